This is an optimization exercise on Yosys and OpenROAD, whose aim is small area, a short achievable clock period and few clock cycles per item, not a production implementation.
Where RTL was checked, it was by simulation tests only, not by an equivalence proof against the original.
Runs are listed by start time; runs that overlapped did not see each other's results, and the first one shown may already differ from the original design.
The series may have gaps, and a smaller design here may also do less where the tests do not look.
For run 3, only the layout was checked, not whether the RTL still works.
Power figures rest on the tool's default switching activity, not on a simulated workload.

==> design.v <==
`timescale 1ns / 1ps
package frb_pkg;
    localparam int MaxFragDef   = 16;
    localparam int HandleBitsDef = 8;
    localparam int InDataBits   = 64;
    localparam int FragBits     = 58;
    typedef enum logic [1:0] {
        ACT_HELD    = 2'd0,
        ACT_RELEASE = 2'd1,
        ACT_DISCARD = 2'd2,
        ACT_REJECT  = 2'd3
    } t_action;
    typedef struct packed {
        logic [15:0] datagram_id;
        logic [12:0] frag_offset;
        logic [15:0] total_length;
        logic [3:0]  header_words;
        logic        more_fragments;
        logic [7:0]  handle;
    } t_frag;
endpackage
`timescale 1ns / 1ps
module frb_front (
    input  logic                                i_clk,
    input  logic                                i_rst_n,
    input  logic                                i_s_tvalid,
    output logic                                o_s_tready,
    input  logic [frb_pkg::InDataBits-1:0]      i_s_tdata,
    output logic                                o_q_valid,
    output logic [53:0]                         o_q_frag,
    input  logic                                i_q_pop
);
    logic        r_valid;
    logic [53:0] r_frag;
    logic [15:0] w_end;
    assign w_end      = {i_s_tdata[28:16], 3'b000} + i_s_tdata[44:29]
                        - {10'd0, i_s_tdata[48:45], 2'b00};
    assign o_s_tready = !r_valid || i_q_pop;
    assign o_q_valid  = r_valid;
    assign o_q_frag   = r_frag;
    always_ff @(posedge i_clk) begin
        if (o_s_tready) begin
            r_frag <= {i_s_tdata[57:49], w_end, i_s_tdata[28:0]};
        end
    end
    always_ff @(posedge i_clk) begin
        if (!i_rst_n) begin
            r_valid <= 1'b0;
        end else if (o_s_tready) begin
            r_valid <= i_s_tvalid;
        end
    end
endmodule
`timescale 1ns / 1ps
module frb_back #(
    parameter int MAX_FRAGMENTS = frb_pkg::MaxFragDef,
    parameter int HANDLE_BITS   = frb_pkg::HandleBitsDef
) (
    input  logic            i_clk,
    input  logic            i_rst_n,
    input  logic            i_q_valid,
    input  logic [53:0]     i_q_frag,
    output logic            o_q_pop,
    output logic            o_m_tvalid,
    input  logic            i_m_tready,
    output logic [7:0]      o_m_tdata,    
    output logic [1:0]      o_m_tuser,    
    output logic            o_m_tlast     
);
    localparam int N  = MAX_FRAGMENTS;
    localparam int IW = $clog2(MAX_FRAGMENTS);
    localparam logic [1:0] ModeNew = 2'd0;
    localparam logic [1:0] ModeRel = 2'd1;
    localparam logic [1:0] ModeDis = 2'd2;
    logic [12:0]            r_off [N];
    logic [15:0]            r_end [N];
    logic [HANDLE_BITS-1:0] r_hd  [N];
    logic [N-1:0]           r_vld;
    logic [N-1:0]           r_lnk;
    logic                   r_lmf;
    logic [15:0]            r_held_id;
    logic [1:0]             r_mode;
    logic [IW-1:0]          r_idx;
    logic                   r_ov, r_sv;
    logic [10:0]            r_ow, r_sw;
    logic [15:0] w_id;
    logic [12:0] w_off;
    logic [15:0] w_nend;
    logic        w_mf;
    logic [7:0]  w_hd;
    assign w_id   = i_q_frag[15:0];
    assign w_off  = i_q_frag[28:16];
    assign w_nend = i_q_frag[44:29];
    assign w_mf   = i_q_frag[45];
    assign w_hd   = i_q_frag[53:46];
    logic [N-1:0] w_ge;       
    logic [N-1:0] w_at;       
    logic [N-1:0] w_pred;     
    logic [15:0]  w_pend;     
    logic [12:0]  w_soff;     
    logic         w_has_succ;
    logic         w_pl, w_sl, w_others, w_lmf, w_complete;
    always_comb begin
        for (int i = 0; i < N; i++) begin
            w_ge[i] = r_vld[i] && (r_off[i] <= w_off);
        end
        for (int i = 0; i < N; i++) begin
            w_at[i]   = ((i == 0) ? 1'b1 : w_ge[(i > 0) ? i - 1 : 0]) && !w_ge[i];
            w_pred[i] = w_ge[i] && ((i == N - 1) ? 1'b1 : !w_ge[(i < N - 1) ? i + 1 : 0]);
        end
        w_pend = '0;
        w_soff = '0;
        for (int i = 0; i < N; i++) begin
            w_pend = w_pend | (w_pred[i] ? r_end[i] : 16'd0);
            w_soff = w_soff | ((w_at[i] && r_vld[i]) ? r_off[i] : 13'd0);
        end
        w_has_succ = |(w_at & r_vld);
        w_pl = w_ge[0] ? (w_pend == {w_off, 3'b000}) : (w_off == 13'd0);
        w_sl = (w_soff == w_nend[15:3]) && (w_nend[2:0] == 3'b000);
        w_others = &(~r_vld | r_lnk | w_at);
        w_lmf = w_has_succ ? r_lmf : w_mf;
        w_complete = w_pl && (!w_has_succ || w_sl) && w_others && !w_lmf;
    end
    logic         w_free;       
    logic         w_emit;
    logic [10:0]  w_word;
    logic         w_ins, w_flush;
    logic [1:0]   n_mode;
    logic [IW-1:0] n_idx;
    logic         w_idx_last;
    logic         w_diff;
    assign w_free     = !r_sv;
    assign w_idx_last = (r_idx == IW'(N - 1)) || !r_vld[r_idx + IW'(1)];
    assign w_diff     = r_vld[0] && (w_id != r_held_id);
    always_comb begin
        w_emit  = 1'b0;
        w_word  = '0;
        w_ins   = 1'b0;
        w_flush = 1'b0;
        o_q_pop = 1'b0;
        n_mode  = r_mode;
        n_idx   = r_idx;
        if (w_free) begin
            case (r_mode)
                ModeRel: begin
                    w_emit = 1'b1;
                    w_word = {w_idx_last, frb_pkg::ACT_RELEASE, r_hd[r_idx]};
                    n_idx  = r_idx + IW'(1);
                    if (w_idx_last) begin
                        w_flush = 1'b1;
                        n_mode  = ModeNew;
                    end
                end
                ModeDis: begin
                    w_emit = 1'b1;
                    w_word = {1'b0, frb_pkg::ACT_DISCARD, r_hd[r_idx]};
                    n_idx  = r_idx + IW'(1);
                    if (w_idx_last) begin
                        w_flush = 1'b1;
                        n_mode  = ModeNew;
                    end
                end
                default: begin
                    if (i_q_valid) begin
                        w_emit = 1'b1;
                        if (w_diff) begin
                            w_word = {1'b0, frb_pkg::ACT_DISCARD, r_hd[0]};
                            n_idx  = IW'(1);
                            if (!r_vld[1]) begin
                                w_flush = 1'b1;
                            end else begin
                                n_mode = ModeDis;
                            end
                        end else if (r_vld[N-1]) begin
                            o_q_pop = 1'b1;
                            w_word  = {1'b1, frb_pkg::ACT_REJECT, w_hd};
                        end else begin
                            o_q_pop = 1'b1;
                            w_ins   = 1'b1;
                            if (!w_complete) begin
                                w_word = {1'b1, frb_pkg::ACT_HELD, w_hd};
                            end else if (!r_vld[0]) begin
                                w_word  = {1'b1, frb_pkg::ACT_RELEASE, w_hd};
                                w_flush = 1'b1;
                            end else begin
                                w_word = {1'b0, frb_pkg::ACT_RELEASE,
                                          w_ge[0] ? r_hd[0] : w_hd};
                                n_idx  = IW'(1);
                                n_mode = ModeRel;
                            end
                        end
                    end
                end
            endcase
        end
    end
    always_ff @(posedge i_clk) begin
        if (!i_rst_n) begin
            r_mode <= ModeNew;
            r_vld  <= '0;
            r_ov   <= 1'b0;
            r_sv   <= 1'b0;
        end else begin
            r_mode <= n_mode;
            if (w_flush) begin
                r_vld <= '0;
            end else if (w_ins) begin
                r_vld <= {r_vld[N-2:0], 1'b1};
            end
            if (!r_ov || i_m_tready) begin
                r_ov <= r_sv || w_emit;
                r_sv <= 1'b0;
            end else if (w_emit) begin
                r_sv <= 1'b1;
            end
        end
    end
    always_ff @(posedge i_clk) begin
        r_idx <= n_idx;
        if (!r_ov || i_m_tready) begin
            r_ow <= r_sv ? r_sw : w_word;
        end
        if (w_emit) begin
            r_sw <= w_word;
        end
        if (w_ins) begin
            if (!r_vld[0]) r_held_id <= w_id;
            if (!w_has_succ) r_lmf <= w_mf;
        end
    end
    always_ff @(posedge i_clk) begin
        for (int i = 0; i < N; i++) begin
            if (w_ins && !w_ge[i]) begin
                if (w_at[i]) begin
                    r_off[i] <= w_off;
                    r_end[i] <= w_nend;
                    r_hd[i]  <= w_hd;
                    r_lnk[i] <= w_pl;
                end else begin
                    r_off[i] <= r_off[(i > 0) ? i - 1 : 0];
                    r_end[i] <= r_end[(i > 0) ? i - 1 : 0];
                    r_hd[i]  <= r_hd[(i > 0) ? i - 1 : 0];
                    r_lnk[i] <= w_at[(i > 0) ? i - 1 : 0] ? w_sl : r_lnk[(i > 0) ? i - 1 : 0];
                end
            end
        end
    end
    assign o_m_tvalid = r_ov;
    assign {o_m_tlast, o_m_tuser, o_m_tdata} = r_ow;
endmodule
`timescale 1ns / 1ps
module ip_fragment_reorder_buffer #(
    parameter int MAX_FRAGMENTS = frb_pkg::MaxFragDef,
    parameter int HANDLE_BITS   = frb_pkg::HandleBitsDef
) (
    input  logic                            i_clk,
    input  logic                            i_rst_n,
    input  logic                            i_s_tvalid,
    output logic                            o_s_tready,
    input  logic [frb_pkg::InDataBits-1:0]  i_s_tdata,
    output logic                            o_m_tvalid,
    input  logic                            i_m_tready,
    output logic [7:0]                      o_m_tdata,    
    output logic [1:0]                      o_m_tuser,    
    output logic                            o_m_tlast     
);
    logic        w_q_valid, w_q_pop;
    logic [53:0] w_q_frag;
    frb_front u_front (
        .i_clk      (i_clk),
        .i_rst_n    (i_rst_n),
        .i_s_tvalid (i_s_tvalid),
        .o_s_tready (o_s_tready),
        .i_s_tdata  (i_s_tdata),
        .o_q_valid  (w_q_valid),
        .o_q_frag   (w_q_frag),
        .i_q_pop    (w_q_pop)
    );
    frb_back #(
        .MAX_FRAGMENTS (MAX_FRAGMENTS),
        .HANDLE_BITS   (HANDLE_BITS)
    ) u_back (
        .i_clk      (i_clk),
        .i_rst_n    (i_rst_n),
        .i_q_valid  (w_q_valid),
        .i_q_frag   (w_q_frag),
        .o_q_pop    (w_q_pop),
        .o_m_tvalid (o_m_tvalid),
        .i_m_tready (i_m_tready),
        .o_m_tdata  (o_m_tdata),
        .o_m_tuser  (o_m_tuser),
        .o_m_tlast  (o_m_tlast)
    );
endmodule
==> run.sh <==
#!/bin/bash
# synth_recipe.tcl (not shown) runs the flow's synth.tcl, then flattens the netlist and writes it again
# the make line also repeats each setting of config.mk as NAME=value (left out here)
make -C /OpenROAD-flow-scripts/flow DESIGN_CONFIG=/design/flow/config.mk WORK_HOME=/design/flow/orfs CLKGATE_MAP_FILE= SYNTH_SCRIPT=/design/flow/synth_recipe.tcl finish
==> config.mk <==
export PLATFORM = sky130hd
export DESIGN_NAME = ip_fragment_reorder_buffer
export DESIGN_NICKNAME = ip_fragment_reorder_buffer
export VERILOG_FILES = /design/flow/design.v
export SDC_FILE = /design/flow/constraint.sdc
export NUM_CORES = 4
export LEC_CHECK = 0
export CAP_MARGIN = 20
export CORE_MARGIN = 2
export CORE_UTILIZATION = 40
export SLEW_MARGIN = 20
==> constraint.sdc <==
create_clock -name core_clock -period 10.0 [get_ports {i_clk}]
set_input_delay 2.0000 -clock core_clock [delete_from_list [all_inputs] [get_ports {i_clk}]]
set_output_delay 2.0000 -clock core_clock [all_outputs]
set_load 0.01 [all_outputs]
==> impl_metrics.toml, run 1 <==
[route]
drcViolationCount = 0
dr.pass1.iters = 6
drtIter0Drc = 4625
final_antenna_net_count = 0
wl_mm = 149
wire_per_inst_um = 28.8
via_per_inst = 6.27
vias = 32400

[floorplanning]
dieHeight_um = 321
rows = 116
floorplan.initialDensity_pct = 40.2
ios = 81
core_um2 = 99900
die_area_um2 = 103000
die_x_um = 321

[place]
dpl_worst_slack_ns = 2.40
gp_congestion = 0.973
place.port_buffers = 74
dpl.hpwl_mm = 97.8

[yosys]
synth.most_common_cell = "nand2_1"
synth_seq_cells = 726
syn_nets = 4063
synthTopCellsByArea = "edfxtp_1, nand2_1, ha_1"
synth_area_um2 = 40200
synth_area_leader_cell = "edfxtp_1"
async_flop_share_pct = 0
avgSynthCellArea_um2 = 10.7
yosysWarnings = 5
synth-edff-count = 705
synth_common_cells = "nand2_1, edfxtp_1, o21ai_0, ha_1, clkbuf_1"
ys.flop_type = "edfxtp_1"
syn_inst = 3754
yosys.area.top_type_share_pct = 52.7
ys_types = 82
ys_seq_area_share_pct = 53.7

[finish]
regArea_um2 = 21600
nNetsFinal = 4105
final_layout_size_suffix_gt1_share_pct = 13.2
nFillCells = 9265
multi_input_area_um2 = 17400
syn_to_final_growth_pct = 13.4

[sta]
worst_slew_pin_slew_ns = 1.15
final-hold-violation-count = 0
setup_violations = 0
finalClockSkew_ns = 0.0245
layout_worst_path_cycle_share_pct = 80.2
setup_slack_ns = 1.98
rsz0062_at_grt = "false"
min_period_ns = 8.02
fmax_mhz = 125
fin_hold_ws_ns = 0.465
tns_ns = 0
relSlewSlack_pct = 23.5
drv_slew = 0

[cts]
postCtsSetupRepairBufs = 0
cts.sinks = 726
ctsResizeCount = 0
cts_made_buffers = 84
cts_hold_buf = 0
clkSlewWorstSetupHoldPaths_ns = 0.06
cts_root_buf = "clkbuf_16"
cts_buffer_depth = 3
htree_levels = 3
cts_tree = "done"
clock_latency_ns = 0.67

[power_and_ir_drop]
power_frac_comb_pct = 12.0
intPower_w = 0.00577
peakVddDrop_mv = 0.140
power_density_nw_per_um2 = 176
power.leakage_nw = 17.2
pwr-share-seq_pct = 49.0
p_sw_share_pct = 28.1
p_clk_share_pct = 39.0
p_sw_w = 0.00225
p_total_w = 0.00803

[global_routing]
first_global_vias = 30900
overflow = 0
grt_max_degree = 53
grt_pass1_wl_mm = 214
grt_usage_pct = 28.5
antenna_found_initial = 3

[worst_setup_path]
cp.arrival_ns = 8.53
ff2ff_setup_slack_ns = 1.98
worstSetupStartpointType = "flop"
required_ns = 10.51
r2r-start = "u_front.r_frag[21]$_DFFE_PP_"
critPathKind = "flop to flop"
crit_start = "u_front.r_frag[21]$_DFFE_PP_"
endpoint_kind = "flop"
crit_fanout = 27

[hold_path]
worstHoldStart = "u_front.r_frag[10]$_DFFE_PP_"
hp-class = "flop to flop"

[status]
outcome = "timing/DRC/antenna clean"

[job]
drv_cap = 0
## registers in the layout, indices dropped and copies added, names as in the netlist, 2 cells and up
register and count:
u_back.r_end 256, u_back.r_hd 128, u_back.r_held_id 16, u_back.r_idx 4, u_back.r_lnk 16, u_back.r_mode 2
u_back.r_off 208, u_back.r_ow 11, u_back.r_sw 11, u_back.r_vld 16, u_front.r_frag 54
## layer usage
| metal | routed length (um) | up-vias | global-route usage, % |
|---|---|---|---|
| li1 | - | 14100 | - |
| met1 | 57900 | 15700 | 38.3 |
| met2 | 64900 | 2175 | 43.6 |
| met3 | 17500 | 421 | 5.79 |
| met4 | 8500 | 2 | 14.6 |
| met5 | 13 | - | 0 |
## final cells by class
cell class / instances / area share [%]
Clock buffer: 107 / 4.82
Inverter: 133 / 1.10
Clock inverter: 48 / 1.14
Tap cell: 1298 / 3.56
Sequential cell: 726 / 47.4
Timing Repair Buffer: 204 / 3.79
Multi-Input combinational cell: 2647 / 38.2
Antenna cell: 1 / 0.00549
## critical path: stages, from the launching register on
cell and delay [ns]:
edfxtp_1 0.84, inv_1 0.45, buf_4 0.34, ha_1 0.30, nand4_1 0.11, nor3_1 0.65, o211a_1 0.27, a41o_1 0.81
and3_1 0.95, a22oi_1 0.19, and4_1 0.20, and4_1 0.20, nor4_1 0.76, nand4_1 0.17, buf_4 0.26, o21a_2 0.42
nor4_4 0.73, a21oi_1 0.16
## stage by stage
step | utilization (%) | area (um2) | cells
2_1_floorplan | - | 40200 | 3754
3_3_place_gp | 42.9 | 42800 | 5008
3_5_place_dp | 42.9 | 42800 | 5008
4_1_cts | 45.6 | 45500 | 5163
5_1_grt | 45.6 | 45600 | 5163
6_report | 45.6 | 45600 | 5164
## power by group through the flow
stage | Combinational [W] | Sequential, W | Clock, W
floorplan | 0.000624 | 0.00381 | 0
global placement | 0.000923 | 0.00398 | 0
detailed placement | 0.000945 | 0.00398 | 0
CTS | 0.000950 | 0.00392 | 0.00315
global route | 0.00106 | 0.00394 | 0.00326
finish | 0.000966 | 0.00394 | 0.00313
## cell usage in the layout (no fill, tap or decap), drive strengths merged, types with 10 or more instances in the layout
cell	count
a21boi	12
o21a	21
nor4	29
a211oi	21
a222oi	48
ha	238
a32oi	15
clkdlybuf4s50	74
or3	12
a22o	27
nand2b	13
clkbuf	107
inv	133
or4	13
a21oi	108
a31oi	25
o21ai	257
mux2	188
and3	28
nand2	947
dfxtp	21
nand3	73
and2	10
nor2	75
and4	24
mux2i	18
o31ai	18
nor2b	18
o211ai	11
edfxtp	705
nor3	39
a21o	12
o311ai	11
nand4	65
buf	130
a221oi	18
o21bai	15
a22oi	94
clkinv	38
xnor2	33
## cell families (layout without fill, tap and decap cells)
group	count (synthesis)	count (layout)	synth area share, %
AO/OA/AOI/OAI	790	790	13.3
XOR/XNOR	37	37	0.806
adder cells (fa/ha/maj)	241	241	7.56
buffers and inverters	381	492	3.60
flip-flops	726	726	53.7
multiplexers	213	213	6.11
other	0	1	0
AND/OR/NAND/NOR	1366	1366	14.9
## worst paths after layout
kind                                         end  cells after the start
hold / removal    u_back.r_held_id[10]$_DFFE_PP_                      0
setup reg to reg   u_back.r_vld[11]$_SDFFE_PP0P_                     17
hold reg to reg   u_back.r_held_id[10]$_DFFE_PP_                      0
setup / recovery   u_back.r_vld[11]$_SDFFE_PP0P_                     17
Testbench counts, summed over its fixed seeds: cycles 17,438, items 9,628.
==> run 2, diff against run 1 <==
--- a/design.v
+++ b/design.v
@@ -27,11 +27,11 @@
     output logic                                o_s_tready,
     input  logic [frb_pkg::InDataBits-1:0]      i_s_tdata,
     output logic                                o_q_valid,
-    output logic [53:0]                         o_q_frag,
+    output logic [51:0]                         o_q_frag,
     input  logic                                i_q_pop
 );
     logic        r_valid;
-    logic [53:0] r_frag;
+    logic [51:0] r_frag;
     logic [15:0] w_end;
     assign w_end      = {i_s_tdata[28:16], 3'b000} + i_s_tdata[44:29]
                         - {10'd0, i_s_tdata[48:45], 2'b00};
@@ -40,7 +40,7 @@
     assign o_q_frag   = r_frag;
     always_ff @(posedge i_clk) begin
         if (o_s_tready) begin
-            r_frag <= {i_s_tdata[57:49], w_end, i_s_tdata[28:0]};
+            r_frag <= {i_s_tdata[57:49], w_end[2:0] == 3'b000, w_end[15:3], i_s_tdata[28:0]};
         end
     end
     always_ff @(posedge i_clk) begin
@@ -59,7 +59,7 @@
     input  logic            i_clk,
     input  logic            i_rst_n,
     input  logic            i_q_valid,
-    input  logic [53:0]     i_q_frag,
+    input  logic [51:0]     i_q_frag,
     output logic            o_q_pop,
     output logic            o_m_tvalid,
     input  logic            i_m_tready,
@@ -73,7 +73,8 @@
     localparam logic [1:0] ModeRel = 2'd1;
     localparam logic [1:0] ModeDis = 2'd2;
     logic [12:0]            r_off [N];
-    logic [15:0]            r_end [N];
+    logic [12:0]            r_end [N];    
+    logic [N-1:0]           r_ea;         
     logic [HANDLE_BITS-1:0] r_hd  [N];
     logic [N-1:0]           r_vld;
     logic [N-1:0]           r_lnk;
@@ -85,38 +86,48 @@
     logic [10:0]            r_ow, r_sw;
     logic [15:0] w_id;
     logic [12:0] w_off;
-    logic [15:0] w_nend;
+    logic [12:0] w_nend;
+    logic        w_nea;
     logic        w_mf;
     logic [7:0]  w_hd;
     assign w_id   = i_q_frag[15:0];
     assign w_off  = i_q_frag[28:16];
-    assign w_nend = i_q_frag[44:29];
-    assign w_mf   = i_q_frag[45];
-    assign w_hd   = i_q_frag[53:46];
+    assign w_nend = i_q_frag[41:29];
+    assign w_nea  = i_q_frag[42];
+    assign w_mf   = i_q_frag[43];
+    assign w_hd   = i_q_frag[51:44];
+    function automatic logic gt13(input logic [12:0] a, input logic [12:0] b);
+        logic [15:0] g, e;
+        g = {3'b000, a & ~b};
+        e = {3'b111, ~(a ^ b)};
+        for (int w = 1; w < 16; w = w * 2) begin
+            for (int k = 0; k < 16; k = k + 2 * w) begin
+                g[k] = g[k + w] | (e[k + w] & g[k]);
+                e[k] = e[k + w] & e[k];
+            end
+        end
+        gt13 = g[0];
+    endfunction
     logic [N-1:0] w_ge;       
     logic [N-1:0] w_at;       
     logic [N-1:0] w_pred;     
-    logic [15:0]  w_pend;     
-    logic [12:0]  w_soff;     
+    logic [N-1:0] w_peq;      
+    logic [N-1:0] w_seq;      
     logic         w_has_succ;
     logic         w_pl, w_sl, w_others, w_lmf, w_complete;
     always_comb begin
         for (int i = 0; i < N; i++) begin
-            w_ge[i] = r_vld[i] && (r_off[i] <= w_off);
+            w_ge[i]  = r_vld[i] && !gt13(r_off[i], w_off);
+            w_peq[i] = r_ea[i] && (r_end[i] == w_off);
+            w_seq[i] = r_off[i] == w_nend;
         end
         for (int i = 0; i < N; i++) begin
             w_at[i]   = ((i == 0) ? 1'b1 : w_ge[(i > 0) ? i - 1 : 0]) && !w_ge[i];
             w_pred[i] = w_ge[i] && ((i == N - 1) ? 1'b1 : !w_ge[(i < N - 1) ? i + 1 : 0]);
         end
-        w_pend = '0;
-        w_soff = '0;
-        for (int i = 0; i < N; i++) begin
-            w_pend = w_pend | (w_pred[i] ? r_end[i] : 16'd0);
-            w_soff = w_soff | ((w_at[i] && r_vld[i]) ? r_off[i] : 13'd0);
-        end
         w_has_succ = |(w_at & r_vld);
-        w_pl = w_ge[0] ? (w_pend == {w_off, 3'b000}) : (w_off == 13'd0);
-        w_sl = (w_soff == w_nend[15:3]) && (w_nend[2:0] == 3'b000);
+        w_pl = w_ge[0] ? |(w_pred & w_peq) : (w_off == 13'd0);
+        w_sl = w_nea && |(w_at & r_vld & w_seq);
         w_others = &(~r_vld | r_lnk | w_at);
         w_lmf = w_has_succ ? r_lmf : w_mf;
         w_complete = w_pl && (!w_has_succ || w_sl) && w_others && !w_lmf;
@@ -234,11 +245,13 @@
                 if (w_at[i]) begin
                     r_off[i] <= w_off;
                     r_end[i] <= w_nend;
+                    r_ea[i]  <= w_nea;
                     r_hd[i]  <= w_hd;
                     r_lnk[i] <= w_pl;
                 end else begin
                     r_off[i] <= r_off[(i > 0) ? i - 1 : 0];
                     r_end[i] <= r_end[(i > 0) ? i - 1 : 0];
+                    r_ea[i]  <= r_ea[(i > 0) ? i - 1 : 0];
                     r_hd[i]  <= r_hd[(i > 0) ? i - 1 : 0];
                     r_lnk[i] <= w_at[(i > 0) ? i - 1 : 0] ? w_sl : r_lnk[(i > 0) ? i - 1 : 0];
                 end
@@ -265,7 +278,7 @@
     output logic                            o_m_tlast     
 );
     logic        w_q_valid, w_q_pop;
-    logic [53:0] w_q_frag;
+    logic [51:0] w_q_frag;
     frb_front u_front (
         .i_clk      (i_clk),
         .i_rst_n    (i_rst_n),
--- a/config.mk
+++ b/config.mk
@@ -8,4 +8,5 @@
 export CAP_MARGIN = 20
 export CORE_MARGIN = 2
 export CORE_UTILIZATION = 40
+export SETUP_SLACK_MARGIN = 5
 export SLEW_MARGIN = 20
==> impl_metrics.toml, run 2 <==
[finish]
final_common_cell = "edfxtp_1"
antenna_cells = 0
final_layout_size_suffix_gt1_share_pct = 18.0
reg_top3 = "u_back.r_end x208, u_back.r_off x208, u_back.r_hd x128"
utilization_pct = 45.8
syn_to_final_growth_pct = 13.9
mostFrequentLayoutCells = "edfxtp_1, nand2_1, mux2_2"
nNetsFinal = 3917

[power_and_ir_drop]
peakVddDrop_mv = 0.153
power.leakage_nw = 16.7
p_total_w = 0.00966
power_density_nw_per_um2 = 208

[worst_setup_path]
endpoint_kind = "flop"
critPathKind = "flop to flop"
slowest_stage = "a2111o_2"
slowest_delay_ns = 0.52
crit_path_cell_trace = "buf_6 -> clkinvlp_4 -> buf_4 -> ha_1 -> a21oi_1 -> o21ai_0 -> a21oi_2 -> and2_2 -> nand2_2 -> a2111oi_1 -> nand4_1 -> buf_4 -> a2111o_2 -> nor3_4 -> o21a_2"
required_ns = 10.35
crit_fanout = 23
worstSetupStartpointType = "flop"
cp.arrival_ns = 5.15
crit_top_cell = "buf_4"

[sta]
drv_slew = 0
final-hold-violation-count = 0
tns_ns = 0
setup_violations = 0
rsz0062_at_grt = "false"
min_period_ns = 4.81
layout_worst_path_cycle_share_pct = 48.1
relSlewSlack_pct = 27.7
fmax_mhz = 208
finalClockSkew_ns = 0.0417
worst_slew_pin_slew_ns = 1.08

[yosys]
synth.most_common_cell = "edfxtp_1"
synth_area_um2 = 40800
syn_nets = 3870
synth_seq_cells = 692
async_flop_share_pct = 0
syn_inst = 3577
yosysWarnings = 5
ys_types = 87
synthTopCellsByArea = "edfxtp_1, mux2_2, ha_1"
synth-edff-count = 671
ys.flop_type = "edfxtp_1"
yosys.area.top_type_share_pct = 49.4
avgSynthCellArea_um2 = 11.4
synth_common_cells = "edfxtp_1, nand2_1, mux2_2, xnor2_1, ha_1"
ys_seq_area_share_pct = 50.5
synth_area_leader_cell = "edfxtp_1"

[floorplanning]
ios = 81
floorplan.initialDensity_pct = 40.2
die_x_um = 323
die_area_um2 = 104000
core_um2 = 101000
rows = 117
dieHeight_um = 323

[global_routing]
overflow = 0
first_global_vias = 28500
gr-max-usage-layer = "met2"
use_met2_pct = 37.9
met1_usage_pct = 32.0
grt_usage_pct = 23.7
antenna_found_initial = 2
grt.met3_usage_pct = 4.26
grt_max_degree = 54
grt_pass1_wl_mm = 185

[route]
drcViolationCount = 0
vias = 28800
drtIter0Drc = 2671
via_per_inst = 5.71
final_antenna_net_count = 0
wire_per_inst_um = 24.5
dr.pass1.iters = 5
wl_mm = 124

[cts]
cts_tree = "done"
clkSlewWorstSetupHoldPaths_ns = 0.06
cts_buffer_depth = 3
clock_latency_ns = 0.66
cts_made_buffers = 79
htree_levels = 3
cts.sinks = 692
cts_root_buf = "clkbuf_16"

[place]
gp_congestion = 0.944
dpl.hpwl_mm = 81.2
place.port_buffers = 74

[job]
drv_cap = 0

[hold_path]
hp-class = "flop to flop"

[status]
outcome = "timing/DRC/antenna clean"
## run 2: cell types whose count changed after synthesis, moves of 21 or more
| cell | previous run | this run |
|---|---|---|
| nand2_1 | 947 | 533 |
| xnor2_1 | 33 | 267 |
| xor2_1 | 4 | 178 |
| mux2_2 | 188 | 316 |
| a22oi_1 | 94 | 20 |
| o21ai_0 | 255 | 196 |
| a222oi_1 | 48 | 8 |
| inv_1 | 129 | 90 |
| buf_2 | 6 | 41 |
| edfxtp_1 | 705 | 671 |
| nand4_1 | 65 | 93 |
| nor4_1 | 28 | 55 |
| a22o_1 | 27 | 6 |
| nand3_1 | 73 | 52 |
## run 2: critical path, delay by kind of cell, from the launching register on
kind / cells / cell delay, ns
buffers and inverters: 4 / 1.03
and+or+nand+nor: 4 / 0.93
DFF: 1 / 0.34
adders and majority gates: 1 / 0.31
AOI/OAI and AO/OA: 6 / 1.85
## run 2: report_power, final
part,switching (W),leakage [nW],internal (W)
combinational,0.00168,8.97,0.000997
clock,0.00121,1.23,0.00165
sequential,0.000345,6.51,0.00378
total,0.00323,16.7,0.00643
## run 2: what timing repair did
action | in CTS | in global routing
gates cloned | 1 | 2
gates resized for setup | 45 | 42
pin swaps | 12 | 5
setup endpoints to repair | 59 | 47
hold buffers | 0 | 0
setup buffers | 23 | 7
## run 2: worst paths after layout
kind	startpoint	end	slack (ns)	cells after the start
max	u_front.r_frag[27]$_DFFE_PP_	u_back.r_idx[2]$_SDFFCE_PP0P_	5.19	15
min reg2reg	u_front.r_frag[12]$_DFFE_PP_	u_back.r_held_id[12]$_DFFE_PP_	0.47	0
max reg2reg	u_front.r_frag[27]$_DFFE_PP_	u_back.r_idx[2]$_SDFFCE_PP0P_	5.19	15
min	u_front.r_frag[12]$_DFFE_PP_	u_back.r_held_id[12]$_DFFE_PP_	0.47	0
## run 2: layer usage
metal	wire length, um	share of wire, %
met1	53100	43
met2	56900	46
met3	9610	7.7
met4	4370	3.5
met5	13	0.010
## run 2: area by class of cell
cell class / count / area [um2]
sequential: 692 / 20600
clock buffer: 104 / 2160
timing repair buffer: 209 / 1990
tap: 1368 / 1710
fill: 9240 / 55000
inverter: 91 / 358
multi-input combinational: 2551 / 19300
clock inverter: 37 / 330
## run 2: cell families (layout without fill, tap and decap cells)
logic type               after synthesis  in the layout  synth area share, %
XOR/XNOR                             445            445                 9.56
AND/OR/NAND/NOR                      987            988                 11.2
AO/OA/AOI/OAI                        548            550                 8.93
flip-flops                           692            692                 50.5
buffers and inverters                337            441                 3.24
multiplexers                         343            343                 9.58
adder cells (fa/ha/maj)              225            225                 6.96
## run 2: per-stage QoR
stage	setup WS (ns)	cell area [um2]	instances	hold slack, ns
after floorplan	5.03	40800	3577	0.424
after global placement	3.80	43200	4873	0.457
after detailed placement	3.77	43200	4875	0.460
after CTS	4.88	46100	5040	0.474
after global routing	5.00	46400	5052	0.489
final	5.19	46400	5052	0.472
Testbench counts for the RTL of run 2, summed over its fixed seeds: cycles 17,438, items 9,628.
==> run 3, diff against run 2 <==
--- a/design.v
+++ b/design.v
@@ -21,35 +21,14 @@
 endpackage
 `timescale 1ns / 1ps
 module frb_front (
-    input  logic                                i_clk,
-    input  logic                                i_rst_n,
-    input  logic                                i_s_tvalid,
-    output logic                                o_s_tready,
     input  logic [frb_pkg::InDataBits-1:0]      i_s_tdata,
-    output logic                                o_q_valid,
-    output logic [51:0]                         o_q_frag,
-    input  logic                                i_q_pop
+    output logic [52:0]                         o_frag
 );
-    logic        r_valid;
-    logic [51:0] r_frag;
     logic [15:0] w_end;
-    assign w_end      = {i_s_tdata[28:16], 3'b000} + i_s_tdata[44:29]
-                        - {10'd0, i_s_tdata[48:45], 2'b00};
-    assign o_s_tready = !r_valid || i_q_pop;
-    assign o_q_valid  = r_valid;
-    assign o_q_frag   = r_frag;
-    always_ff @(posedge i_clk) begin
-        if (o_s_tready) begin
-            r_frag <= {i_s_tdata[57:49], w_end[2:0] == 3'b000, w_end[15:3], i_s_tdata[28:0]};
-        end
-    end
-    always_ff @(posedge i_clk) begin
-        if (!i_rst_n) begin
-            r_valid <= 1'b0;
-        end else if (o_s_tready) begin
-            r_valid <= i_s_tvalid;
-        end
-    end
+    assign w_end  = {i_s_tdata[28:16], 3'b000} + i_s_tdata[44:29]
+                    - {10'd0, i_s_tdata[48:45], 2'b00};
+    assign o_frag = {i_s_tdata[28:16] == 13'd0, i_s_tdata[57:49],
+                     w_end[2:0] == 3'b000, w_end[15:3], i_s_tdata[28:0]};
 endmodule
 `timescale 1ns / 1ps
 module frb_back #(
@@ -58,9 +37,9 @@
 ) (
     input  logic            i_clk,
     input  logic            i_rst_n,
-    input  logic            i_q_valid,
-    input  logic [51:0]     i_q_frag,
-    output logic            o_q_pop,
+    input  logic            i_s_tvalid,
+    output logic            o_s_tready,
+    input  logic [52:0]     i_frag,
     output logic            o_m_tvalid,
     input  logic            i_m_tready,
     output logic [7:0]      o_m_tdata,    
@@ -72,6 +51,23 @@
     localparam logic [1:0] ModeNew = 2'd0;
     localparam logic [1:0] ModeRel = 2'd1;
     localparam logic [1:0] ModeDis = 2'd2;
+    function automatic logic gt13(input logic [12:0] a, input logic [12:0] b);
+        logic [15:0] g, e;
+        g = {3'b000, a & ~b};
+        e = {3'b111, ~(a ^ b)};
+        for (int w = 1; w < 16; w = w * 2) begin
+            for (int k = 0; k < 16; k = k + 2 * w) begin
+                g[k] = g[k + w] | (e[k + w] & g[k]);
+                e[k] = e[k + w] & e[k];
+            end
+        end
+        gt13 = g[0];
+    endfunction
+    logic                   r_qv, r_rdy;
+    logic [52:0]            r_q;
+    logic [N-1:0]           r_ple;        
+    logic [N-1:0]           r_ppeq;       
+    logic                   r_ideq;       
     logic [12:0]            r_off [N];
     logic [12:0]            r_end [N];    
     logic [N-1:0]           r_ea;         
@@ -87,38 +83,24 @@
     logic [15:0] w_id;
     logic [12:0] w_off;
     logic [12:0] w_nend;
-    logic        w_nea;
-    logic        w_mf;
+    logic        w_nea, w_mf, w_off0;
     logic [7:0]  w_hd;
-    assign w_id   = i_q_frag[15:0];
-    assign w_off  = i_q_frag[28:16];
-    assign w_nend = i_q_frag[41:29];
-    assign w_nea  = i_q_frag[42];
-    assign w_mf   = i_q_frag[43];
-    assign w_hd   = i_q_frag[51:44];
-    function automatic logic gt13(input logic [12:0] a, input logic [12:0] b);
-        logic [15:0] g, e;
-        g = {3'b000, a & ~b};
-        e = {3'b111, ~(a ^ b)};
-        for (int w = 1; w < 16; w = w * 2) begin
-            for (int k = 0; k < 16; k = k + 2 * w) begin
-                g[k] = g[k + w] | (e[k + w] & g[k]);
-                e[k] = e[k + w] & e[k];
-            end
-        end
-        gt13 = g[0];
-    endfunction
+    assign w_id   = r_q[15:0];
+    assign w_off  = r_q[28:16];
+    assign w_nend = r_q[41:29];
+    assign w_nea  = r_q[42];
+    assign w_mf   = r_q[43];
+    assign w_hd   = r_q[51:44];
+    assign w_off0 = r_q[52];
     logic [N-1:0] w_ge;       
     logic [N-1:0] w_at;       
     logic [N-1:0] w_pred;     
-    logic [N-1:0] w_peq;      
     logic [N-1:0] w_seq;      
     logic         w_has_succ;
     logic         w_pl, w_sl, w_others, w_lmf, w_complete;
     always_comb begin
+        w_ge = r_ple & r_vld;
         for (int i = 0; i < N; i++) begin
-            w_ge[i]  = r_vld[i] && !gt13(r_off[i], w_off);
-            w_peq[i] = r_ea[i] && (r_end[i] == w_off);
             w_seq[i] = r_off[i] == w_nend;
         end
         for (int i = 0; i < N; i++) begin
@@ -126,13 +108,12 @@
             w_pred[i] = w_ge[i] && ((i == N - 1) ? 1'b1 : !w_ge[(i < N - 1) ? i + 1 : 0]);
         end
         w_has_succ = |(w_at & r_vld);
-        w_pl = w_ge[0] ? |(w_pred & w_peq) : (w_off == 13'd0);
+        w_pl = w_ge[0] ? |(w_pred & r_ppeq) : w_off0;
         w_sl = w_nea && |(w_at & r_vld & w_seq);
         w_others = &(~r_vld | r_lnk | w_at);
         w_lmf = w_has_succ ? r_lmf : w_mf;
         w_complete = w_pl && (!w_has_succ || w_sl) && w_others && !w_lmf;
     end
-    logic         w_free;       
     logic         w_emit;
     logic [10:0]  w_word;
     logic         w_ins, w_flush;
@@ -140,18 +121,16 @@
     logic [IW-1:0] n_idx;
     logic         w_idx_last;
     logic         w_diff;
-    assign w_free     = !r_sv;
     assign w_idx_last = (r_idx == IW'(N - 1)) || !r_vld[r_idx + IW'(1)];
-    assign w_diff     = r_vld[0] && (w_id != r_held_id);
+    assign w_diff     = r_vld[0] && !r_ideq;
     always_comb begin
         w_emit  = 1'b0;
         w_word  = '0;
         w_ins   = 1'b0;
         w_flush = 1'b0;
-        o_q_pop = 1'b0;
         n_mode  = r_mode;
         n_idx   = r_idx;
-        if (w_free) begin
+        if (!r_sv) begin
             case (r_mode)
                 ModeRel: begin
                     w_emit = 1'b1;
@@ -172,7 +151,7 @@
                     end
                 end
                 default: begin
-                    if (i_q_valid) begin
+                    if (r_qv) begin
                         w_emit = 1'b1;
                         if (w_diff) begin
                             w_word = {1'b0, frb_pkg::ACT_DISCARD, r_hd[0]};
@@ -183,10 +162,8 @@
                                 n_mode = ModeDis;
                             end
                         end else if (r_vld[N-1]) begin
-                            o_q_pop = 1'b1;
                             w_word  = {1'b1, frb_pkg::ACT_REJECT, w_hd};
                         end else begin
-                            o_q_pop = 1'b1;
                             w_ins   = 1'b1;
                             if (!w_complete) begin
                                 w_word = {1'b1, frb_pkg::ACT_HELD, w_hd};
@@ -205,30 +182,76 @@
             endcase
         end
     end
+    logic         w_oload;      
+    logic         n_sv;
+    logic [N-1:0] n_vld;
+    logic         n_qv, n_ideq, n_rdy;
+    logic [N-1:0] w_cle, w_cpeq, n_ple, n_ppeq;
+    logic         w_dle, w_dpeq;
+    assign w_oload = !r_ov || i_m_tready;
+    assign n_sv    = !w_oload && (r_sv || w_emit);
+    assign n_vld   = w_flush ? '0 : (w_ins ? {r_vld[N-2:0], 1'b1} : r_vld);
+    assign n_qv    = r_rdy ? i_s_tvalid : 1'b1;
+    always_comb begin
+        for (int i = 0; i < N; i++) begin
+            w_cle[i]  = !gt13(r_off[i], i_frag[28:16]);
+            w_cpeq[i] = r_ea[i] && (r_end[i] == i_frag[28:16]);
+        end
+        w_dle  = !gt13(w_off, i_frag[28:16]);
+        w_dpeq = w_nea && (w_nend == i_frag[28:16]);
+        for (int i = 0; i < N; i++) begin
+            if (w_ins && !w_ge[i]) begin
+                if (w_at[i]) begin
+                    n_ple[i]  = w_dle;
+                    n_ppeq[i] = w_dpeq;
+                end else begin
+                    n_ple[i]  = w_cle[(i > 0) ? i - 1 : 0];
+                    n_ppeq[i] = w_cpeq[(i > 0) ? i - 1 : 0];
+                end
+            end else begin
+                n_ple[i]  = w_cle[i];
+                n_ppeq[i] = w_cpeq[i];
+            end
+        end
+        if (r_rdy) begin
+            if (w_ins && !r_vld[0]) begin
+                n_ideq = i_frag[15:0] == w_id;
+            end else begin
+                n_ideq = i_frag[15:0] == r_held_id;
+            end
+        end else begin
+            n_ideq = r_ideq;
+        end
+        n_rdy = !n_qv || (n_mode == ModeNew && !n_sv && (!n_vld[0] || n_ideq));
+    end
     always_ff @(posedge i_clk) begin
         if (!i_rst_n) begin
+            r_qv   <= 1'b0;
+            r_rdy  <= 1'b1;
             r_mode <= ModeNew;
             r_vld  <= '0;
             r_ov   <= 1'b0;
             r_sv   <= 1'b0;
         end else begin
+            r_qv   <= n_qv;
+            r_rdy  <= n_rdy;
             r_mode <= n_mode;
-            if (w_flush) begin
-                r_vld <= '0;
-            end else if (w_ins) begin
-                r_vld <= {r_vld[N-2:0], 1'b1};
-            end
-            if (!r_ov || i_m_tready) begin
+            r_vld  <= n_vld;
+            if (w_oload) begin
                 r_ov <= r_sv || w_emit;
-                r_sv <= 1'b0;
-            end else if (w_emit) begin
-                r_sv <= 1'b1;
             end
+            r_sv   <= n_sv;
         end
     end
     always_ff @(posedge i_clk) begin
-        r_idx <= n_idx;
-        if (!r_ov || i_m_tready) begin
+        if (r_rdy) begin
+            r_q    <= i_frag;
+            r_ple  <= n_ple;
+            r_ppeq <= n_ppeq;
+        end
+        r_ideq <= n_ideq;
+        r_idx  <= n_idx;
+        if (w_oload) begin
             r_ow <= r_sv ? r_sw : w_word;
         end
         if (w_emit) begin
@@ -258,6 +281,7 @@
             end
         end
     end
+    assign o_s_tready = r_rdy;
     assign o_m_tvalid = r_ov;
     assign {o_m_tlast, o_m_tuser, o_m_tdata} = r_ow;
 endmodule
@@ -277,17 +301,10 @@
     output logic [1:0]                      o_m_tuser,    
     output logic                            o_m_tlast     
 );
-    logic        w_q_valid, w_q_pop;
-    logic [51:0] w_q_frag;
+    logic [52:0] w_frag;
     frb_front u_front (
-        .i_clk      (i_clk),
-        .i_rst_n    (i_rst_n),
-        .i_s_tvalid (i_s_tvalid),
-        .o_s_tready (o_s_tready),
         .i_s_tdata  (i_s_tdata),
-        .o_q_valid  (w_q_valid),
-        .o_q_frag   (w_q_frag),
-        .i_q_pop    (w_q_pop)
+        .o_frag     (w_frag)
     );
     frb_back #(
         .MAX_FRAGMENTS (MAX_FRAGMENTS),
@@ -295,9 +312,9 @@
     ) u_back (
         .i_clk      (i_clk),
         .i_rst_n    (i_rst_n),
-        .i_q_valid  (w_q_valid),
-        .i_q_frag   (w_q_frag),
-        .o_q_pop    (w_q_pop),
+        .i_s_tvalid (i_s_tvalid),
+        .o_s_tready (o_s_tready),
+        .i_frag     (w_frag),
         .o_m_tvalid (o_m_tvalid),
         .i_m_tready (i_m_tready),
         .o_m_tdata  (o_m_tdata),
==> flow/run.sh (new file) <==
#!/bin/bash
set -e
echo "export SETUP_SLACK_MARGIN = 7" >> config.mk
bash standard.sh > standard.log 2>&1
==> standard.sh (new file) <==
#!/bin/bash
# synth_recipe.tcl (not shown) runs the flow's synth.tcl, then flattens the netlist and writes it again
# the make line also repeats each setting of config.mk as NAME=value (left out here)
make -C /OpenROAD-flow-scripts/flow DESIGN_CONFIG=/design/flow/config.mk WORK_HOME=/design/flow/orfs CLKGATE_MAP_FILE= SYNTH_SCRIPT=/design/flow/synth_recipe.tcl "${@:-finish}"
--- a/config.mk
+++ b/config.mk
@@ -8,5 +8,5 @@
 export CAP_MARGIN = 20
 export CORE_MARGIN = 2
 export CORE_UTILIZATION = 40
-export SETUP_SLACK_MARGIN = 5
 export SLEW_MARGIN = 20
+export SETUP_SLACK_MARGIN = 7
removed: run.sh
==> impl_metrics.toml, run 3 <==
[cts]
cts_buffer_depth = 3
cts.sinks = 727
htree_levels = 3
cts_tree = "done"
clkSlewWorstSetupHoldPaths_ns = 0.06
cts_made_buffers = 84
cts_root_buf = "clkbuf_16"
clock_latency_ns = 0.69

[yosys]
synth.most_common_cell = "nand2_1"
synth_area_um2 = 43600
synth_area_leader_cell = "edfxtp_1"
synth_seq_cells = 727
synth_common_cells = "nand2_1, edfxtp_1, mux2_2, xnor2_1, ha_1"
ys_seq_area_share_pct = 49.5
synth-edff-count = 704
syn_inst = 3871
async_flop_share_pct = 0
ys_types = 89
ys.flop_type = "edfxtp_1"
yosysWarnings = 4
synthTopCellsByArea = "edfxtp_1, mux2_2, ha_1"
yosys.area.top_type_share_pct = 48.5
avgSynthCellArea_um2 = 11.3
syn_nets = 4176

[global_routing]
overflow = 0
grt_max_degree = 43
antenna_found_initial = 3
first_global_vias = 32100
grt_usage_pct = 26.8
grt_pass1_wl_mm = 220

[status]
outcome = "timing/DRC/antenna clean"

[power_and_ir_drop]
power.leakage_nw = 20.5
power_density_nw_per_um2 = 177
p_total_w = 0.00960
peakVddDrop_mv = 0.127

[finish]
multi_input_area_um2 = 22400
mostFrequentLayoutCells = "nand2_1, edfxtp_1, mux2_2"
utilization_pct = 49.8
regArea_um2 = 21600
nFillCells = 9407
final_layout_size_suffix_gt1_share_pct = 27.7
reg_top3 = "u_back.r_end x208, u_back.r_off x208, u_back.r_hd x128"
syn_to_final_growth_pct = 24.1
nNetsFinal = 4477
final_common_cell = "nand2_1"

[floorplanning]
dieHeight_um = 334
rows = 121
core_um2 = 109000
die_area_um2 = 112000
ios = 81
floorplan.initialDensity_pct = 40.2
die_x_um = 334

[hold_path]
hp-class = "flop to flop"

[sta]
min_period_ns = 4.05
relSlewSlack_pct = 26.0
fin_hold_ws_ns = 0.450
rsz0062_at_grt = "true"
worst_slew_pin_slew_ns = 1.11
drv_slew = 0
finalClockSkew_ns = 0.0442
fmax_mhz = 247
tns_ns = 0
setup_violations = 0
setup_slack_ns = 5.95
layout_worst_path_cycle_share_pct = 40.5
final-hold-violation-count = 0

[place]
gp_congestion = 0.943
dpl_worst_slack_ns = 3.60
place.port_buffers = 74
dpl.hpwl_mm = 92.8

[worst_setup_path]
required_ns = 10.41
endpoint_kind = "flop"
crit_fanout = 3
worstSetupStartpointType = "input port"
critPathKind = "input port to flop"
cp.arrival_ns = 4.47

[route]
final_antenna_net_count = 0
dr.pass1.iters = 6
drtIter0Drc = 4056
via_per_inst = 5.93
wire_per_inst_um = 27.3
wl_mm = 154
vias = 33600
drcViolationCount = 0

[job]
drv_cap = 0
run 3: cell types whose count changed after synthesis, sizes merged, moves of 20 or more:
cell | before | now
nand2 | 533 | 731
o21ai | 201 | 108
clkbuf | 176 | 148
nor3 | 49 | 29
buf | 70 | 90
a21oi | 126 | 102
nor2 | 88 | 129
mux2 | 316 | 343
mux2i | 21 | 53
edfxtp | 671 | 704
o21a | 6 | 68
a211oi | 34 | 3
run 3: cell families after synthesis:
family | Yosys count | share of synthesized area [%]
flops | 727 | 49.5
fa+ha+maj | 237 | 6.85
simple gates | 1266 | 13.5
xor+xnor | 460 | 9.26
mux | 405 | 10.6
compound gates | 447 | 7.00
buf+inv | 329 | 3.21
run 3: what timing repair did:
| action | 4_1_cts | 5_1_grt |
|---|---|---|
| pin swaps | 135 | 139 |
| hold buffers | 0 | 0 |
| resized for setup | 530 | 163 |
| setup buffers | 177 | 73 |
| endpoints found under the setup margin | 668 | 496 |
| cloned | 23 | 4 |
| endpoints found under the hold margin | 0 | 0 |
run 3: critical path, stage by stage:
cell and delay [ns]:
clkdlybuf4s50_1 0.45, inv_1 0.04, fa_1 0.49, inv_2 0.04, ha_4 0.21, a21boi_2 0.16, o21a_1 0.20, o21ai_2 0.19
a21oi_2 0.09, a41o_1 0.23, o41ai_4 0.25, xnor2_1 0.12
run 3: layout make-up:
type	count	share of cell area (%)
multi-input combinational	2818	41.4
clock buffer	112	4.16
clock inverter	44	0.803
timing repair buffer	443	9.54
sequential	727	40.0
tap	1414	3.27
timing repair inverter	7	0.0925
inverter	91	0.796
antenna	2	0.00925
run 3: routing by layer:
metal | routed length, um | track usage [%]
met1 | 62200 | 36.3
met2 | 67700 | 41.5
met3 | 16000 | 5.40
met4 | 8310 | 12.1
met5 | 13 | 0
run 3: worst paths after layout:
| check | startpoint | slack (ns) | cells after the start | endpoint |
|---|---|---|---|---|
| min | u_back.r_q[1]$_DFFE_PP_ | 0.45 | 0 | u_back.r_held_id[1]$_DFFE_PP_ |
| max reg2reg | u_back.r_q[41]$_DFFE_PP_ | 6.55 | 14 | u_back.r_ow[10]$_DFFE_PP_ |
| max | i_s_tdata[34] | 5.95 | 12 | u_back.r_q[41]$_DFFE_PP_ |
| min reg2reg | u_back.r_q[1]$_DFFE_PP_ | 0.45 | 0 | u_back.r_held_id[1]$_DFFE_PP_ |
run 3: power by group:
group	switching, W	internal [W]
Combinational	0.00151	0.00111
Sequential	0.000223	0.00367
Clock	0.00133	0.00175
Total	0.00307	0.00653
run 3: stage by stage:
| step | instance area, um2 | instances |
|---|---|---|
| after CTS | 52600 | 5579 |
| after floorplan | 44200 | 3871 |
| after global placement | 46100 | 5220 |
| final | 54100 | 5658 |
| after global routing | 54100 | 5656 |
| after detailed placement | 46200 | 5223 |
==> run 4, diff against run 3 <==
--- a/design.v
+++ b/design.v
@@ -24,9 +24,26 @@
     input  logic [frb_pkg::InDataBits-1:0]      i_s_tdata,
     output logic [52:0]                         o_frag
 );
-    logic [15:0] w_end;
-    assign w_end  = {i_s_tdata[28:16], 3'b000} + i_s_tdata[44:29]
-                    - {10'd0, i_s_tdata[48:45], 2'b00};
+    logic [15:0] w_x, w_y, w_z, w_s, w_c, w_end;
+    function automatic logic [15:0] add16(input logic [15:0] a, input logic [15:0] b);
+        logic [15:0] g, p, pp;
+        g  = a & b;
+        p  = a ^ b;
+        pp = p;
+        for (int d = 1; d < 16; d = d * 2) begin
+            for (int i = 15; i >= d; i--) begin
+                g[i]  = g[i] | (pp[i] & g[i - d]);
+                pp[i] = pp[i] & pp[i - d];
+            end
+        end
+        add16 = p ^ {g[14:0], 1'b0};
+    endfunction
+    assign w_x   = {i_s_tdata[28:16], 3'b000};
+    assign w_y   = i_s_tdata[44:29];
+    assign w_z   = ~{10'd0, i_s_tdata[48:45], 2'b00};
+    assign w_s   = w_x ^ w_y ^ w_z;
+    assign w_c   = {(w_x[14:0] & w_y[14:0]) | (w_x[14:0] & w_z[14:0]) | (w_y[14:0] & w_z[14:0]), 1'b1};
+    assign w_end = add16(w_s, w_c);
     assign o_frag = {i_s_tdata[28:16] == 13'd0, i_s_tdata[57:49],
                      w_end[2:0] == 3'b000, w_end[15:3], i_s_tdata[28:0]};
 endmodule
@@ -66,7 +83,6 @@
     logic                   r_qv, r_rdy;
     logic [52:0]            r_q;
     logic [N-1:0]           r_ple;        
-    logic [N-1:0]           r_ppeq;       
     logic                   r_ideq;       
     logic [12:0]            r_off [N];
     logic [12:0]            r_end [N];    
@@ -95,21 +111,28 @@
     logic [N-1:0] w_ge;       
     logic [N-1:0] w_at;       
     logic [N-1:0] w_pred;     
-    logic [N-1:0] w_seq;      
+    logic [12:0]  w_pend;     
+    logic         w_pea;      
+    logic [12:0]  w_soff;     
     logic         w_has_succ;
     logic         w_pl, w_sl, w_others, w_lmf, w_complete;
     always_comb begin
         w_ge = r_ple & r_vld;
         for (int i = 0; i < N; i++) begin
-            w_seq[i] = r_off[i] == w_nend;
-        end
-        for (int i = 0; i < N; i++) begin
             w_at[i]   = ((i == 0) ? 1'b1 : w_ge[(i > 0) ? i - 1 : 0]) && !w_ge[i];
             w_pred[i] = w_ge[i] && ((i == N - 1) ? 1'b1 : !w_ge[(i < N - 1) ? i + 1 : 0]);
         end
+        w_pend = '0;
+        w_pea  = 1'b0;
+        w_soff = '0;
+        for (int i = 0; i < N; i++) begin
+            w_pend = w_pend | (w_pred[i] ? r_end[i] : 13'd0);
+            w_pea  = w_pea | (w_pred[i] && r_ea[i]);
+            w_soff = w_soff | ((w_at[i] && r_vld[i]) ? r_off[i] : 13'd0);
+        end
         w_has_succ = |(w_at & r_vld);
-        w_pl = w_ge[0] ? |(w_pred & r_ppeq) : w_off0;
-        w_sl = w_nea && |(w_at & r_vld & w_seq);
+        w_pl = w_ge[0] ? (w_pea && w_pend == w_off) : w_off0;
+        w_sl = w_nea && w_soff == w_nend;
         w_others = &(~r_vld | r_lnk | w_at);
         w_lmf = w_has_succ ? r_lmf : w_mf;
         w_complete = w_pl && (!w_has_succ || w_sl) && w_others && !w_lmf;
@@ -186,8 +209,8 @@
     logic         n_sv;
     logic [N-1:0] n_vld;
     logic         n_qv, n_ideq, n_rdy;
-    logic [N-1:0] w_cle, w_cpeq, n_ple, n_ppeq;
-    logic         w_dle, w_dpeq;
+    logic [N-1:0] w_cle, n_ple;
+    logic         w_dle;
     assign w_oload = !r_ov || i_m_tready;
     assign n_sv    = !w_oload && (r_sv || w_emit);
     assign n_vld   = w_flush ? '0 : (w_ins ? {r_vld[N-2:0], 1'b1} : r_vld);
@@ -195,22 +218,17 @@
     always_comb begin
         for (int i = 0; i < N; i++) begin
             w_cle[i]  = !gt13(r_off[i], i_frag[28:16]);
-            w_cpeq[i] = r_ea[i] && (r_end[i] == i_frag[28:16]);
         end
         w_dle  = !gt13(w_off, i_frag[28:16]);
-        w_dpeq = w_nea && (w_nend == i_frag[28:16]);
         for (int i = 0; i < N; i++) begin
             if (w_ins && !w_ge[i]) begin
                 if (w_at[i]) begin
                     n_ple[i]  = w_dle;
-                    n_ppeq[i] = w_dpeq;
                 end else begin
                     n_ple[i]  = w_cle[(i > 0) ? i - 1 : 0];
-                    n_ppeq[i] = w_cpeq[(i > 0) ? i - 1 : 0];
                 end
             end else begin
                 n_ple[i]  = w_cle[i];
-                n_ppeq[i] = w_cpeq[i];
             end
         end
         if (r_rdy) begin
@@ -247,7 +265,6 @@
         if (r_rdy) begin
             r_q    <= i_frag;
             r_ple  <= n_ple;
-            r_ppeq <= n_ppeq;
         end
         r_ideq <= n_ideq;
         r_idx  <= n_idx;
==> flow/run.sh (replaced) <==
#!/bin/bash
set -e
echo "export SETUP_SLACK_MARGIN = 6" >> config.mk
bash standard.sh > standard.log 2>&1
--- a/config.mk
+++ b/config.mk
@@ -7,6 +7,6 @@
 export LEC_CHECK = 0
 export CAP_MARGIN = 20
 export CORE_MARGIN = 2
-export CORE_UTILIZATION = 40
+export CORE_UTILIZATION = 65
 export SLEW_MARGIN = 20
-export SETUP_SLACK_MARGIN = 7
+export SETUP_SLACK_MARGIN = 6
==> impl_metrics.toml, run 4 <==
[sta]
finalClockSkew_ns = 0.0347
fmax_mhz = 233
layout_worst_path_cycle_share_pct = 42.9
rsz0062_at_grt = "true"
setup_violations = 0
worst_slew_pin_slew_ns = 1.23
fin_hold_ws_ns = 0.454
tns_ns = 0
min_period_ns = 4.29
drv_slew = 0
setup_slack_ns = 5.71
relSlewSlack_pct = 18.0
final-hold-violation-count = 0

[global_routing]
overflow = 0
grt_max_degree = 50
antenna_found_initial = 2
grt_usage_pct = 45.2
grt_pass1_wl_mm = 207
first_global_vias = 31900

[finish]
final_layout_size_suffix_gt1_share_pct = 22.1
nNetsFinal = 3990
finish.instance_area_um2 = 46000
mostFrequentLayoutCells = "nand2_1, edfxtp_1, mux2_2"
reg_top3 = "u_back.r_end x208, u_back.r_off x208, u_back.r_hd x128"
utilization_pct = 76.3
syn_to_final_growth_pct = 16.1
final_common_cell = "nand2_1"

[route]
wire_per_inst_um = 32.0
via_per_inst = 7.24
drtIter0Drc = 5627
vias = 32800
dr.pass1.iters = 7
wl_mm = 145
drcViolationCount = 0
final_antenna_net_count = 0

[place]
dpl_worst_slack_ns = 4.10
gp_congestion = 0.994
place.port_buffers = 74
place_area_um2 = 41400
dpl.hpwl_mm = 86.3

[yosys]
synth_area_leader_cell = "edfxtp_1"
syn_inst = 3567
synth_common_cells = "nand2_1, edfxtp_1, mux2_2, ha_1, clkbuf_1"
ys_seq_area_share_pct = 53.3
synth-edff-count = 688
yosysWarnings = 5
synth_area_um2 = 39600
avgSynthCellArea_um2 = 11.1
synthTopCellsByArea = "edfxtp_1, mux2_2, nand2_1"
ys.flop_type = "edfxtp_1"
synth.most_common_cell = "nand2_1"
yosys.area.top_type_share_pct = 52.2
synth_seq_cells = 711
async_flop_share_pct = 0
syn_nets = 3873
ys_types = 74

[power_and_ir_drop]
power_density_nw_per_um2 = 168
peakVddDrop_mv = 0.131
power.leakage_nw = 18.0

[worst_setup_path]
crit_fanout = 7
worstSetupStartpointType = "input port"
cp.arrival_ns = 4.68
reg2regPathDepth = 16
required_ns = 10.39
critPathKind = "input port to flop"
endpoint_kind = "flop"

[cts]
cts_root_buf = "clkbuf_16"
htree_levels = 3
cts.sinks = 711
cts_buffer_depth = 3
clkSlewWorstSetupHoldPaths_ns = 0.06
clock_latency_ns = 0.65
cts_made_buffers = 76
cts_tree = "done"

[floorplanning]
ios = 81
floorplan.initialDensity_pct = 65.7
rows = 90
core_um2 = 60200
die_area_um2 = 62900
dieHeight_um = 251
die_x_um = 251

[status]
outcome = "timing/DRC/antenna clean"

[job]
drv_cap = 0

[hold_path]
hold-path-cell-count = 0
hp-class = "flop to flop"
[run 4: changes by cell type after synthesis, moves of 67 or more]
cell,before,now
nand2_1,727,881
a21o_1,12,79
nand3_1,64,164
xnor2_1,267,25
xor2_1,192,26
a22oi_1,15,100
[run 4: layer usage]
metal	global-route usage, %	routed length [um]
met1	60.1	50800
met4	25.8	9630
met2	66.6	61600
met3	13.1	22700
met5	0.618	0
[run 4: what timing repair did]
item	in CTS	in global routing
gates resized for setup	227	87
endpoints found under the setup margin	366	64
pin swaps	112	57
cloned	6	2
hold buffers	0	0
setup buffers	63	24
[run 4: path summary, 6_finish.rpt]
kind                              startpoint                             to  slack (ns)
setup reg to reg  u_back.r_ple[14]$_DFFE_PP_        u_back.r_rdy$_SDFF_PN1_        6.01
hold / removal       u_back.r_q[8]$_DFFE_PP_  u_back.r_held_id[8]$_DFFE_PP_        0.45
setup / recovery               i_s_tdata[17]       u_back.r_q[40]$_DFFE_PP_        5.71
hold reg to reg      u_back.r_q[8]$_DFFE_PP_  u_back.r_held_id[8]$_DFFE_PP_        0.45
[run 4: critical path, stage by stage]
cell	delay, ns
buf_8	0.07
clkinvlp_4	0.12
buf_6	0.16
buf_16	0.15
fa_1	0.51
inv_2	0.05
ha_4	0.23
a21boi_4	0.14
o21ai_2	0.20
a21boi_2	0.09
o21ai_2	0.17
a21oi_2	0.09
a211o_1	0.29
a21o_1	0.17
a21oi_2	0.13
xnor2_1	0.08
[run 4: cell type report]
class	count	area, um2
Multi-Input combinational cell	2559	18500
Tap cell	782	978
Timing Repair Buffer	258	2580
Inverter	78	335
Sequential cell	711	21200
Antenna cell	1	2.50
Clock buffer	98	2060
Fill cell	3867	14300
Clock inverter	44	375
[run 4: stage by stage]
step	instances	total power [W]
floorplan	3567	0.00431
global placement	4292	0.00468
detailed placement	4292	0.00473
CTS	4503	0.00759
global route	4530	0.00786
finish	4531	0.00771
[run 4: cell families after synthesis]
logic type	Yosys count	synth area share, %
AO/OA/AOI/OAI	556	9.84
XOR/XNOR	51	1.13
flip-flops	711	53.3
adder cells (fa/ha/maj)	238	7.58
AND/OR/NAND/NOR	1356	15.1
buffers and inverters	301	2.92
multiplexers	354	10.1
[run 4: power by group]
| part | total, W | internal [W] | switching, W |
|---|---|---|---|
| Combinational | 0.00101 | 0.000413 | 0.000600 |
| Sequential | 0.00387 | 0.00356 | 0.000316 |
| Clock | 0.00282 | 0.00157 | 0.00125 |
| Total | 0.00771 | 0.00553 | 0.00217 |
Testbench counts for the RTL of run 4, summed over its fixed seeds: cycles 17,438, items 9,628.
==> run 5, diff against run 4 <==
--- a/design.v
+++ b/design.v
@@ -21,9 +21,17 @@
 endpackage
 `timescale 1ns / 1ps
 module frb_front (
+    input  logic                                i_clk,
+    input  logic                                i_load,
     input  logic [frb_pkg::InDataBits-1:0]      i_s_tdata,
     output logic [52:0]                         o_frag
 );
+    logic [57:0] r_in;
+    always_ff @(posedge i_clk) begin
+        if (i_load) begin
+            r_in <= i_s_tdata[57:0];
+        end
+    end
     logic [15:0] w_x, w_y, w_z, w_s, w_c, w_end;
     function automatic logic [15:0] add16(input logic [15:0] a, input logic [15:0] b);
         logic [15:0] g, p, pp;
@@ -38,14 +46,14 @@
         end
         add16 = p ^ {g[14:0], 1'b0};
     endfunction
-    assign w_x   = {i_s_tdata[28:16], 3'b000};
-    assign w_y   = i_s_tdata[44:29];
-    assign w_z   = ~{10'd0, i_s_tdata[48:45], 2'b00};
+    assign w_x   = {r_in[28:16], 3'b000};
+    assign w_y   = r_in[44:29];
+    assign w_z   = ~{10'd0, r_in[48:45], 2'b00};
     assign w_s   = w_x ^ w_y ^ w_z;
     assign w_c   = {(w_x[14:0] & w_y[14:0]) | (w_x[14:0] & w_z[14:0]) | (w_y[14:0] & w_z[14:0]), 1'b1};
     assign w_end = add16(w_s, w_c);
-    assign o_frag = {i_s_tdata[28:16] == 13'd0, i_s_tdata[57:49],
-                     w_end[2:0] == 3'b000, w_end[15:3], i_s_tdata[28:0]};
+    assign o_frag = {r_in[28:16] == 13'd0, r_in[57:49],
+                     w_end[2:0] == 3'b000, w_end[15:3], r_in[28:0]};
 endmodule
 `timescale 1ns / 1ps
 module frb_back #(
@@ -80,7 +88,7 @@
         end
         gt13 = g[0];
     endfunction
-    logic                   r_qv, r_rdy;
+    logic                   r_iv, r_qv, r_rdy;
     logic [52:0]            r_q;
     logic [N-1:0]           r_ple;        
     logic                   r_ideq;       
@@ -206,15 +214,18 @@
         end
     end
     logic         w_oload;      
+    logic         w_load;       
     logic         n_sv;
     logic [N-1:0] n_vld;
-    logic         n_qv, n_ideq, n_rdy;
+    logic         n_iv, n_qv, n_ideq, n_rdy;
     logic [N-1:0] w_cle, n_ple;
     logic         w_dle;
     assign w_oload = !r_ov || i_m_tready;
     assign n_sv    = !w_oload && (r_sv || w_emit);
     assign n_vld   = w_flush ? '0 : (w_ins ? {r_vld[N-2:0], 1'b1} : r_vld);
-    assign n_qv    = r_rdy ? i_s_tvalid : 1'b1;
+    assign w_load  = !r_qv || (r_mode == ModeNew && !r_sv && !w_diff);
+    assign n_iv    = r_rdy ? i_s_tvalid : (r_iv && !w_load);
+    assign n_qv    = w_load ? r_iv : 1'b1;
     always_comb begin
         for (int i = 0; i < N; i++) begin
             w_cle[i]  = !gt13(r_off[i], i_frag[28:16]);
@@ -231,7 +242,7 @@
                 n_ple[i]  = w_cle[i];
             end
         end
-        if (r_rdy) begin
+        if (w_load) begin
             if (w_ins && !r_vld[0]) begin
                 n_ideq = i_frag[15:0] == w_id;
             end else begin
@@ -240,10 +251,11 @@
         end else begin
             n_ideq = r_ideq;
         end
-        n_rdy = !n_qv || (n_mode == ModeNew && !n_sv && (!n_vld[0] || n_ideq));
+        n_rdy = !n_iv || !n_qv || (n_mode == ModeNew && !n_sv && (!n_vld[0] || n_ideq));
     end
     always_ff @(posedge i_clk) begin
         if (!i_rst_n) begin
+            r_iv   <= 1'b0;
             r_qv   <= 1'b0;
             r_rdy  <= 1'b1;
             r_mode <= ModeNew;
@@ -251,6 +263,7 @@
             r_ov   <= 1'b0;
             r_sv   <= 1'b0;
         end else begin
+            r_iv   <= n_iv;
             r_qv   <= n_qv;
             r_rdy  <= n_rdy;
             r_mode <= n_mode;
@@ -262,7 +275,7 @@
         end
     end
     always_ff @(posedge i_clk) begin
-        if (r_rdy) begin
+        if (w_load) begin
             r_q    <= i_frag;
             r_ple  <= n_ple;
         end
@@ -320,6 +333,8 @@
 );
     logic [52:0] w_frag;
     frb_front u_front (
+        .i_clk      (i_clk),
+        .i_load     (o_s_tready),
         .i_s_tdata  (i_s_tdata),
         .o_frag     (w_frag)
     );
==> flow/run.sh (replaced) <==
#!/bin/bash
set -e
echo "export SETUP_SLACK_MARGIN = 7" >> config.mk
bash standard.sh > standard.log 2>&1
--- a/config.mk
+++ b/config.mk
@@ -5,8 +5,9 @@
 export SDC_FILE = /design/flow/constraint.sdc
 export NUM_CORES = 4
 export LEC_CHECK = 0
+export ABC_AREA = 1
 export CAP_MARGIN = 20
 export CORE_MARGIN = 2
 export CORE_UTILIZATION = 65
 export SLEW_MARGIN = 20
-export SETUP_SLACK_MARGIN = 6
+export SETUP_SLACK_MARGIN = 7
==> impl_metrics.toml, run 5 <==
[global_routing]
grt_max_degree = 76
grt_pass1_wl_mm = 225
overflow = 0
antenna_found_initial = 7
grt_usage_pct = 45.5
first_global_vias = 35900

[finish]
nFillCells = 4355
nNetsFinal = 5231
reg_top3 = "u_back.r_end x208, u_back.r_off x208, u_back.r_hd x128"
final_layout_size_suffix_gt1_share_pct = 14.3
mostFrequentLayoutCells = "nand2_1, edfxtp_1, o21ai_0"
finish.instance_area_um2 = 50400
final_common_cell = "nand2_1"
finalNonFillerCells = 5850
syn_to_final_growth_pct = 18.3

[worst_setup_path]
crit_top_cell = "nand2_1"
crit_fanout = 6
required_ns = 10.41
worstSetupStartpointType = "flop"
cp.arrival_ns = 3.88
path_buf_inv = 2
slowest_delay_ns = 0.52
critPathTopFamily = "simple AND/OR/NAND/NOR gates"
critPathKind = "flop to flop"
slowest_stage = "edfxtp_1"
endpoint_kind = "flop"

[yosys]
synth.most_common_cell = "nand2_1"
synthTopCellsByArea = "edfxtp_1, nand2_1, o21ai_0"
ys.flop_type = "edfxtp_1"
async_flop_share_pct = 0
ys_seq_area_share_pct = 53.8
syn_inst = 4715
yosys.area.top_type_share_pct = 52.7
synth_area_leader_cell = "edfxtp_1"
synth-edff-count = 746
yosysWarnings = 5
ys_types = 57
synth_area_um2 = 42500
synth_seq_cells = 770
avgSynthCellArea_um2 = 9.02
synth_common_cells = "nand2_1, edfxtp_1, o21ai_0, nor2_1, inv_1"
syn_nets = 5022

[route]
drcViolationCount = 0
dr.pass1.iters = 10
wl_mm = 156
wire_per_inst_um = 26.7
via_per_inst = 6.59
drtIter0Drc = 6307
vias = 38600
final_antenna_net_count = 0

[floorplanning]
floorplan.initialDensity_pct = 65.9
dieHeight_um = 260
ios = 81
die_area_um2 = 67500
core_um2 = 64600
die_x_um = 260
rows = 93

[hold_path]
hp-class = "flop to flop"

[cts]
cts.sinks = 770
cts_tree = "done"
cts_hold_buf = 0
cts_made_buffers = 82
cts_root_buf = "clkbuf_16"
clock_latency_ns = 0.66
htree_levels = 3
clkSlewWorstSetupHoldPaths_ns = 0.06
cts_buffer_depth = 3

[sta]
final-hold-violation-count = 0
relSlewSlack_pct = 30.7
finalClockSkew_ns = 0.0192
rsz0062_at_grt = "true"
drv_slew = 0
tns_ns = 0
setup_slack_ns = 6.53
layout_worst_path_cycle_share_pct = 34.7
setup_violations = 0
worst_slew_pin_slew_ns = 1.04
min_period_ns = 3.47
fmax_mhz = 288

[power_and_ir_drop]
power_density_nw_per_um2 = 169
p_clk_share_pct = 38.8
intPower_w = 0.00606
power_frac_comb_pct = 14.6
peakVddDrop_mv = 0.167
p_sw_w = 0.00243
pwr-share-seq_pct = 46.6
p_sw_share_pct = 28.7
power.leakage_nw = 22.1

[place]
place_area_um2 = 44100
dpl.hpwl_mm = 102
gp_congestion = 1.06
place.port_buffers = 74
dpl_worst_slack_ns = 4.54
placedCellCount = 5477

[job]
drv_cap = 0

[status]
outcome = "timing/DRC/antenna clean"
## run 5: cell count changes after synthesis, moves of 27 or more
cell,previous run,this run
o21ai_0,82,619
nand2_1,881,1315
nor2_1,75,388
inv_1,76,379
mux2_2,301,0
a22oi_1,100,3
nand3_1,164,229
a21o_1,79,20
edfxtp_1,688,746
a21oi_1,117,169
nand4_1,55,104
mux2i_1,47,8
nor2b_1,32,0
and3_1,27,0
## run 5: power by group through the flow
stage / logic (W) / clock network, W / registers [W]
2_1_floorplan: 0.000641 / 0 / 0.00390
3_3_place_gp: 0.000960 / 0 / 0.00400
6_report: 0.00124 / 0.00329 / 0.00396
5_1_grt: 0.00131 / 0.00339 / 0.00395
4_1_cts: 0.00113 / 0.00327 / 0.00393
3_5_place_dp: 0.000992 / 0 / 0.00400
## run 5: final timing paths
path	slack [ns]	depth (start not counted)	from	to
hold reg to reg	0.42	0	u_front.r_in[56]$_DFFE_PP_	u_back.r_q[50]$_DFFE_PN_
setup / recovery	6.53	25	u_back.r_ple[13]$_DFFE_PN_	u_back.r_ow[4]$_DFFE_PP_
setup reg to reg	6.53	25	u_back.r_ple[13]$_DFFE_PN_	u_back.r_ow[4]$_DFFE_PP_
hold / removal	0.42	0	u_front.r_in[56]$_DFFE_PP_	u_back.r_q[50]$_DFFE_PN_
## run 5: through the flow
step	hold slack (ns)	power, W	utilization [%]
6_report	0.424	0.00849	78.0
5_1_grt	0.425	0.00866	77.9
4_1_cts	0.421	0.00834	76.7
3_5_place_dp	0.406	0.00499	68.2
3_3_place_gp	0.404	0.00496	68.1
2_1_floorplan	0.400	0.00454	-
## run 5: metal layers
| metal | global-route usage (%) | part of all wire (%) | up-vias |
|---|---|---|---|
| met4 | 36.0 | 9.8 | 8 |
| met1 | 55.5 | 33 | 17900 |
| met2 | 68.8 | 44 | 3091 |
| li1 | - | - | 16700 |
| met5 | 0 | 0.037 | - |
| met3 | 12.3 | 13 | 821 |
## run 5: what timing repair did
action                                  CTS  global route
gates resized for setup                 357           107
cloned                                   11             2
pin swaps                                86            55
endpoints found under the setup margin  705           140
setup buffers                           160            45
## run 5: layout make-up
| cell class | count | area, um2 | area share (%) |
|---|---|---|---|
| Clock buffer | 100 | 2200 | 4.37 |
| Sequential cell | 770 | 22900 | 45.5 |
| Inverter | 399 | 1700 | 3.38 |
| Clock inverter | 50 | 657 | 1.30 |
| Antenna cell | 5 | 12.5 | 0.0248 |
| Multi-Input combinational cell | 3334 | 18500 | 36.6 |
| Tap cell | 855 | 1070 | 2.12 |
| Timing Repair Buffer | 333 | 3310 | 6.57 |
| Timing Repair inverter | 4 | 25.0 | 0.0497 |
## run 5: cell families after synthesis
family | after synthesis | synth area share, %
mux | 8 | 0.188
xor+xnor | 26 | 0.535
simple gates | 2111 | 20.6
fa+ha+maj | 239 | 7.08
buf+inv | 616 | 5.69
flops | 770 | 53.8
compound gates | 945 | 12.2
## run 5: worst reg2reg max path, stage by stage (launching register included)
cell,delay (ns)
edfxtp_1,0.52
nand2_4,0.16
clkinvlp_4,0.15
nor2_4,0.31
nand2_1,0.19
nand2_1,0.15
nor2_1,0.06
nand2_1,0.10
nor2_1,0.05
nand2_1,0.06
nand2_1,0.05
nor2_1,0.09
nand2_1,0.08
nor2_2,0.14
nand2_2,0.12
nand2_8,0.10
nand2_4,0.06
nor2_4,0.20
buf_12,0.15
nand2_8,0.05
nand2_1,0.06
nand3_1,0.07
nand2_1,0.07
nand2_1,0.06
nand2_1,0.10
nand2_1,0.06
Testbench counts for the RTL of run 5, summed over its fixed seeds: cycles 17,446, items 9,628.
==> run 6, diff against run 5 <==
--- a/design.v
+++ b/design.v
@@ -99,7 +99,6 @@
     logic [N-1:0]           r_vld;
     logic [N-1:0]           r_lnk;
     logic                   r_lmf;
-    logic [15:0]            r_held_id;
     logic [1:0]             r_mode;
     logic [IW-1:0]          r_idx;
     logic                   r_ov, r_sv;
@@ -243,11 +242,7 @@
             end
         end
         if (w_load) begin
-            if (w_ins && !r_vld[0]) begin
-                n_ideq = i_frag[15:0] == w_id;
-            end else begin
-                n_ideq = i_frag[15:0] == r_held_id;
-            end
+            n_ideq = i_frag[15:0] == w_id;
         end else begin
             n_ideq = r_ideq;
         end
@@ -275,7 +270,7 @@
         end
     end
     always_ff @(posedge i_clk) begin
-        if (w_load) begin
+        if (w_load && r_iv) begin
             r_q    <= i_frag;
             r_ple  <= n_ple;
         end
@@ -287,9 +282,8 @@
         if (w_emit) begin
             r_sw <= w_word;
         end
-        if (w_ins) begin
-            if (!r_vld[0]) r_held_id <= w_id;
-            if (!w_has_succ) r_lmf <= w_mf;
+        if (w_ins && !w_has_succ) begin
+            r_lmf <= w_mf;
         end
     end
     always_ff @(posedge i_clk) begin
--- a/config.mk
+++ b/config.mk
@@ -9,5 +9,7 @@
 export CAP_MARGIN = 20
 export CORE_MARGIN = 2
 export CORE_UTILIZATION = 65
+export CTS_CLUSTER_DIAMETER = 60
+export CTS_CLUSTER_SIZE = 20
 export SLEW_MARGIN = 20
 export SETUP_SLACK_MARGIN = 7
==> impl_metrics.toml, run 6 <==
[cts]
cts_buffer_depth = 3
cts_tree = "done"
cts_hold_buf = 0
cts.sinks = 754
cts_made_buffers = 55
clock_latency_ns = 0.68
cts_root_buf = "clkbuf_16"
clkSlewWorstSetupHoldPaths_ns = 0.09
htree_levels = 2

[route]
wl_mm = 160
via_per_inst = 6.63
wire_per_inst_um = 27.8
final_antenna_net_count = 0
vias = 38100
drtIter0Drc = 6442
drcViolationCount = 0
dr.pass1.iters = 9

[yosys]
ys_seq_area_share_pct = 53.4
synth.most_common_cell = "nand2_1"
syn_inst = 4689
ys_types = 56
yosysWarnings = 5
synth-edff-count = 730
synthTopCellsByArea = "edfxtp_1, nand2_1, o21ai_0"
avgSynthCellArea_um2 = 8.95
async_flop_share_pct = 0
ys.flop_type = "edfxtp_1"
synth_area_um2 = 41900
yosys.area.top_type_share_pct = 52.3
synth_common_cells = "nand2_1, edfxtp_1, o21ai_0, nor2_1, inv_1"
synth_area_leader_cell = "edfxtp_1"
syn_nets = 4996
synth_seq_cells = 754

[hold_path]
worstHoldStart = "u_front.r_in[53]$_DFFE_PP_"
hp-class = "flop to flop"
hold_end = "u_back.r_q[47]$_DFFE_PP_"
hold-path-cell-count = 0

[finish]
regArea_um2 = 22500
reg_top3 = "u_back.r_end x208, u_back.r_off x208, u_back.r_hd x128"
final_layout_size_suffix_gt1_share_pct = 13.7
final_common_cell = "nand2_1"
nFillCells = 4547
syn_to_final_growth_pct = 15.5
multi_input_area_um2 = 18300
nNetsFinal = 5163
mostFrequentLayoutCells = "nand2_1, edfxtp_1, o21ai_0"

[sta]
setup_violations = 0
tns_ns = 0
drv_slew = 0
relSlewSlack_pct = 23.8
fin_hold_ws_ns = 0.426
finalClockSkew_ns = 0.0365
min_period_ns = 3.53
layout_worst_path_cycle_share_pct = 35.3
fmax_mhz = 284
final-hold-violation-count = 0
worst_slew_pin_slew_ns = 1.14
rsz0062_at_grt = "true"

[worst_setup_path]
worstSetupStartpointType = "flop"
critPathTopFamily = "simple AND/OR/NAND/NOR gates"
crit_top_cell = "nand2_1"
r2r-end = "u_back.r_ow[8]$_DFFE_PP_"
reg2regPathDepth = 26
slowest_stage = "edfxtp_1"
slowest_delay_ns = 0.45
path_buf_inv = 7
endpoint_kind = "flop"
ff2ff_setup_slack_ns = 6.47
cp.arrival_ns = 3.95
crit_fanout = 5
required_ns = 10.43
r2r-start = "u_back.r_ple[8]$_DFFE_PP_"
critPathKind = "flop to flop"

[global_routing]
grt_max_degree = 74
overflow = 0
antenna_found_initial = 5
first_global_vias = 34900
grt_pass1_wl_mm = 226
grt_usage_pct = 46.9

[place]
place.port_buffers = 74
dpl.hpwl_mm = 104
gp_congestion = 1.08

[power_and_ir_drop]
peakVddDrop_mv = 0.179
power.leakage_nw = 21.1
power_density_nw_per_um2 = 151

[status]
outcome = "timing/DRC/antenna clean"

[floorplanning]
die_area_um2 = 66600
rows = 93
die_x_um = 258
floorplan.initialDensity_pct = 65.4
core_um2 = 64100
ios = 81
dieHeight_um = 258

[job]
drv_cap = 0
[run 6: cell families (layout without fill, tap and decap cells)]
group | Yosys count | after routing | synth area share, %
fa+ha+maj | 239 | 239 | 7.18
flops | 754 | 754 | 53.4
xor+xnor | 28 | 28 | 0.585
other cells | 0 | 1 | 0
buf+inv | 600 | 806 | 5.59
simple gates | 2133 | 2136 | 21.0
compound gates | 935 | 935 | 12.3
[run 6: metrics by stage]
stage	worst slack [ns]	util [%]	std cells	area [um2]	power, W
global placement	4.60	68.0	5476	43600	0.00471
floorplan	6.88	-	4689	42100	0.00434
finish	6.47	75.6	5754	48500	0.00730
global route	6.41	75.6	5753	48400	0.00745
CTS	6.68	74.3	5717	47600	0.00715
detailed placement	4.58	68.0	5476	43600	0.00474
[run 6: repair_timing]
item	CTS	global route
endpoints found under the setup margin	825	259
pin swaps	93	118
gates cloned	5	1
gates resized for setup	319	162
setup buffers	137	35
[run 6: cell type report]
cell class	count	area share [%]
Sequential cell	754	46.3
Tap cell	855	2.21
Clock buffer	62	2.89
Clock inverter	37	0.914
Inverter	385	3.47
Multi-Input combinational cell	3338	37.8
Timing Repair inverter	2	0.0336
Timing Repair Buffer	320	6.30
Antenna cell	1	0.00516
[run 6: worst max-delay path by stage]
stage	startpoint	slack (ns)	cells after the start	end
2_1_floorplan	u_back.r_mode[0]$_SDFF_PN0_	6.88	11	u_back.r_ple[10]$_DFFE_PP_
3_3_place_gp	u_back.r_vld[9]$_SDFFE_PP0P_	4.60	20	u_back.r_idx[2]$_SDFFCE_PP0P_
3_5_place_dp	u_back.r_vld[9]$_SDFFE_PP0P_	4.58	20	u_back.r_idx[2]$_SDFFCE_PP0P_
4_1_cts	u_back.r_ple[6]$_DFFE_PP_	6.68	19	u_back.r_idx[3]$_SDFFCE_PP0P_
5_1_grt	u_back.r_ple[8]$_DFFE_PP_	6.41	26	u_back.r_rdy$_SDFF_PN1_
6_report	u_back.r_ple[8]$_DFFE_PP_	6.47	26	u_back.r_ow[8]$_DFFE_PP_
[run 6: power by group]
group	internal [W]	switching, W
logic	0.000361	0.000750
clock network	0.00114	0.00126
registers	0.00364	0.000146
total	0.00514	0.00215
[run 6: layer usage]
layer  track usage, %  routed length (um)  share of wire, %  vias to the layer above
met1             60.4               54200                34                    17700
met3             14.5               25200                16                      701
met5                0                  43             0.027                        -
li1                 -                   -                 -                    16500
met2             68.3               67600                42                     3248
met4             31.7               13100               8.2                        8
Testbench counts for the RTL of run 6, summed over its fixed seeds: cycles 17,446, items 9,628.
==> run 7, diff against run 6 <==
--- a/design.v
+++ b/design.v
@@ -118,9 +118,8 @@
     logic [N-1:0] w_ge;       
     logic [N-1:0] w_at;       
     logic [N-1:0] w_pred;     
-    logic [12:0]  w_pend;     
-    logic         w_pea;      
-    logic [12:0]  w_soff;     
+    logic [N-1:0] w_peq;      
+    logic [N-1:0] w_seq;      
     logic         w_has_succ;
     logic         w_pl, w_sl, w_others, w_lmf, w_complete;
     always_comb begin
@@ -129,17 +128,13 @@
             w_at[i]   = ((i == 0) ? 1'b1 : w_ge[(i > 0) ? i - 1 : 0]) && !w_ge[i];
             w_pred[i] = w_ge[i] && ((i == N - 1) ? 1'b1 : !w_ge[(i < N - 1) ? i + 1 : 0]);
         end
-        w_pend = '0;
-        w_pea  = 1'b0;
-        w_soff = '0;
         for (int i = 0; i < N; i++) begin
-            w_pend = w_pend | (w_pred[i] ? r_end[i] : 13'd0);
-            w_pea  = w_pea | (w_pred[i] && r_ea[i]);
-            w_soff = w_soff | ((w_at[i] && r_vld[i]) ? r_off[i] : 13'd0);
+            w_peq[i] = r_ea[i] && (r_end[i] == w_off);
+            w_seq[i] = r_off[i] == w_nend;
         end
         w_has_succ = |(w_at & r_vld);
-        w_pl = w_ge[0] ? (w_pea && w_pend == w_off) : w_off0;
-        w_sl = w_nea && w_soff == w_nend;
+        w_pl = w_ge[0] ? |(w_pred & w_peq) : w_off0;
+        w_sl = w_nea && |(w_at & r_vld & w_seq);
         w_others = &(~r_vld | r_lnk | w_at);
         w_lmf = w_has_succ ? r_lmf : w_mf;
         w_complete = w_pl && (!w_has_succ || w_sl) && w_others && !w_lmf;
==> impl_metrics.toml, run 7 <==
[cts]
cts_buffer_depth = 3
cts_tree = "done"
cts.sinks = 754
cts_root_buf = "clkbuf_16"
clkSlewWorstSetupHoldPaths_ns = 0.08
cts_hold_buf = 0
htree_levels = 2
cts_made_buffers = 58
clock_latency_ns = 0.67

[finish]
mostFrequentLayoutCells = "nand2_1, edfxtp_1, o21ai_0"
syn_to_final_growth_pct = 13.8
reg_top3 = "u_back.r_end x208, u_back.r_off x208, u_back.r_hd x128"
finish.instance_area_um2 = 50400
nNetsFinal = 5575
final_layout_size_suffix_gt1_share_pct = 9.88
final_common_cell = "nand2_1"
utilization_pct = 74.9
nFillCells = 4837

[hold_path]
hp-class = "flop to flop"

[yosys]
ys.flop_type = "edfxtp_1"
avgSynthCellArea_um2 = 8.52
synth.most_common_cell = "nand2_1"
synth_common_cells = "nand2_1, edfxtp_1, o21ai_0, inv_1, nor2_1"
syn_inst = 5200
synth_area_um2 = 44300
yosys.area.top_type_share_pct = 49.5
synthTopCellsByArea = "edfxtp_1, nand2_1, o21ai_0"
synth_seq_cells = 754
ys_seq_area_share_pct = 50.6
synth_area_leader_cell = "edfxtp_1"
synth-edff-count = 730
ys_types = 59
async_flop_share_pct = 0
syn_nets = 5507
yosysWarnings = 5

[sta]
rsz0062_at_grt = "true"
final-hold-violation-count = 0
finalClockSkew_ns = 0.0364
relSlewSlack_pct = 30.4
min_period_ns = 3.28
drv_slew = 0
setup_violations = 0
fin_hold_ws_ns = 0.422
fmax_mhz = 305
tns_ns = 0
worst_slew_pin_slew_ns = 1.04
layout_worst_path_cycle_share_pct = 32.8

[route]
dr.pass1.iters = 7
wl_mm = 144
wire_per_inst_um = 23.3
drtIter0Drc = 5391
vias = 38600
drcViolationCount = 0
via_per_inst = 6.23
final_antenna_net_count = 0

[floorplanning]
floorplan.initialDensity_pct = 65.8
rows = 95
die_area_um2 = 70200
core_um2 = 67300
ios = 81
dieHeight_um = 265
die_x_um = 265

[status]
outcome = "timing/DRC/antenna clean"

[power_and_ir_drop]
power.leakage_nw = 22.2
power_density_nw_per_um2 = 159
peakVddDrop_mv = 0.192
p_total_w = 0.00803

[place]
gp_congestion = 0.909
place.port_buffers = 74
place_area_um2 = 45600
dpl.hpwl_mm = 88.7

[worst_setup_path]
slowest_stage = "dfxtp_4"
worstSetupStartpointType = "flop"
crit_path_cell_trace = "buf_6"
path_buf_inv = 1
critPathTopFamily = "flip-flops"
endpoint_kind = "output pin"
critPathKind = "flop to output pin"
slowest_delay_ns = 0.47
crit_fanout = 2
required_ns = 8.00
cp.arrival_ns = 1.28

[global_routing]
grt_usage_pct = 40.2
first_global_vias = 36100
overflow = 0
grt_max_degree = 74
antenna_found_initial = 5
grt_pass1_wl_mm = 212

[job]
drv_cap = 0
## run 7: changes by cell type after synthesis, moves of 23 or more
| cell | previous run | this run |
|---|---|---|
| nand2_1 | 1332 | 1747 |
| nand3_1 | 229 | 83 |
| inv_1 | 365 | 501 |
| xnor2_1 | 9 | 74 |
| nand4_1 | 98 | 48 |
| nor2_1 | 383 | 352 |
| buf_4 | 5 | 32 |
| o21ai_0 | 617 | 640 |
## run 7: worst reg2reg max path, delay by kind of cell, from the launching register on
family / cells / cell delay (ns)
flops: 1 / 0.44
simple gates: 16 / 1.88
buf+inv: 4 / 0.70
## run 7: final timing paths
path	from	endpoint	slack, ns	cells after the start
setup / recovery	u_back.r_rdy$_SDFF_PN1_	o_s_tready	6.72	1
hold / removal	u_front.r_in[56]$_DFFE_PP_	u_back.r_q[50]$_DFFE_PP_	0.42	0
setup reg to reg	u_back.r_vld[1]$_SDFFE_PP0P_	u_back.r_ow[0]$_DFFE_PP_	6.73	20
hold reg to reg	u_front.r_in[56]$_DFFE_PP_	u_back.r_q[50]$_DFFE_PP_	0.42	0
## run 7: per-stage QoR
step	cells	setup WS, ns
floorplan	5200	6.36
global placement	5960	5.63
detailed placement	5960	5.58
CTS	6159	6.72
global route	6185	6.60
finish	6186	6.72
## run 7: area by class of cell
cell class / instances / area (um2) / area share [%]
Sequential cell: 754 / 22400 / 44.5
Inverter: 529 / 2330 / 4.63
Antenna cell: 1 / 2.50 / 0.00497
Clock buffer: 68 / 1550 / 3.08
Multi-Input combinational cell: 3671 / 19500 / 38.7
Tap cell: 873 / 1090 / 2.17
Timing Repair Buffer: 253 / 3060 / 6.08
Clock inverter: 36 / 417 / 0.827
Timing Repair inverter: 1 / 8.76 / 0.0174
## run 7: cell families (layout without fill, tap and decap cells)
group | after synthesis | count (layout) | share of synthesized area, %
other | 0 | 1 | 0
adders and majority gates | 239 | 239 | 6.80
buffers and inverters | 787 | 887 | 7.38
DFF | 754 | 754 | 50.6
AOI/OAI and AO/OA | 1019 | 1019 | 12.8
xor gates and xnor gates | 111 | 111 | 2.20
and+or+nand+nor | 2290 | 2302 | 20.3
## run 7: metal layers
layer | part of all wire (%) | vias up | wire length, um | global-route usage [%]
met5 | 0.035 | - | 50 | 0
met4 | 5.7 | 8 | 8190 | 20.6
met3 | 13 | 544 | 18700 | 9.10
met2 | 45 | 2562 | 65100 | 64.2
met1 | 36 | 17900 | 52300 | 51.8
li1 | - | 17500 | - | -
## run 7: power breakdown
group          internal [W]  switching (W)
Clock               0.00127        0.00126
Combinational      0.000548        0.00109
Sequential          0.00372       0.000135
Total               0.00554        0.00249
## run 7: timing repair
action,in CTS,in global routing
setup buffers,70,21
cloned,25,5
hold endpoints to repair,0,0
pin swaps,30,49
setup endpoints to repair,706,194
resized for setup,373,98
Testbench counts for the RTL of run 7, summed over its fixed seeds: cycles 17,446, items 9,628.
==> run 8, diff against run 7 <==
--- a/design.v
+++ b/design.v
@@ -140,67 +140,58 @@
         w_complete = w_pl && (!w_has_succ || w_sl) && w_others && !w_lmf;
     end
     logic         w_emit;
-    logic [10:0]  w_word;
-    logic         w_ins, w_flush;
-    logic [1:0]   n_mode;
+    logic [10:0]  w_word_nc;    
+    logic [10:0]  w_word_c;     
+    logic         w_ins, w_cf, w_flush_nc;
+    logic [1:0]   n_mode_nc, n_mode;
     logic [IW-1:0] n_idx;
     logic         w_idx_last;
     logic         w_diff;
     assign w_idx_last = (r_idx == IW'(N - 1)) || !r_vld[r_idx + IW'(1)];
     assign w_diff     = r_vld[0] && !r_ideq;
+    assign w_cf       = w_ins && w_complete;
+    assign w_word_c   = {!r_vld[0], frb_pkg::ACT_RELEASE, w_ge[0] ? r_hd[0] : w_hd};
+    assign n_mode     = (w_cf && r_vld[0]) ? ModeRel : n_mode_nc;
+    assign n_idx      = r_sv ? r_idx : ((r_mode == ModeNew) ? IW'(1) : r_idx + IW'(1));
     always_comb begin
-        w_emit  = 1'b0;
-        w_word  = '0;
-        w_ins   = 1'b0;
-        w_flush = 1'b0;
-        n_mode  = r_mode;
-        n_idx   = r_idx;
+        w_emit     = 1'b0;
+        w_word_nc  = '0;
+        w_ins      = 1'b0;
+        w_flush_nc = 1'b0;
+        n_mode_nc  = r_mode;
         if (!r_sv) begin
             case (r_mode)
                 ModeRel: begin
-                    w_emit = 1'b1;
-                    w_word = {w_idx_last, frb_pkg::ACT_RELEASE, r_hd[r_idx]};
-                    n_idx  = r_idx + IW'(1);
+                    w_emit    = 1'b1;
+                    w_word_nc = {w_idx_last, frb_pkg::ACT_RELEASE, r_hd[r_idx]};
                     if (w_idx_last) begin
-                        w_flush = 1'b1;
-                        n_mode  = ModeNew;
+                        w_flush_nc = 1'b1;
+                        n_mode_nc  = ModeNew;
                     end
                 end
                 ModeDis: begin
-                    w_emit = 1'b1;
-                    w_word = {1'b0, frb_pkg::ACT_DISCARD, r_hd[r_idx]};
-                    n_idx  = r_idx + IW'(1);
+                    w_emit    = 1'b1;
+                    w_word_nc = {1'b0, frb_pkg::ACT_DISCARD, r_hd[r_idx]};
                     if (w_idx_last) begin
-                        w_flush = 1'b1;
-                        n_mode  = ModeNew;
+                        w_flush_nc = 1'b1;
+                        n_mode_nc  = ModeNew;
                     end
                 end
                 default: begin
                     if (r_qv) begin
                         w_emit = 1'b1;
                         if (w_diff) begin
-                            w_word = {1'b0, frb_pkg::ACT_DISCARD, r_hd[0]};
-                            n_idx  = IW'(1);
+                            w_word_nc = {1'b0, frb_pkg::ACT_DISCARD, r_hd[0]};
                             if (!r_vld[1]) begin
-                                w_flush = 1'b1;
+                                w_flush_nc = 1'b1;
                             end else begin
-                                n_mode = ModeDis;
+                                n_mode_nc = ModeDis;
                             end
                         end else if (r_vld[N-1]) begin
-                            w_word  = {1'b1, frb_pkg::ACT_REJECT, w_hd};
+                            w_word_nc = {1'b1, frb_pkg::ACT_REJECT, w_hd};
                         end else begin
-                            w_ins   = 1'b1;
-                            if (!w_complete) begin
-                                w_word = {1'b1, frb_pkg::ACT_HELD, w_hd};
-                            end else if (!r_vld[0]) begin
-                                w_word  = {1'b1, frb_pkg::ACT_RELEASE, w_hd};
-                                w_flush = 1'b1;
-                            end else begin
-                                w_word = {1'b0, frb_pkg::ACT_RELEASE,
-                                          w_ge[0] ? r_hd[0] : w_hd};
-                                n_idx  = IW'(1);
-                                n_mode = ModeRel;
-                            end
+                            w_ins     = 1'b1;
+                            w_word_nc = {1'b1, frb_pkg::ACT_HELD, w_hd};
                         end
                     end
                 end
@@ -210,16 +201,19 @@
     logic         w_oload;      
     logic         w_load;       
     logic         n_sv;
-    logic [N-1:0] n_vld;
-    logic         n_iv, n_qv, n_ideq, n_rdy;
+    logic [N-1:0] n_vld_nc, n_vld;
+    logic         n_iv, n_qv, n_ideq, n_rdy, w_cond_nc, w_cond;
     logic [N-1:0] w_cle, n_ple;
     logic         w_dle;
-    assign w_oload = !r_ov || i_m_tready;
-    assign n_sv    = !w_oload && (r_sv || w_emit);
-    assign n_vld   = w_flush ? '0 : (w_ins ? {r_vld[N-2:0], 1'b1} : r_vld);
-    assign w_load  = !r_qv || (r_mode == ModeNew && !r_sv && !w_diff);
-    assign n_iv    = r_rdy ? i_s_tvalid : (r_iv && !w_load);
-    assign n_qv    = w_load ? r_iv : 1'b1;
+    assign w_oload  = !r_ov || i_m_tready;
+    assign n_sv     = !w_oload && (r_sv || w_emit);
+    assign n_vld_nc = w_flush_nc ? '0 : (w_ins ? {r_vld[N-2:0], 1'b1} : r_vld);
+    assign n_vld    = (w_cf && !r_vld[0]) ? '0 : n_vld_nc;
+    assign w_load   = !r_qv || (r_mode == ModeNew && !r_sv && !w_diff);
+    assign n_iv     = r_rdy ? i_s_tvalid : (r_iv && !w_load);
+    assign n_qv     = w_load ? r_iv : 1'b1;
+    assign w_cond   = w_cf ? (!r_vld[0] && !n_sv) : w_cond_nc;
+    assign n_rdy    = !n_iv || !n_qv || w_cond;
     always_comb begin
         for (int i = 0; i < N; i++) begin
             w_cle[i]  = !gt13(r_off[i], i_frag[28:16]);
@@ -241,7 +235,7 @@
         end else begin
             n_ideq = r_ideq;
         end
-        n_rdy = !n_iv || !n_qv || (n_mode == ModeNew && !n_sv && (!n_vld[0] || n_ideq));
+        w_cond_nc = n_mode_nc == ModeNew && !n_sv && (!n_vld_nc[0] || n_ideq);
     end
     always_ff @(posedge i_clk) begin
         if (!i_rst_n) begin
@@ -272,10 +266,10 @@
         r_ideq <= n_ideq;
         r_idx  <= n_idx;
         if (w_oload) begin
-            r_ow <= r_sv ? r_sw : w_word;
+            r_ow <= w_cf ? w_word_c : (r_sv ? r_sw : w_word_nc);
         end
         if (w_emit) begin
-            r_sw <= w_word;
+            r_sw <= w_cf ? w_word_c : w_word_nc;
         end
         if (w_ins && !w_has_succ) begin
             r_lmf <= w_mf;
==> impl_metrics.toml, run 8 <==
[power_and_ir_drop]
peakVddDrop_mv = 0.204
power.leakage_nw = 21.7
power_density_nw_per_um2 = 152
p_total_w = 0.00753

[worst_setup_path]
r2r-start = "u_back.r_q[17]$_DFFE_PP_"
reg2regPathDepth = 12
crit_fanout = 2
crit_path_cell_trace = "buf_6"
ff2ff_setup_slack_ns = 7.05
slowest_delay_ns = 0.41
required_ns = 8.00
cp.arrival_ns = 1.19
worstSetupStartpointType = "flop"
r2r-end = "u_back.r_ple[8]$_DFFE_PP_"
endpoint_kind = "output pin"
critPathTopFamily = "flip-flops"
slowest_stage = "dfxtp_4"
critPathKind = "flop to output pin"
path_buf_inv = 1

[hold_path]
hp-class = "flop to flop"
hold-path-cell-count = 0
hold_end = "u_back.r_q[50]$_DFFE_PP_"
worstHoldStart = "u_front.r_in[56]$_DFFE_PP_"

[yosys]
synth_common_cells = "nand2_1, edfxtp_1, o21ai_0, inv_1, nor2_1"
ys_types = 55
yosys.area.top_type_share_pct = 49.7
synth_area_um2 = 44100
async_flop_share_pct = 0
syn_nets = 5536
avgSynthCellArea_um2 = 8.43
synth-edff-count = 729
ys.flop_type = "edfxtp_1"
ys_seq_area_share_pct = 50.8
synth_area_leader_cell = "edfxtp_1"
yosysWarnings = 5
synthTopCellsByArea = "edfxtp_1, nand2_1, o21ai_0"
synth_seq_cells = 753
syn_inst = 5229
synth.most_common_cell = "nand2_1"

[sta]
relSlewSlack_pct = 26.2
rsz0062_at_grt = "true"
finalClockSkew_ns = 0.0213
tns_ns = 0
final-hold-violation-count = 0
drv_slew = 0
layout_worst_path_cycle_share_pct = 31.9
setup_violations = 0
fmax_mhz = 314
min_period_ns = 3.19
worst_slew_pin_slew_ns = 1.11

[cts]
cts_hold_buf = 0
cts.sinks = 753
cts_buffer_depth = 3
clkSlewWorstSetupHoldPaths_ns = 0.09
clock_latency_ns = 0.66
cts_made_buffers = 57
cts_tree = "done"
htree_levels = 2
cts_root_buf = "clkbuf_16"

[global_routing]
overflow = 0
grt_pass1_wl_mm = 203
first_global_vias = 34300
grt_usage_pct = 38.6
grt_max_degree = 78
antenna_found_initial = 4

[floorplanning]
floorplan.initialDensity_pct = 65.6
ios = 81
die_area_um2 = 69900
rows = 95
die_x_um = 264
core_um2 = 67200
dieHeight_um = 264

[finish]
finish.instance_area_um2 = 49600
syn_to_final_growth_pct = 12.6
regArea_um2 = 22400
final_layout_size_suffix_gt1_share_pct = 8.81
final_common_cell = "nand2_1"
multi_input_area_um2 = 19500
reg_top3 = "u_back.r_end x208, u_back.r_off x208, u_back.r_hd x128"
mostFrequentLayoutCells = "nand2_1, edfxtp_1, o21ai_0"
nNetsFinal = 5576
nFillCells = 4911

[job]
drv_cap = 0

[route]
vias = 37700
via_per_inst = 6.09
wire_per_inst_um = 22.4
drtIter0Drc = 5130
final_antenna_net_count = 0
wl_mm = 139
dr.pass1.iters = 6
drcViolationCount = 0

[place]
place.port_buffers = 74
place_area_um2 = 45300
dpl.hpwl_mm = 88.4
gp_congestion = 0.945

[status]
outcome = "timing/DRC/antenna clean"
-- run 8: logic make-up (layout without fill, tap and decap cells) --
group / Yosys count / in the layout / share of synthesized area, %
flip-flops: 753 / 753 / 50.8
adder cells (fa/ha/maj): 239 / 239 / 6.84
buffers and inverters: 736 / 804 / 6.95
AND/OR/NAND/NOR: 2442 / 2459 / 21.8
AO/OA/AOI/OAI: 947 / 947 / 11.4
XOR/XNOR: 112 / 112 / 2.23
other: 0 / 3 / 0
-- run 8: repair_timing --
item                       4_1_cts  5_1_grt
setup endpoints to repair      700      365
cloned                          16        6
gates resized for setup        237      147
setup buffers                   53       29
pin swaps                       27       20
-- run 8: per-stage QoR --
step / setup WS, ns / util (%) / std cells / hold slack [ns]
global route: 6.77 / 73.8 / 6187 / 0.428
floorplan: 6.20 / - / 5229 / 0.400
detailed placement: 5.52 / 67.4 / 5979 / 0.405
CTS: 6.79 / 72.5 / 6152 / 0.424
global placement: 5.56 / 67.4 / 5979 / 0.401
finish: 6.81 / 73.9 / 6190 / 0.421
-- run 8: power by group --
group	switching, W	internal (W)	total [W]
clock network	0.00126	0.00128	0.00254
registers	0.0000979	0.00363	0.00373
logic	0.000839	0.000413	0.00125
-- run 8: layout make-up --
cell class | instances | area share (%)
diodes | 3 | 0.0151
clock buffers | 63 | 3.01
clock inverters | 41 | 1.05
inverters | 476 | 4.07
multi-input cells | 3757 | 39.2
flip-flops and latches | 753 | 45.1
well taps | 873 | 2.20
repair buffers | 224 | 5.30
-- run 8: metal layers --
layer / up-vias / global-route usage (%) / part of all wire, %
met5: - / 0 / 0.043
met4: 8 / 18.4 / 5.6
met3: 449 / 7.34 / 12
met2: 2367 / 59.7 / 44
met1: 17400 / 52.9 / 38
li1: 17500 / - / -
-- run 8: how the worst max path moves through the flow --
stage,startpoint,end,slack [ns],cells after the start
after floorplan,u_back.r_mode[0]$_SDFF_PN0_,u_back.r_ple[0]$_DFFE_PP_,6.20,10
after CTS,u_back.r_rdy$_SDFF_PN1_,o_s_tready,6.79,1
after detailed placement,u_back.r_mode[0]$_SDFF_PN0_,u_back.r_ple[5]$_DFFE_PP_,5.52,10
after global routing,u_back.r_ow[3]$_DFFE_PP_,o_m_tdata[3],6.77,1
final,u_back.r_rdy$_SDFF_PN1_,o_s_tready,6.81,1
after global placement,u_back.r_mode[0]$_SDFF_PN0_,u_back.r_ple[5]$_DFFE_PP_,5.56,10
Testbench counts for the RTL of run 8, summed over its fixed seeds: cycles 17,446, items 9,628.
==> run 9, diff against run 8 <==
--- a/design.v
+++ b/design.v
@@ -317,7 +317,7 @@
     logic [52:0] w_frag;
     frb_front u_front (
         .i_clk      (i_clk),
-        .i_load     (o_s_tready),
+        .i_load     (o_s_tready && i_s_tvalid),
         .i_s_tdata  (i_s_tdata),
         .o_frag     (w_frag)
     );
==> flow/run.sh (replaced) <==
#!/bin/bash
set -e
echo "export SETUP_SLACK_MARGIN = 7" >> config.mk
echo "export BUFFER_PORTS_ARGS = -buffer_cell sky130_fd_sc_hd__buf_2" >> config.mk
bash standard.sh > standard.log 2>&1
--- a/config.mk
+++ b/config.mk
@@ -13,3 +13,4 @@
 export CTS_CLUSTER_SIZE = 20
 export SLEW_MARGIN = 20
 export SETUP_SLACK_MARGIN = 7
+export BUFFER_PORTS_ARGS = -buffer_cell sky130_fd_sc_hd__buf_2
==> impl_metrics.toml, run 9 <==
[status]
outcome = "timing/DRC/antenna clean"

[cts]
cts.sinks = 753
cts_tree = "done"
cts_root_buf = "clkbuf_16"
clock_latency_ns = 0.68
clkSlewWorstSetupHoldPaths_ns = 0.08
cts_hold_buf = 0
htree_levels = 2
cts_made_buffers = 58
cts_buffer_depth = 3

[finish]
syn_to_final_growth_pct = 12.9
reg_top3 = "u_back.r_end x208, u_back.r_off x208, u_back.r_hd x128"
utilization_pct = 73.9
nFillCells = 4953
final_layout_size_suffix_gt1_share_pct = 10.7
final_common_cell = "nand2_1"
nNetsFinal = 5492
antenna_cells = 0
mostFrequentLayoutCells = "nand2_1, edfxtp_1, o21ai_0"

[yosys]
synth_area_leader_cell = "edfxtp_1"
synth_common_cells = "nand2_1, edfxtp_1, o21ai_0, inv_1, nor2_1"
syn_inst = 5118
synth-edff-count = 729
syn_nets = 5425
yosysWarnings = 5
avgSynthCellArea_um2 = 8.57
ys_types = 52
ys.flop_type = "edfxtp_1"
synth_seq_cells = 753
synth.most_common_cell = "nand2_1"
yosys.area.top_type_share_pct = 49.9
synthTopCellsByArea = "edfxtp_1, nand2_1, o21ai_0"
synth_area_um2 = 43900
async_flop_share_pct = 0
ys_seq_area_share_pct = 51.0

[worst_setup_path]
cp.arrival_ns = 1.24
critPathTopFamily = "flip-flops"
endpoint_kind = "output pin"
required_ns = 8.00
crit_path_cell_trace = "buf_2"
cp_num_cells = 1
critPathKind = "flop to output pin"
slowest_delay_ns = 0.41
crit_fanout = 1
path_buf_inv = 1
reg2regPathDepth = 11
worstSetupStartpointType = "flop"
slowest_stage = "edfxtp_1"

[global_routing]
grt_pass1_wl_mm = 211
first_global_vias = 34700
grt_max_degree = 79
overflow = 0
antenna_found_initial = 2
grt_usage_pct = 40.8

[hold_path]
hold-path-cell-count = 0
hp-class = "flop to flop"

[route]
vias = 38200
wl_mm = 148
wire_per_inst_um = 24.2
dr.pass1.iters = 8
drtIter0Drc = 6071
via_per_inst = 6.25
drcViolationCount = 0
final_antenna_net_count = 0

[place]
dpl.hpwl_mm = 88.7
gp_congestion = 0.921
place.port_buffers = 74

[job]
drv_cap = 0

[floorplanning]
dieHeight_um = 264
floorplan.initialDensity_pct = 65.4
die_area_um2 = 69600
ios = 81
rows = 95
die_x_um = 264
core_um2 = 67000

[sta]
layout_worst_path_cycle_share_pct = 32.4
drv_slew = 0
fin_hold_ws_ns = 0.426
rsz0062_at_grt = "true"
tns_ns = 0
min_period_ns = 3.24
final-hold-violation-count = 0
setup_violations = 0
fmax_mhz = 308
relSlewSlack_pct = 33.0
worst_slew_pin_slew_ns = 1.00
finalClockSkew_ns = 0.0289

[power_and_ir_drop]
peakVddDrop_mv = 0.173
power.leakage_nw = 21.5
p_total_w = 0.00759
power_density_nw_per_um2 = 153
run 9: repair_timing:
action | CTS | global route
endpoints found under the setup margin | 676 | 349
pin swaps | 29 | 19
setup buffers | 56 | 33
gates resized for setup | 151 | 169
hold endpoints to repair | 0 | 0
cloned | 16 | 12
run 9: final cells by class:
cell class	instances	area, um2	share of cell area [%]
clock buffer	69	1600	3.22
clock inverter	40	485	0.980
inverter	462	1950	3.93
multi-input combinational	3664	19300	38.9
sequential	753	22400	45.2
tap	873	1090	2.20
timing repair buffer	246	2750	5.55
run 9: path summary, 6_finish.rpt:
kind	to	slack (ns)	from
setup / recovery	o_m_tdata[3]	6.76	u_back.r_ow[3]$_DFFE_PP_
hold / removal	u_back.r_q[51]$_DFFE_PP_	0.43	u_front.r_in[57]$_DFFE_PP_
setup reg to reg	u_back.r_ow[3]$_DFFE_PP_	6.98	u_back.r_idx[0]$_SDFFCE_PN1N_
hold reg to reg	u_back.r_q[51]$_DFFE_PP_	0.43	u_front.r_in[57]$_DFFE_PP_
run 9: where the power goes:
part | leakage (nW) | switching, W | internal, W
clock | 1.01 | 0.00129 | 0.00130
combinational | 13.5 | 0.000861 | 0.000410
sequential | 6.97 | 0.0000998 | 0.00363
total | 21.5 | 0.00225 | 0.00534
run 9: cell families after synthesis:
family          count (synthesis)  share of synthesized area, %
flops                         753                          51.0
xor+xnor                      134                          2.68
simple gates                 2273                          20.5
buf+inv                       716                          6.76
compound gates               1003                          12.2
fa+ha+maj                     239                          6.87
run 9: metal layers:
layer | global-route usage, % | share of wire (%) | wire length [um] | vias to the layer above
li1 | - | - | - | 17300
met1 | 55.1 | 36 | 53600 | 17700
met2 | 62.0 | 43 | 64200 | 2678
met3 | 8.70 | 14 | 20600 | 559
met4 | 22.2 | 6.4 | 9510 | 4
met5 | 0 | 0.023 | 34 | -
run 9: metrics by stage:
step	std cells	setup WS (ns)	cell area [um2]
finish	6107	6.76	49500
global route	6107	6.75	49500
CTS	6062	6.76	48400
detailed placement	5881	5.82	44800
global placement	5880	5.86	44800
floorplan	5118	5.96	43900
Testbench counts for the RTL of run 9, summed over its fixed seeds: cycles 17,446, items 9,628.
==> run 10, diff against run 9 <==
--- a/design.v
+++ b/design.v
@@ -64,6 +64,7 @@
     input  logic            i_rst_n,
     input  logic            i_s_tvalid,
     output logic            o_s_tready,
+    input  logic [15:0]     i_s_id,       
     input  logic [52:0]     i_frag,
     output logic            o_m_tvalid,
     input  logic            i_m_tready,
@@ -89,7 +90,8 @@
         gt13 = g[0];
     endfunction
     logic                   r_iv, r_qv, r_rdy;
-    logic [52:0]            r_q;
+    logic [52:16]           r_q;
+    logic                   r_ideq0;      
     logic [N-1:0]           r_ple;        
     logic                   r_ideq;       
     logic [12:0]            r_off [N];
@@ -103,12 +105,10 @@
     logic [IW-1:0]          r_idx;
     logic                   r_ov, r_sv;
     logic [10:0]            r_ow, r_sw;
-    logic [15:0] w_id;
     logic [12:0] w_off;
     logic [12:0] w_nend;
     logic        w_nea, w_mf, w_off0;
     logic [7:0]  w_hd;
-    assign w_id   = r_q[15:0];
     assign w_off  = r_q[28:16];
     assign w_nend = r_q[41:29];
     assign w_nea  = r_q[42];
@@ -231,7 +231,7 @@
             end
         end
         if (w_load) begin
-            n_ideq = i_frag[15:0] == w_id;
+            n_ideq = r_ideq0;
         end else begin
             n_ideq = r_ideq;
         end
@@ -260,10 +260,13 @@
     end
     always_ff @(posedge i_clk) begin
         if (w_load && r_iv) begin
-            r_q    <= i_frag;
+            r_q    <= i_frag[52:16];
             r_ple  <= n_ple;
         end
         r_ideq <= n_ideq;
+        if (r_rdy && i_s_tvalid) begin
+            r_ideq0 <= i_s_id == i_frag[15:0];
+        end
         r_idx  <= n_idx;
         if (w_oload) begin
             r_ow <= w_cf ? w_word_c : (r_sv ? r_sw : w_word_nc);
@@ -329,6 +332,7 @@
         .i_rst_n    (i_rst_n),
         .i_s_tvalid (i_s_tvalid),
         .o_s_tready (o_s_tready),
+        .i_s_id     (i_s_tdata[15:0]),
         .i_frag     (w_frag),
         .o_m_tvalid (o_m_tvalid),
         .i_m_tready (i_m_tready),
==> impl_metrics.toml, run 10 <==
[floorplanning]
floorplan.initialDensity_pct = 65.5
rows = 95
die_x_um = 264
die_area_um2 = 69500
dieHeight_um = 264
core_um2 = 66900
ios = 81

[cts]
cts_tree = "done"
cts.sinks = 738
cts_made_buffers = 57
cts_root_buf = "clkbuf_16"
clock_latency_ns = 0.66
htree_levels = 2
clkSlewWorstSetupHoldPaths_ns = 0.08
cts_buffer_depth = 3
cts_hold_buf = 0

[power_and_ir_drop]
peakVddDrop_mv = 0.199
power.leakage_nw = 21.6
power_density_nw_per_um2 = 151
p_total_w = 0.00733

[route]
drcViolationCount = 0
via_per_inst = 6.09
drtIter0Drc = 5685
wire_per_inst_um = 22.4
dr.pass1.iters = 6
wl_mm = 139
vias = 37700
final_antenna_net_count = 0

[worst_setup_path]
slowest_stage = "edfxtp_1"
cp_num_cells = 1
path_buf_inv = 1
crit_fanout = 1
critPathTopFamily = "flip-flops"
ff2ff_setup_slack_ns = 7.00
slowest_delay_ns = 0.38
reg2regPathDepth = 18
worstSetupStartpointType = "flop"
crit_path_cell_trace = "buf_2"
cp.arrival_ns = 1.19
endpoint_kind = "output pin"
critPathKind = "flop to output pin"
required_ns = 8.00

[global_routing]
grt_usage_pct = 38.3
antenna_found_initial = 5
first_global_vias = 33800
grt_pass1_wl_mm = 201
overflow = 0
grt_max_degree = 76

[yosys]
async_flop_share_pct = 0
synth_mux_area_share_pct = 0
avgSynthCellArea_um2 = 8.36
synth_area_um2 = 43800
ys_types = 54
ys_seq_area_share_pct = 50.0
syn_nets = 5547
synth_area_leader_cell = "edfxtp_1"
synthTopCellsByArea = "edfxtp_1, nand2_1, o21ai_0"
synth_comb_area_leader = "simple AND/OR/NAND/NOR gates"
ys.flop_type = "edfxtp_1"
synth_common_cells = "nand2_1, edfxtp_1, o21ai_0, inv_1, nor2_1"
synth.most_common_cell = "nand2_1"
synth-edff-count = 714
synthAdderAreaFrac_pct = 6.87
synth-compound-area-share_pct = 11.3
synth_xor_xnor_area_share_pct = 2.40
syn_inst = 5240
synth-simple-area-share_pct = 22.2
synth_seq_cells = 738
yosysWarnings = 5
yosys.area.top_type_share_pct = 48.9

[sta]
tns_ns = 0
relSlewSlack_pct = 40.8
layout_worst_path_cycle_share_pct = 31.9
setup_violations = 0
worst_slew_pin_slew_ns = 0.889
drv_slew = 0
fmax_mhz = 314
min_period_ns = 3.19
final-hold-violation-count = 0
finalClockSkew_ns = 0.0361
rsz0062_at_grt = "true"

[place]
place.port_buffers = 74
gp_congestion = 0.922
dpl.hpwl_mm = 87.9

[finish]
multi_input_area_um2 = 19400
nFillCells = 5060
mostFrequentLayoutCells = "nand2_1, edfxtp_1, o21ai_0"
final_common_cell = "nand2_1"
final_layout_size_suffix_gt1_share_pct = 9.97
nNetsFinal = 5565
syn_to_final_growth_pct = 10.8
regArea_um2 = 21900
reg_top3 = "u_back.r_end x208, u_back.r_off x208, u_back.r_hd x128"

[job]
drv_cap = 0

[hold_path]
hold-path-cell-count = 0
hp-class = "flop to flop"

[status]
outcome = "timing/DRC/antenna clean"
[run 10: changes by cell type in the layout (fill, tap and decap cells not counted), sizes merged, moves of 15 or more]
cell | previous run | this run
nand2 | 1729 | 1841
inv | 458 | 511
o21ai | 723 | 677
buf | 231 | 195
a21oi | 157 | 133
nand3 | 139 | 163
nor3 | 12 | 30
or2 | 18 | 36
edfxtp | 729 | 714
[run 10: final cells by class]
type	count	share of cell area [%]
antenna	5	0.0258
inverter	505	4.29
sequential	738	45.2
clock buffer	62	3.08
clock inverter	44	1.08
tap	873	2.25
timing repair buffer	206	4.12
multi-input combinational	3750	40.0
[run 10: cell families (layout without fill, tap and decap cells)]
kind of cell | Yosys count | count (layout)
AND/OR/NAND/NOR | 2454 | 2467
AO/OA/AOI/OAI | 924 | 924
buffers and inverters | 765 | 817
flip-flops | 738 | 738
adder cells (fa/ha/maj) | 239 | 239
XOR/XNOR | 120 | 120
other | 0 | 5
[run 10: through the flow]
stage	instances	instance area, um2	setup slack, ns	util, %	hold slack (ns)
3_5_place_dp	5999	44700	6.29	66.8	0.407
4_1_cts	6135	47600	6.79	71.1	0.424
5_1_grt	6178	48500	6.79	72.5	0.427
2_1_floorplan	5240	43900	6.35	-	0.400
3_3_place_gp	5999	44700	6.30	66.8	0.401
6_report	6183	48600	6.81	72.6	0.426
[run 10: power breakdown]
| part | internal (W) | switching, W |
|---|---|---|
| combinational | 0.000363 | 0.000796 |
| clock | 0.00126 | 0.00126 |
| sequential | 0.00355 | 0.0000942 |
| total | 0.00518 | 0.00215 |
[run 10: path summary, 6_finish.rpt]
path	start	endpoint
max	u_back.r_ow[10]$_DFFE_PP_	o_m_tlast
min	u_front.r_in[51]$_DFFE_PP_	u_back.r_q[45]$_DFFE_PP_
max reg2reg	u_back.r_q[30]$_DFFE_PP_	u_back.r_vld[1]$_SDFFE_PP0P_
min reg2reg	u_front.r_in[51]$_DFFE_PP_	u_back.r_q[45]$_DFFE_PP_
[run 10: repair_timing]
action	CTS	global route
cloned	9	11
gates resized for setup	149	139
setup buffers	21	30
pin swaps	16	14
setup endpoints to repair	624	418
[run 10: metal layers]
metal	part of all wire, %	vias up	global-route usage [%]
met5	0.0065	-	0
met1	38	17500	52.8
met3	13	406	7.20
li1	-	17400	-
met2	45	2342	61.2
met4	4.5	2	13.4
Testbench counts for the RTL of run 10, summed over its fixed seeds: cycles 17,446, items 9,628.
==> run 11, diff against run 10 <==
--- a/design.v
+++ b/design.v
@@ -118,8 +118,9 @@
     logic [N-1:0] w_ge;       
     logic [N-1:0] w_at;       
     logic [N-1:0] w_pred;     
-    logic [N-1:0] w_peq;      
-    logic [N-1:0] w_seq;      
+    logic [12:0]  w_pend;     
+    logic         w_pea;      
+    logic [12:0]  w_soff;     
     logic         w_has_succ;
     logic         w_pl, w_sl, w_others, w_lmf, w_complete;
     always_comb begin
@@ -128,13 +129,17 @@
             w_at[i]   = ((i == 0) ? 1'b1 : w_ge[(i > 0) ? i - 1 : 0]) && !w_ge[i];
             w_pred[i] = w_ge[i] && ((i == N - 1) ? 1'b1 : !w_ge[(i < N - 1) ? i + 1 : 0]);
         end
+        w_pend = '0;
+        w_pea  = 1'b0;
+        w_soff = '0;
         for (int i = 0; i < N; i++) begin
-            w_peq[i] = r_ea[i] && (r_end[i] == w_off);
-            w_seq[i] = r_off[i] == w_nend;
+            w_pend = w_pend | (w_pred[i] ? r_end[i] : 13'd0);
+            w_pea  = w_pea | (w_pred[i] && r_ea[i]);
+            w_soff = w_soff | ((w_at[i] && r_vld[i]) ? r_off[i] : 13'd0);
         end
         w_has_succ = |(w_at & r_vld);
-        w_pl = w_ge[0] ? |(w_pred & w_peq) : w_off0;
-        w_sl = w_nea && |(w_at & r_vld & w_seq);
+        w_pl = w_ge[0] ? (w_pea && w_pend == w_off) : w_off0;
+        w_sl = w_nea && w_soff == w_nend;
         w_others = &(~r_vld | r_lnk | w_at);
         w_lmf = w_has_succ ? r_lmf : w_mf;
         w_complete = w_pl && (!w_has_succ || w_sl) && w_others && !w_lmf;
==> impl_metrics.toml, run 11 <==
[global_routing]
first_global_vias = 32100
grt.met3_usage_pct = 16.6
antenna_found_initial = 5
use_met2_pct = 60.6
gr-max-usage-layer = "met1"
overflow = 0
grt_usage_pct = 43.2
grt_pass1_wl_mm = 208
met1_usage_pct = 61.4
grt_max_degree = 76

[yosys]
synth-simple-area-share_pct = 20.9
synth_area_leader_cell = "edfxtp_1"
synthAdderAreaFrac_pct = 7.32
avgSynthCellArea_um2 = 8.98
ys_seq_area_share_pct = 53.4
synth-compound-area-share_pct = 11.9
synth.most_common_cell = "nand2_1"
ys_types = 52
yosys.area.top_type_share_pct = 52.2
synth-edff-count = 715
synth_mux_area_share_pct = 0
synth_comb_area_leader = "simple AND/OR/NAND/NOR gates"
synthTopCellsByArea = "edfxtp_1, nand2_1, o21ai_0"
synth_common_cells = "nand2_1, edfxtp_1, o21ai_0, nor2_1, inv_1"
yosysWarnings = 5
ys.flop_type = "edfxtp_1"
synth_seq_cells = 739
syn_inst = 4582
synth_area_um2 = 41100
syn_nets = 4889
synth_xor_xnor_area_share_pct = 0.681
async_flop_share_pct = 0

[cts]
cts_buffer_depth = 3
cts_root_buf = "clkbuf_16"
htree_levels = 2
clock_latency_ns = 0.66
cts_made_buffers = 53
cts_hold_buf = 0
cts.sinks = 739
cts_tree = "done"
clkSlewWorstSetupHoldPaths_ns = 0.09

[worst_setup_path]
ff2ff_setup_slack_ns = 6.79
endpoint_kind = "flop"
slowest_delay_ns = 0.50
crit_end = "u_back.r_ow[0]$_DFFE_PP_"
r2r-end = "u_back.r_ow[0]$_DFFE_PP_"
crit_start = "u_back.r_ple[0]$_DFFE_PP_"
cp.arrival_ns = 3.63
critPathKind = "flop to flop"
crit_fanout = 7
crit_path_cell_trace = "nand2_2 -> buf_12 -> clkinv_16 -> nand3_4 -> buf_6 -> nor2_4 -> nor2_2 -> nand2_2 -> nor2_4 -> nand2_1 -> nand2_1 -> nand2_1 -> nor2_1 -> nand2_1 -> nor2_4 -> nand2_8 -> nand2_8 -> buf_4 -> nand3_2 -> nand2_2 -> nand2_1"
reg2regPathDepth = 21
critPathTopFamily = "simple AND/OR/NAND/NOR gates"
r2r-start = "u_back.r_ple[0]$_DFFE_PP_"
cp_num_cells = 21
slowest_stage = "edfxtp_1"
worstSetupStartpointType = "flop"
crit_top_cell = "nand2_1"
required_ns = 10.42
path_buf_inv = 4

[job]
drv_cap = 0

[power_and_ir_drop]
p_sw_w = 0.00196
power.leakage_nw = 20.1
power_density_nw_per_um2 = 149
power_frac_comb_pct = 13.1
pwr-share-seq_pct = 52.9
peakVddDrop_mv = 0.160
p_clk_share_pct = 34.0
p_sw_share_pct = 28.3
intPower_w = 0.00497

[place]
dpl.hpwl_mm = 98.0
place.port_buffers = 74
gp_congestion = 0.989

[floorplanning]
floorplan.initialDensity_pct = 65.5
ios = 81
die_x_um = 256
rows = 92
dieHeight_um = 256
die_area_um2 = 65300
core_um2 = 62900

[route]
vias = 36000
drcViolationCount = 0
dr.pass1.iters = 9
wl_mm = 145
drtIter0Drc = 6766
via_per_inst = 6.46
wire_per_inst_um = 26.0
final_antenna_net_count = 0

[sta]
rsz0062_at_grt = "true"
setup_violations = 0
fmax_mhz = 312
relSlewSlack_pct = 34.7
fin_hold_ws_ns = 0.419
tns_ns = 0
min_period_ns = 3.21
worst_slew_pin_slew_ns = 0.980
finalClockSkew_ns = 0.0248
layout_worst_path_cycle_share_pct = 32.1
final-hold-violation-count = 0
drv_slew = 0

[finish]
syn_to_final_growth_pct = 12.9
reg_top3 = "u_back.r_end x208, u_back.r_off x208, u_back.r_hd x128"
final_layout_size_suffix_gt1_share_pct = 13.5
nNetsFinal = 4994
regArea_um2 = 22000
mostFrequentLayoutCells = "nand2_1, edfxtp_1, o21ai_0"
final_common_cell = "nand2_1"
multi_input_area_um2 = 17900
nFillCells = 4706

[status]
outcome = "timing/DRC/antenna clean"

[hold_path]
hp-class = "flop to flop"
-- run 11: kinds of logic after synthesis --
logic type / after synthesis
compound gates: 900
xor+xnor: 32
fa+ha+maj: 239
simple gates: 2067
buf+inv: 605
flops: 739
-- run 11: per-stage QoR --
stage          util, %  total power, W  worst slack (ns)  cell area, um2  instances
3_5_place_dp      67.2         0.00451              5.53           42300       5350
5_1_grt           73.9         0.00710              6.73           46400       5575
4_1_cts           72.4         0.00683              6.77           45500       5527
6_report          73.9         0.00693              6.79           46400       5576
3_3_place_gp      67.2         0.00449              5.60           42300       5350
2_1_floorplan        -         0.00420              6.40           41200       4582
-- run 11: per-layer routing --
layer | routed length [um] | part of all wire, %
met1 | 53000 | 37
met3 | 26200 | 18
met4 | 6250 | 4.3
met5 | 27 | 0.019
met2 | 59200 | 41
-- run 11: worst min-delay path by stage --
stage,start,endpoint,slack (ns),cells past startpoint
finish,u_front.r_in[54]$_DFFE_PP_,u_back.r_q[48]$_DFFE_PP_,0.42,0
floorplan,u_front.r_in[49]$_DFFE_PP_,u_back.r_q[43]$_DFFE_PP_,0.40,0
CTS,u_front.r_in[54]$_DFFE_PP_,u_back.r_q[48]$_DFFE_PP_,0.42,0
detailed placement,u_front.r_in[52]$_DFFE_PP_,u_back.r_q[46]$_DFFE_PP_,0.40,0
global placement,u_front.r_in[49]$_DFFE_PP_,u_back.r_q[43]$_DFFE_PP_,0.40,0
global route,u_front.r_in[53]$_DFFE_PP_,u_back.r_q[47]$_DFFE_PP_,0.43,0
-- run 11: power by group through the flow --
stage                     Clock, W  Sequential [W]  Combinational [W]
after floorplan                  0         0.00368           0.000523
after detailed placement         0         0.00373           0.000788
final                      0.00235         0.00367           0.000911
after global routing       0.00244         0.00367           0.000986
after global placement           0         0.00372           0.000766
after CTS                  0.00233         0.00366           0.000841
-- run 11: repair_timing --
item,in CTS,in global routing
gates resized for setup,182,159
cloned,13,2
setup buffers,67,45
pin swaps,43,70
setup endpoints to repair,682,178
-- run 11: area by class of cell --
class	instances	area share, %
inverter	391	3.48
tap	846	2.28
clock inverter	34	0.760
sequential	739	47.4
timing repair buffer	252	4.43
antenna	1	0.00539
clock buffer	63	3.10
multi-input combinational	3250	38.6
Testbench counts for the RTL of run 11, summed over its fixed seeds: cycles 17,446, items 9,628.
==> run 12, diff against run 11 <==
--- a/design.v
+++ b/design.v
@@ -78,13 +78,13 @@
     localparam logic [1:0] ModeRel = 2'd1;
     localparam logic [1:0] ModeDis = 2'd2;
     function automatic logic gt13(input logic [12:0] a, input logic [12:0] b);
-        logic [15:0] g, e;
+        logic [15:0] g, q;
         g = {3'b000, a & ~b};
-        e = {3'b111, ~(a ^ b)};
+        q = {3'b111, a | ~b};
         for (int w = 1; w < 16; w = w * 2) begin
             for (int k = 0; k < 16; k = k + 2 * w) begin
-                g[k] = g[k + w] | (e[k + w] & g[k]);
-                e[k] = e[k + w] & e[k];
+                g[k] = g[k + w] | (q[k + w] & g[k]);
+                q[k] = g[k + w] | (q[k + w] & q[k]);
             end
         end
         gt13 = g[0];
==> impl_metrics.toml, run 12 <==
[global_routing]
antenna_found_initial = 2
overflow = 0
first_global_vias = 33700
grt_max_degree = 75
grt_usage_pct = 45.4
grt.met3_usage_pct = 16.3
use_met2_pct = 67.7
grt_pass1_wl_mm = 211
gr-max-usage-layer = "met2"
met1_usage_pct = 57.6

[floorplanning]
rows = 91
ios = 81
die_area_um2 = 63900
floorplan.initialDensity_pct = 65.5
die_x_um = 253
core_um2 = 61500
dieHeight_um = 253

[yosys]
synth_seq_cells = 738
syn_nets = 4915
synth_common_cells = "nand2_1, o21ai_0, edfxtp_1, nor2_1, inv_1"
synth-edff-count = 714
synth_area_leader_cell = "edfxtp_1"
ys.flop_type = "edfxtp_1"
synthTopCellsByArea = "edfxtp_1, nand2_1, o21ai_0"
synth.most_common_cell = "nand2_1"
syn_inst = 4812
ys_seq_area_share_pct = 54.5
ys_types = 55
synth_area_um2 = 40200
yosys.area.top_type_share_pct = 53.3
yosysWarnings = 5
avgSynthCellArea_um2 = 8.36
async_flop_share_pct = 0

[place]
gp_congestion = 1.06
placedCellCount = 5480
place.port_buffers = 74
dpl_worst_slack_ns = 4.95
dpl.hpwl_mm = 96.5

[sta]
fin_hold_ws_ns = 0.425
worst_slew_pin_slew_ns = 1.06
drv_slew = 0
relSlewSlack_pct = 29.3
finalClockSkew_ns = 0.0376
min_period_ns = 3.27
setup_slack_ns = 6.73
fmax_mhz = 306
rsz0062_at_grt = "true"
layout_worst_path_cycle_share_pct = 32.7
setup_violations = 0
tns_ns = 0
final-hold-violation-count = 0

[finish]
finalNonFillerCells = 5753
syn_to_final_growth_pct = 13.8
nNetsFinal = 5028
reg_top3 = "u_back.r_end x208, u_back.r_off x208, u_back.r_hd x128"
mostFrequentLayoutCells = "nand2_1, o21ai_0, edfxtp_1"
final_common_cell = "nand2_1"
final_layout_size_suffix_gt1_share_pct = 13.4

[cts]
clkSlewWorstSetupHoldPaths_ns = 0.09
cts_buffer_depth = 3
htree_levels = 2
cts.sinks = 738
clock_latency_ns = 0.68
cts_root_buf = "clkbuf_16"
cts_tree = "done"
cts_made_buffers = 50
cts_hold_buf = 0

[route]
drcViolationCount = 0
wire_per_inst_um = 25.9
via_per_inst = 6.56
vias = 37700
final_antenna_net_count = 0
wl_mm = 149
dr.pass1.iters = 8
drtIter0Drc = 6440

[worst_setup_path]
crit_fanout = 8
worstSetupStartpointType = "flop"
cp.arrival_ns = 3.83
endpoint_kind = "flop"
critPathKind = "flop to flop"
required_ns = 10.56

[power_and_ir_drop]
power.leakage_nw = 19.6
power_density_nw_per_um2 = 151
peakVddDrop_mv = 0.168

[job]
drv_cap = 0

[status]
outcome = "timing/DRC/antenna clean"

[hold_path]
hp-class = "flop to flop"
-- run 12: changes by cell type after synthesis, sizes merged, moves of 16 or more --
cell,change
ha,-204
nand2,+161
o21ai,+151
nor2,+84
clkbuf,+51
inv,+48
o22ai,+36
a21oi,-35
nand3,-27
a31oi,+20
a21o,-18
nor3,-16
-- run 12: final cells by class --
cell class / count / area, um2
Multi-Input combinational cell: 3374 / 16600
Timing Repair Buffer: 320 / 2780
Fill cell: 4519 / 15700
Clock inverter: 31 / 417
Tap cell: 790 / 988
Inverter: 438 / 1790
Timing Repair inverter: 3 / 15.0
Antenna cell: 1 / 2.50
Sequential cell: 738 / 22000
Clock buffer: 58 / 1300
-- run 12: where the power goes --
part	internal, W	total, W	leakage (nW)	switching [W]
Combinational	0.000277	0.000941	11.9	0.000664
Sequential	0.00355	0.00367	6.85	0.000119
Clock	0.00114	0.00231	0.837	0.00117
-- run 12: routing by layer --
metal  vias to the layer above  part of all wire [%]  wire, um
li1                      16500                     -         -
met1                     17400                    33     50000
met2                      3131                    42     63100
met3                       711                    17     25000
met4                         8                   7.3     10900
met5                         -                  0.21       310
-- run 12: what timing repair did --
item / CTS / global route
resized for setup: 221 / 116
setup buffers: 112 / 57
pin swaps: 69 / 47
gates cloned: 9 / 5
setup endpoints to repair: 738 / 187
-- run 12: worst paths after layout --
path | start | end | slack (ns) | cells after the start
max reg2reg | u_back.r_ple[4]$_DFFE_PP_ | u_back.r_vld[6]$_SDFFE_PP0P_ | 6.73 | 20
min | u_front.r_in[54]$_DFFE_PP_ | u_back.r_q[48]$_DFFE_PP_ | 0.43 | 0
max | u_back.r_ple[4]$_DFFE_PP_ | u_back.r_vld[6]$_SDFFE_PP0P_ | 6.73 | 20
min reg2reg | u_front.r_in[54]$_DFFE_PP_ | u_back.r_q[48]$_DFFE_PP_ | 0.43 | 0
-- run 12: critical path, cell delays in order (launching register included) --
cell      delay, ns
edfxtp_1       0.55
nand2_4        0.20
nor2_4         0.06
buf_6          0.11
buf_8          0.14
buf_12         0.14
nand2_4        0.06
nand2_2        0.06
nor2_2         0.12
nand2_1        0.09
o21ai_1        0.13
nand2_1        0.11
nor2_1         0.12
nand2_1        0.13
nor2_2         0.18
nand2_4        0.11
a21oi_4        0.21
buf_12         0.18
nand3_4        0.18
nand2_8        0.19
nor2_1         0.05
-- run 12: stage by stage --
stage | power, W | utilization, % | area (um2)
3_5_place_dp | 0.00450 | 67.0 | 41200
4_1_cts | 0.00680 | 73.0 | 44900
3_3_place_gp | 0.00448 | 67.0 | 41200
2_1_floorplan | 0.00418 | - | 40400
6_report | 0.00692 | 74.5 | 45800
5_1_grt | 0.00706 | 74.5 | 45800
-- run 12: kinds of logic after synthesis --
logic type | after synthesis | synth area share, %
buffers and inverters | 707 | 6.98
adders and majority gates | 36 | 1.17
and+or+nand+nor | 2260 | 22.9
DFF | 738 | 54.5
xor gates and xnor gates | 29 | 0.631
AOI/OAI and AO/OA | 1042 | 13.8
Testbench counts for the RTL of run 12, summed over its fixed seeds: cycles 17,446, items 9,628.

[static timing again, ports no longer ideal]
The results above use ideal ports. As a check the final layouts listed here were re-extracted and re-timed, cells and wires unchanged. Step 1 (the two cells are an assumption about what drives the block):
set clk [get_ports {i_clk}]
set_driving_cell -lib_cell sky130_fd_sc_hd__clkbuf_16 $clk
set_driving_cell -lib_cell sky130_fd_sc_hd__buf_2 [delete_from_list [all_inputs] $clk]
Step 2 also shifts input and output timing later by t, the mid clock arrival at the registers, as if the neighbouring blocks saw the same clock. a / b / c = ideal / step 1 / step 2; a / b = the first two.
run | t, ns | setup slack, ns | worst data-port slew with drivers (ns) | pins driven straight from the clock port
run 1 | 0.734 | 1.981 / 1.981 / 1.981 | 0.04 | 1
run 2 | 0.711 | 5.194 / 5.186 / 4.571 | 0.05 | 1
run 3 | 0.745 | 5.947 / 5.966 / 5.221 | 0.06 | 1
run 4 | 0.706 | 5.706 / 5.719 / 5.013 | 0.06 | 1
run 5 | 0.726 | 6.531 / 6.531 / 6.519 | 0.05 | 1
run 6 | 0.728 | 6.473 / 6.473 / 6.473 | 0.04 | 1
run 7 | 0.722 | 6.724 / 6.657 / 6.488 | 0.04 | 1
run 8 | 0.724 | 6.810 / 6.739 / 6.664 | 0.05 | 1
run 9 | 0.724 | 6.757 / 6.694 / 6.783 | 0.04 | 1
run 10 | 0.714 | 6.814 / 6.748 / 6.591 | 0.04 | 1
run 11 | 0.724 | 6.791 / 6.725 / 6.716 | 0.06 | 1
run 12 | 0.724 | 6.732 / 6.671 / 6.644 | 0.04 | 1
After both steps every run listed still meets setup and hold. The setup slack of run 3, which loses most, moves by +0.019 ns with the drivers and by -0.726 ns with both steps.
